What follows belongs to an exercise in optimizing a design on an open flow for small area; a production flow would make more cautious choices. RTL that was checked went through simulation tests only; none was proved equivalent to the original. Order is by start time. A run may have started before the one above it ended, and the first run may already hold edits. Some runs may be left out. An edit can pass the tests and still lose a function that they never use. The RTL of runs 1, 2 and 5 was laid out without a check of its function. Power is estimated from default activity; no workload was simulated. The clock port is modelled as an ideal driver; clocking choices that lean on that would not hold on a real chip.

==> flow/design.v <==
`timescale 1ns/1ps
`default_nettype none
package aipPkg;
  typedef logic [32-1:0]     data_t;
  typedef logic [5-1:0]     code_t;
  typedef logic [5-1:0] memAddr_t;
  typedef logic [8-1:0]   statusBits_t;
  typedef struct packed {
    logic [32-3*8-1:0] zero;
    statusBits_t mask;
    statusBits_t flags;    
    statusBits_t status;   
  } statusRead_t;
  typedef struct packed {
    logic [32-3*8-1:0] unusedHi;
    statusBits_t newMask;
    statusBits_t clear;
    statusBits_t unusedLo;
  } statusWrite_t;
  typedef union packed {
    statusRead_t  rd;
    statusWrite_t wr;
  } statusWord_u;
  typedef enum logic [1:0] {
    SEL_MEMOUT = 2'd0,
    SEL_STATUS = 2'd1,
    SEL_ID     = 2'd2
  } readSel_t;
endpackage
`default_nettype wire
`timescale 1ns/1ps
`default_nettype none
`default_nettype wire
`timescale 1ns/1ps
`default_nettype none
module aipRegFile (
  input  wire logic        clk,
  input  wire logic        we_i,
  input  wire logic [4:0]  wrAddr_i,
  input  wire logic [31:0] wrData_i,
  input  wire logic [4:0]  rdAddr_i,
  output logic      [31:0] rdData_o
);
  logic [31:0] mem [0:31];
  logic [31:0] rdSel;
  always_ff @(posedge clk) begin
    if (we_i)
      mem[wrAddr_i] <= wrData_i;
  end
  assign rdSel = 32'd1 << rdAddr_i;
  always_comb begin
    rdData_o = '0;
    for (int i = 0; i < 32; i++)
      rdData_o = rdData_o | ({32{rdSel[i]}} & mem[i]);
  end
endmodule
`default_nettype wire
`timescale 1ns/1ps
`default_nettype none
`default_nettype wire
`timescale 1ns/1ps
`default_nettype none
module aipTop (
  input  wire logic  clk,
  input  wire logic  rst,
  input  wire logic  en_i,
  input  aipPkg::code_t      configAIP_i,
  input  aipPkg::data_t      dataInAIP_i,
  input  wire logic  writeAIP_i,
  input  wire logic  readAIP_i,
  input  wire logic  startAIP_i,
  output aipPkg::data_t      dataOutAIP_o,
  output logic       intAIP_o,
  input  aipPkg::memAddr_t   rdAddrMemIn0_i,
  input  aipPkg::memAddr_t   rdAddrMemIn1_i,
  input  aipPkg::data_t      wrDataMemOut_i,
  input  aipPkg::memAddr_t   wrAddrMemOut_i,
  input  wire logic  wrEnMemOut_i,
  input  aipPkg::statusBits_t statusIPcore_i,
  input  aipPkg::statusBits_t intIPCore_i,
  output aipPkg::data_t      rdDataMemIn0_o,
  output aipPkg::data_t      rdDataMemIn1_o,
  output aipPkg::data_t      rdDataConfigReg_o,
  output logic       startIPcore_o
);
  logic [4:0]  ptrIn0, ptrIn1, ptrOut;
  logic [31:0] confReg;
  logic [7:0]  flagReg, maskReg;
  logic        intReg;
  logic [31:0] rdDataMemOut;
  logic isC0, isC1, isC2, isC3, isC4, isC5, isC6, isC30;
  assign isC0  = (configAIP_i == 5'd0);
  assign isC1  = (configAIP_i == 5'd1);
  assign isC2  = (configAIP_i == 5'd2);
  assign isC3  = (configAIP_i == 5'd3);
  assign isC4  = (configAIP_i == 5'd4);
  assign isC5  = (configAIP_i == 5'd5);
  assign isC6  = (configAIP_i == 5'd6);
  assign isC30 = (configAIP_i == 5'd30);
  logic wrIn0, wrIn1, wrConf, wrStatus;
  assign wrIn0    = writeAIP_i & isC0;
  assign wrIn1    = writeAIP_i & isC2;
  assign wrConf   = writeAIP_i & isC6;
  assign wrStatus = writeAIP_i & isC30;
  assign startIPcore_o = startAIP_i;
  always_ff @(posedge clk or negedge rst) begin
    if (!rst) begin
      ptrIn0 <= '0;
      ptrIn1 <= '0;
      ptrOut <= '0;
    end else if (en_i) begin
      if (writeAIP_i & isC1)     ptrIn0 <= dataInAIP_i[4:0];
      else if (wrIn0)            ptrIn0 <= ptrIn0 + 5'd1;
      if (writeAIP_i & isC3)     ptrIn1 <= dataInAIP_i[4:0];
      else if (wrIn1)            ptrIn1 <= ptrIn1 + 5'd1;
      if (writeAIP_i & isC5)     ptrOut <= dataInAIP_i[4:0];
      else if (readAIP_i & isC4) ptrOut <= ptrOut + 5'd1;
    end
  end
  always_ff @(posedge clk or negedge rst) begin
    if (!rst)
      confReg <= '0;
    else if (wrConf)
      confReg <= dataInAIP_i;
  end
  assign rdDataConfigReg_o = confReg;
  always_ff @(posedge clk or negedge rst) begin
    if (!rst) begin
      flagReg <= '0;
      maskReg <= '0;
      intReg  <= 1'b0;
    end else begin
      flagReg <= (flagReg & ~(wrStatus ? dataInAIP_i[15:8] : 8'h00)) | intIPCore_i;
      if (wrStatus)
        maskReg <= dataInAIP_i[23:16];
      intReg <= |(flagReg & maskReg);
    end
  end
  assign intAIP_o = intReg;
  aipRegFile memIn0_i (
    .clk(clk), .we_i(wrIn0), .wrAddr_i(ptrIn0), .wrData_i(dataInAIP_i),
    .rdAddr_i(rdAddrMemIn0_i), .rdData_o(rdDataMemIn0_o));
  aipRegFile memIn1_i (
    .clk(clk), .we_i(wrIn1), .wrAddr_i(ptrIn1), .wrData_i(dataInAIP_i),
    .rdAddr_i(rdAddrMemIn1_i), .rdData_o(rdDataMemIn1_o));
  aipRegFile memOut_i (
    .clk(clk), .we_i(wrEnMemOut_i), .wrAddr_i(wrAddrMemOut_i), .wrData_i(wrDataMemOut_i),
    .rdAddr_i(ptrOut), .rdData_o(rdDataMemOut));
  always_comb begin
    if (isC4)
      dataOutAIP_o = rdDataMemOut;
    else if (isC30)
      dataOutAIP_o = {8'h00, maskReg, flagReg, statusIPcore_i};
    else
      dataOutAIP_o = 32'h0000_0001;
  end
endmodule
`default_nettype wire
==> flow/run.sh <==
#!/bin/bash
# synth_recipe.tcl (not shown) runs the flow's synth.tcl, then flattens the netlist and writes it again
# the make line also repeats each setting of config.mk as NAME=value (left out here)
make -C /OpenROAD-flow-scripts/flow DESIGN_CONFIG=/design/flow/config.mk WORK_HOME=/design/flow/orfs CLKGATE_MAP_FILE= SYNTH_SCRIPT=/design/flow/synth_recipe.tcl finish
==> flow/config.mk <==
export PLATFORM = sky130hd
export DESIGN_NAME = aipTop
export DESIGN_NICKNAME = aipTop
export VERILOG_FILES = /design/flow/design.v
export SDC_FILE = /design/flow/constraint.sdc
export NUM_CORES = 4
export LEC_CHECK = 0
export CAP_MARGIN = 20
export CORE_MARGIN = 2
export CORE_UTILIZATION = 40
export SETUP_SLACK_MARGIN = 0.2
export SLEW_MARGIN = 20
==> flow/constraint.sdc <==
create_clock -name core_clock -period 6.0 [get_ports {clk}]
set_input_delay 1.2000 -clock core_clock [delete_from_list [all_inputs] [get_ports {clk}]]
set_output_delay 1.2000 -clock core_clock [all_outputs]
set_load 0.01 [all_outputs]
==> summary.txt, run 1 <==
- Worst vdd ir: 0.245 mV
- Synth area leader: edfxtp_1
- Total grt overflow: 0
- Max_cap viols: 0
- Mean Syn Cell Area: 18.0 um^2
- Clk latency of the worst-skew pair: 940 ps
- Async SR Flop Fraction: 2.04%
- Worst R2R Start: ptrIn0[0]$_DFFE_PN0P_
- H-tree Lvls: 5
- Chip Height: 542 um
- # nets final: 7251
- FF-to-FF path depth: 5
- Buffers on Ports: 234
- Antenna violations before repair: 39
- Pleak: 43.1 nW
- Area Growth Syn to Fin: 18.2%
- Total die area: 0.294 mm^2
- WL/cell: 37.2 um
- Clk root buf: clkbuf_16
- Hold Buf Count CTS: 0
- Setup violators final: 0
- Synth top area share: 79.6%
- Final setup skew: 81.1 ps
- Worst setup startpoint: ptrOut[2]$_DFFE_PN0P_
- Largest net degree at the start of global routing: 90
- Top cells by area, synth: edfxtp_1 (80%), a22oi_1 (7.3%), dfrtp_1 (1.4%), nand4_1 (0.98%), nand2_1 (0.96%)
- Post-Synthesis Cells: 6455
- Antenna-violating nets left: 0
- CTS buffer count: 324
- Slew @ Worst Pin: 1190 ps
- Vias in the first global route: 68600
- # rows: 197
- Routed vias: 71800
- Starting DRT DRC Count: 12600
- Fmax: 171 MHz
- Worst hold path type: primary input to asynchronous set/reset pin
- Clk slew on worst S/H paths: 60 ps
- Max-slew violation count: 0
- Post-Syn Area: 0.116 mm^2
- Count of different cell masters after synthesis: 83
- Max Fanout on Critical Path: 89
- Crit path DAT: 4640 ps
- Die X: 542 um
- Sequential-to-total area share from yosys stat: 81.0%
- Post-Route WL: 417000 um
- Pwr/cell area: 346 mW/mm^2
- Most common cell in the netlist: edfxtp_1
- Dpl hpwl: 243000 um
- Core area: 0.288 mm^2
- Global-route wire length before repair: 565000 um
- CP required: 4800 ps
- RSZ-0062 raised after global routing: true
- Ys flop type: edfxtp_1
- CTS tree: built
- Seq cells post-synth: 3136
- Starting Density: 40.2%
- Reg-to-reg endpoint: memIn0_i.mem[4][16]$_DFFE_PP_
- Crit. End Element: output pin
- First-pass DRT Iterations: 8
- Reg2Reg Setup Slack: 3160 ps
- GP Congestion: 0.860
- Synth top cells by count: edfxtp_1 (3072), a22oi_1 (1128), nand2_1 (297), nor2_1 (245), buf_2 (186)
- Number of synthesized flops with an enable pin: 3072
- Share of cells above drive strength 1: 17.7%
- Status: no timing/DRC/antenna violations
- Final Hold Vio Count: 0
- Final design utilization: 47.6%
- Max_slew headroom: 20.8%
- Period utilization: 97.3%
- Clock sink total: 3136
- Fin crit period: 5840 ps
- I/O pins: 237
- Final hold slack: 149 ps
- Routed vias/inst: 6.42
- CP Class: flop to output pin
- Clock tree buffer depth: 4
- Synthesis Warnings: 2
- Worst Setup EP: dataOutAIP_o[15]
- GRT Overall Usage: 27.6%
- Startpoint Class: flop
- DRC: 0
==> repair_timing <==
item                                    CTS  global route
endpoints found under the setup margin   60            18
setup buffers                            11            13
pin swaps                                 3             7
resized for setup                        23            19
==> critical path, stage by stage, from the launching register on <==
cell             delay (ps)
dfrtp_4                 540
buf_12                  210
nor2_1                  910
buf_4                   350
a22o_1                  170
a222oi_1                 70
a21oi_1                 240
nor4_2                   80
a21oi_2                 340
clkdlybuf4s50_1         640
==> stage by stage <==
| step | cell area [um^2] | setup TNS, ps | std cells | setup slack (ps) | total power (W) |
|---|---|---|---|---|---|
| floorplan | 116000 | 0 | 6455 | 1870 | 0.0261 |
| global placement | 126000 | -114 | 10600 | -114 | 0.0281 |
| detailed placement | 126000 | -182 | 10600 | -168 | 0.0281 |
| CTS | 137000 | 0 | 11200 | 80.7 | 0.0474 |
| global route | 137000 | 0 | 11200 | 155 | 0.0484 |
| finish | 137000 | 0 | 11200 | 162 | 0.0474 |
==> worst min-delay path by stage <==
stage	slack, ps	end	cells past startpoint
2_1_floorplan	470	flagReg[0]$_DFF_PN0_	1
3_3_place_gp	490	confReg[23]$_DFFE_PN0P_	1
3_5_place_dp	490	confReg[17]$_DFFE_PN0P_	1
4_1_cts	90	ptrIn1[1]$_DFFE_PN0P_	1
5_1_grt	120	maskReg[3]$_DFFE_PN0P_	1
6_report	150	maskReg[3]$_DFFE_PN0P_	1
==> layout make-up <==
cell class | count | area, um^2
Antenna cell | 14 | 35.0
Inverter | 18 | 67.6
Sequential cell | 3136 | 93900
Timing Repair Buffer | 727 | 6650
Clock inverter | 179 | 1680
Multi-Input combinational cell | 2923 | 21500
Clock buffer | 405 | 8550
Tap cell | 3781 | 4730
Fill cell | 23800 | 151000
==> where the power goes <==
part	switching [W]	internal [W]
sequential	0.000113	0.0242
combinational	0.00234	0.00109
clock	0.00861	0.0110
total	0.0111	0.0363
==> metal layers <==
layer,up-vias,global-route usage [%],wire length [um]
li1,28300,-,-
met1,37000,37.0,151000
met2,5525,44.0,195000
met3,949,5.70,51300
met4,20,11.3,19600
met5,-,0,124
==> sequential cells by signal, indices dropped and copies added, names as in the netlist <==
signal,flops
maskReg,8
memOut_i.mem,1024
confReg,32
ptrOut,5
intReg,1
ptrIn0,5
ptrIn1,5
flagReg,8
memIn1_i.mem,1024
memIn0_i.mem,1024
==> cells by family after synthesis <==
family,synth area share [%]
multiplexers,1.49
flip-flops,81.0
AND/OR/NAND/NOR,4.78
adder cells (fa/ha/maj),0.151
AO/OA/AOI/OAI,10.9
buffers and inverters,1.73
==> placed cells by master, fill, tap and decap left out, types with 16 or more instances in the layout <==
cell,instances
a21oi_1,91
nand2_1,294
nor2_1,97
nand3b_1,24
clkbuf_16,328
dfrtp_1,61
mux2i_1,89
a32oi_1,48
clkbuf_1,72
clkdlybuf4s50_1,175
a22o_1,82
edfxtp_1,3072
buf_2,53
a222oi_1,28
nor2_4,147
or3_1,16
o21ai_0,53
buf_12,68
buf_4,424
nor3_1,67
a22oi_1,1127
nand3_1,52
mux2_2,68
bufinv_16,18
nand4_1,181
o22ai_1,22
a32o_1,20
clkinv_1,69
a221oi_1,74
clkinv_2,63
nor4_1,33
==> run 2, diff against run 1 <==
==> flow/config.mk (replaced) <==
export PLATFORM = sky130hd
export DESIGN_NAME = aipTop
export DESIGN_NICKNAME = aipTop
export VERILOG_FILES = /design/flow/design.v
export SDC_FILE = /design/flow/constraint.sdc
export NUM_CORES = 4
export LEC_CHECK = 0
export CAP_MARGIN = 10
export CORE_MARGIN = 2
export CORE_UTILIZATION = 60
export CTS_BUF_LIST = sky130_fd_sc_hd__clkbuf_8
export CTS_CLUSTER_DIAMETER = 60
export CTS_CLUSTER_SIZE = 14
export SETUP_SLACK_MARGIN = 0.05
export SLEW_MARGIN = 10
==> run 2 against run 1 <==
Effect of this change:
- the layout now fails its checks (setup timing)
- via count barely moved
- critical path depth down 2
- global-route usage grew 13 points
- area after synthesis did not move
- clock power shrank 42%
- largest cell class unchanged
- largest power group unchanged
==> summary.txt, run 2 <==
- Layout check faults: setup timing
- Synth area leader: edfxtp_1
- CTS buffer count: 278 (-14%)
- Pleak: 40.6 nW (-5.9%)
- Crit. End Element: output pin
- Final design utilization: 67.6% (+20 points)
- Clk slew on worst S/H paths: 100 ps (+40 ps)
- Pre-CTS WS: 299 ps (+467 ps)
- CP required: 4800 ps (about the same)
- Synth top area share: 79.6% (unchanged)
- RSZ-0062 raised after global routing: true
- DRC: 0 (unchanged)
- CP Class: flop to output pin
- Buffers on Ports: 234 (unchanged)
- Dpl hpwl: 237000 um (-2.4%)
- Pwr/cell area: 302 mW/mm^2 (-13%)
- Crit path DAT: 4820 ps (+180 ps)
- Max_slew headroom: 14.3% (-6.5 points)
- First-pass DRT Iterations: 8 (unchanged)
- Mean Syn Cell Area: 18.0 um^2 (unchanged)
- Final Hold Vio Count: 0 (unchanged)
- Max-slew violation count: 0 (unchanged)
- Status: failed layout checks
- Final setup skew: 34.1 ps (-47.0 ps)
- Area after DPL: 0.125 mm^2 (-1.1%)
- Fmax: 166 MHz (-2.9%)
- Most common cell in the netlist: edfxtp_1
- Total die area: 0.197 mm^2 (-33%)
- Commonest cells after routing, fill and taps aside: edfxtp_1 (3072), a22oi_1 (1128), buf_4 (415), nand2_1 (297), clkbuf_8 (289)
- Async SR Flop Fraction: 2.04% (unchanged)
- Clock sink total: 3136 (unchanged)
- Ys flop type: edfxtp_1
- Sequential-to-total area share from yosys stat: 81.0% (unchanged)
- # nets final: 7205 (-0.63%)
- Fin crit period: 6020 ps (+177 ps)
- Post-Route WL: 405000 um (-2.7%)
- Starting Density: 60.3% (+20 points)
- Slew @ Worst Pin: 1280 ps (+94.8 ps)
- Setup violators final: 1 (+1)
- Clk root buf: clkbuf_8
- Chip Height: 444 um (-18%)
- CTS tree: built
- Starting DRT DRC Count: 13700 (+8.6%)
- Global-route wire length before repair: 552000 um (-2.3%)
- Top cells by area, synth: edfxtp_1 (80%), a22oi_1 (7.3%), dfrtp_1 (1.4%), nand4_1 (0.98%), nand2_1 (0.96%)
- GP Congestion: 0.876 (+1.8%)
- Routed vias: 71800 (-0.022%)
- Total grt overflow: 0 (unchanged)
- Setup TNS: -15.2 ps (-15.2 ps)
- Core area: 0.192 mm^2 (-33%)
- Antenna violations before repair: 24 (-38%)
- Max Fanout on Critical Path: 35 (-61%)
- Die X: 444 um (-18%)
- Worst vdd ir: 0.236 mV (-3.9%)
- Share of cells above drive strength 1: 15.8% (-1.8 points)
- Setup ws final: -15.2 ps (-177 ps)
- WL/cell: 41.7 um (+12%)
- Worst hold path type: primary input to asynchronous set/reset pin
- GRT Overall Usage: 40.9% (+13 points)
- I/O pins: 237 (unchanged)
- Final instance area: 0.130 mm^2 (-5.3%)
- Vias in the first global route: 68400 (-0.31%)
- Top flop regs: memIn0_i.mem: 1024 flops, memIn1_i.mem: 1024 flops, memOut_i.mem: 1024 flops
- Area Growth Syn to Fin: 12.0%
- Post-Syn Area: 0.116 mm^2 (unchanged)
- Synthesis Warnings: 2 (unchanged)
- Startpoint Class: flop
- Antenna-violating nets left: 0 (unchanged)
- Max_cap viols: 0 (unchanged)
- Post-Synthesis Cells: 6455 (unchanged)
- Largest net degree at the start of global routing: 69 (-23%)
- H-tree Lvls: 5 (unchanged)
- # rows: 161 (-18%)
- Period utilization: 100% (+2.9 points)
- Synth top cells by count: edfxtp_1 (3072), a22oi_1 (1128), nand2_1 (297), nor2_1 (245), buf_2 (186)
- Clock tree buffer depth: 4 (unchanged)
- Number of synthesized flops with an enable pin: 3072 (unchanged)
- Routed vias/inst: 7.39 (+15%)
- Clk latency of the worst-skew pair: 1080 ps (+140 ps)
- Seq cells post-synth: 3136 (unchanged)
- Count of different cell masters after synthesis: 83 (unchanged)
- Commonest non-fill, non-tap cell in the layout: edfxtp_1
run 2: layer usage:
layer	up-vias	global-route usage, %	wire length (um)
li1	27900	-	-
met1	36500	58.2	144000
met2	6343	61.7	183000
met3	1050	8.81	56800
met4	8	18.6	21300
met5	-	0	56
run 2: final timing paths:
kind                                         start                              to  slack, ps  cells past startpoint
setup / recovery             ptrOut[2]$_DFFE_PN0P_                 dataOutAIP_o[8]        -20                      7
hold reg to reg            confReg[13]$_DFFE_PN0P_         confReg[13]$_DFFE_PN0P_        510                      1
hold / removal                                 rst            flagReg[4]$_DFF_PN0_        500                      2
min in group core_clock    confReg[13]$_DFFE_PN0P_         confReg[13]$_DFFE_PN0P_        510                      1
max in group asynchronous                      rst           ptrOut[3]$_DFFE_PN0P_       4380                      3
setup reg to reg             ptrIn1[0]$_DFFE_PN0P_  memIn1_i.mem[14][22]$_DFFE_PP_       3240                      5
run 2: cell type report:
class                   instances  area [um^2]
diodes                         18         45.0
clock buffers                 289         3980
clock inverters                74          340
fillers                     12900        62400
inverters                      18         67.6
multi-input cells            2923        21500
flip-flops and latches       3136        93900
well taps                    2526         3160
repair buffers                727         6870
run 2: metrics by stage:
stage / instances / hold WS (ps) / total power [W]
after global routing: 9702 / 473 / 0.0401
after detailed placement: 9313 / 495 / 0.0282
after CTS: 9692 / 407 / 0.0391
after floorplan: 6455 / 472 / 0.0261
after global placement: 9313 / 492 / 0.0281
final: 9711 / 496 / 0.0392
run 2: timing repair:
action / CTS / global route
endpoints found under the setup margin: 32 / 6
resized for setup: 33 / 3
hold endpoints to repair: 10 / 0
setup buffers: 14 / 0
pin swaps: 4 / 1
hold buffers: 1 / 0
gates cloned: 1 / 0
run 2: cells by family (layout without fill, tap and decap cells):
kind of cell             after synthesis  after routing  share of synthesized area (%)
adder cells (fa/ha/maj)               14             14                          0.151
other                                  0             18                              0
multiplexers                         162            162                           1.49
AND/OR/NAND/NOR                     1083           1083                           4.78
AO/OA/AOI/OAI                       1664           1664                           10.9
flip-flops                          3136           3136                           81.0
buffers and inverters                396           1108                           1.73
run 2: power by group:
part / switching [W] / total, W / internal [W]
registers: 0.000107 / 0.0243 / 0.0242
clock network: 0.00690 / 0.0113 / 0.00444
logic: 0.00243 / 0.00361 / 0.00118
run 2: critical path, cell delays in order (launching register included):
cell and delay, ps:
dfrtp_4 600, bufbuf_16 400, and4b_1 270, a2111oi_0 930
nand3_1 240, nor4_2 650, o21ai_1 110, clkdlybuf4s50_1 520
==> run 3, diff against run 2 <==
--- a/flow/design.v
+++ b/flow/design.v
@@ -33,26 +33,31 @@
 `default_nettype wire
 `timescale 1ns/1ps
 `default_nettype none
-module aipRegFile (
-  input  wire logic        clk,
-  input  wire logic        we_i,
-  input  wire logic [4:0]  wrAddr_i,
-  input  wire logic [31:0] wrData_i,
-  input  wire logic [4:0]  rdAddr_i,
-  output logic      [31:0] rdData_o
+module aipAoi3 (
+  input  wire logic a0, b0, a1, b1, a2, b2,
+  output logic      y
 );
-  logic [31:0] mem [0:31];
-  logic [31:0] rdSel;
-  always_ff @(posedge clk) begin
-    if (we_i)
-      mem[wrAddr_i] <= wrData_i;
+  assign y = ~((a0 & b0) | (a1 & b1) | (a2 & b2));
+endmodule
+module aipAoi2 (
+  input  wire logic a0, b0, a1, b1,
+  output logic      y
+);
+  assign y = ~((a0 & b0) | (a1 & b1));
+endmodule
+module aipRdBit (
+  input  wire logic [31:0] sel_i,
+  input  wire logic [31:0] d_i,
+  output logic             q_o
+);
+  logic [10:0] t;
+  for (genvar g = 0; g < 10; g++) begin : g_aoi
+    aipAoi3 u (.a0(sel_i[3*g]),   .b0(d_i[3*g]),
+               .a1(sel_i[3*g+1]), .b1(d_i[3*g+1]),
+               .a2(sel_i[3*g+2]), .b2(d_i[3*g+2]), .y(t[g]));
   end
-  assign rdSel = 32'd1 << rdAddr_i;
-  always_comb begin
-    rdData_o = '0;
-    for (int i = 0; i < 32; i++)
-      rdData_o = rdData_o | ({32{rdSel[i]}} & mem[i]);
-  end
+  aipAoi2 u_last (.a0(sel_i[30]), .b0(d_i[30]), .a1(sel_i[31]), .b1(d_i[31]), .y(t[10]));
+  assign q_o = ~(&t[3:0]) | ~(&t[7:4]) | ~(&t[10:8]);
 endmodule
 `default_nettype wire
 `timescale 1ns/1ps
@@ -88,6 +93,9 @@
   logic [7:0]  flagReg, maskReg;
   logic        intReg;
   logic [31:0] rdDataMemOut;
+  logic [31:0] memIn0 [0:31];
+  logic [31:0] memIn1 [0:31];
+  logic [31:0] memOut [0:31];
   logic isC0, isC1, isC2, isC3, isC4, isC5, isC6, isC30;
   assign isC0  = (configAIP_i == 5'd0);
   assign isC1  = (configAIP_i == 5'd1);
@@ -137,15 +145,33 @@
     end
   end
   assign intAIP_o = intReg;
-  aipRegFile memIn0_i (
-    .clk(clk), .we_i(wrIn0), .wrAddr_i(ptrIn0), .wrData_i(dataInAIP_i),
-    .rdAddr_i(rdAddrMemIn0_i), .rdData_o(rdDataMemIn0_o));
-  aipRegFile memIn1_i (
-    .clk(clk), .we_i(wrIn1), .wrAddr_i(ptrIn1), .wrData_i(dataInAIP_i),
-    .rdAddr_i(rdAddrMemIn1_i), .rdData_o(rdDataMemIn1_o));
-  aipRegFile memOut_i (
-    .clk(clk), .we_i(wrEnMemOut_i), .wrAddr_i(wrAddrMemOut_i), .wrData_i(wrDataMemOut_i),
-    .rdAddr_i(ptrOut), .rdData_o(rdDataMemOut));
+  always_ff @(posedge clk) begin
+    if (wrIn0)
+      memIn0[ptrIn0] <= dataInAIP_i;
+  end
+  always_ff @(posedge clk) begin
+    if (wrIn1)
+      memIn1[ptrIn1] <= dataInAIP_i;
+  end
+  always_ff @(posedge clk) begin
+    if (wrEnMemOut_i)
+      memOut[wrAddrMemOut_i] <= wrDataMemOut_i;
+  end
+  logic [31:0] sel0, sel1, selO;
+  assign sel0 = 32'd1 << rdAddrMemIn0_i;
+  assign sel1 = 32'd1 << rdAddrMemIn1_i;
+  assign selO = 32'd1 << ptrOut;
+  for (genvar b = 0; b < 32; b++) begin : g_rd
+    logic [31:0] col0, col1, colO;
+    for (genvar w = 0; w < 32; w++) begin : g_w
+      assign col0[w] = memIn0[w][b];
+      assign col1[w] = memIn1[w][b];
+      assign colO[w] = memOut[w][b];
+    end
+    aipRdBit u_rd0 (.sel_i(sel0), .d_i(col0), .q_o(rdDataMemIn0_o[b]));
+    aipRdBit u_rd1 (.sel_i(sel1), .d_i(col1), .q_o(rdDataMemIn1_o[b]));
+    aipRdBit u_rdO (.sel_i(selO), .d_i(colO), .q_o(rdDataMemOut[b]));
+  end
   always_comb begin
     if (isC4)
       dataOutAIP_o = rdDataMemOut;
==> flow/config.mk (replaced) <==
export PLATFORM = sky130hd
export DESIGN_NAME = aipTop
export DESIGN_NICKNAME = aipTop
export VERILOG_FILES = /design/flow/design.v
export SDC_FILE = /design/flow/constraint.sdc
export NUM_CORES = 4
export LEC_CHECK = 0
export CAP_MARGIN = 0
export CORE_MARGIN = 2
export CORE_UTILIZATION = 60
export CTS_BUF_LIST = sky130_fd_sc_hd__clkbuf_16
export CTS_CLUSTER_DIAMETER = 80
export CTS_CLUSTER_SIZE = 26
export GPL_TIMING_DRIVEN = 0
export SETUP_SLACK_MARGIN = 0.15
export SLEW_MARGIN = 0
export SYNTH_HIERARCHICAL = 1
export SYNTH_MINIMUM_KEEP_SIZE = 0
==> run 3 against run 2 <==
Effect of this change:
- the run now finishes clean
- non-clock buffer count down 215
- combinational power fell by 13%
- sequential cell count unchanged
- core utilization up 1.5 points
- sequential share of layout area increased by 2.1 points
- cell area shrank 2.8%
- total power shrank 1.7%
- clock power about the same
- cell count is 16% lower
- register-to-register slack gained 70 ps
- sequential power barely moved
- die area decreased by 5.1%
- largest power group unchanged
==> summary.txt, run 3 <==
- Top flop regs: memIn0: 1024 flops, memIn1: 1024 flops, memOut: 1024 flops
- Seq cells post-synth: 3136 (unchanged)
- WL/cell: 37.4 um (-10%)
- Post-Route WL: 306000 um (-25%)
- Synth area leader: edfxtp_1
- Clock sink total: 3136 (unchanged)
- Final std cells w/o fill: 8167 (-16%)
- Clk slew on worst S/H paths: 90 ps (about the same)
- Max-slew violation count: 0 (unchanged)
- Delay-heaviest family, CP: buffers and inverters
- Max_slew headroom: 16.8% (+2.5 points)
- First-pass DRT Iterations: 7 (-1)
- Chip Height: 432 um (-2.6%)
- Final setup skew: 25.4 ps (-8.65 ps)
- Worst path bufs/invs: 4 (+2)
- Global-route wire length before repair: 427000 um (-23%)
- Starting Density: 60.2% (-0.11 points)
- Die X: 432 um (-2.6%)
- Area Growth Syn to Fin: 14.7%
- Starting DRT DRC Count: 11400 (-17%)
- Clock power frac: 29.0% (about the same)
- Antenna-violating nets left: 0 (unchanged)
- Cell repeated most along the worst path: clkdlybuf4s50_1
- Dpl hpwl: 197000 um (-17%)
- Worst hold path type: primary input to asynchronous set/reset pin
- Status: no timing/DRC/antenna violations
- DRC: 0 (unchanged)
- Count of different cell masters after synthesis: 53 (-36%)
- Hold Buf Count CTS: 0 (-1)
- Startpoint Class: primary input
- Antenna violations before repair: 25 (+4.2%)
- Max Fanout on Critical Path: 32 (-8.6%)
- Net Switching: 0.00855 W (-9.4%)
- Cell breakdown of the critical path: clkdlybuf4s50_1 > nand3b_1 > buf_4 > nor2_4 > buf_12 > a222oi_1 > nand4_1 > or3_1 > clkdlybuf4s50_1
- Total grt overflow: 0 (unchanged)
- Top cells by area, synth: edfxtp_1 (84%), a222oi_1 (8.7%), dfrtp_1 (1.5%), nand4_1 (1.1%), a22oi_2 (1.1%)
- Buffers on Ports: 235 (+0.43%)
- RSZ-0062 raised after global routing: true
- CP Class: primary input to output pin
- Period utilization: 98.2% (-2.1 points)
- Post-Synthesis Cells: 5091 (-21%)
- CP required: 4800 ps (about the same)
- CTS tree: built
- Synth top cells by count: edfxtp_1 (3072), a222oi_1 (960), nor2_1 (198), nand4_1 (195), nand3_1 (115)
- GRT Overall Usage: 32.6% (-8.3 points)
- Switching Fraction: 22.2% (-1.9 points)
- Setup TNS: 0 ps (+15.2 ps)
- Synthesis Warnings: 7 (+5)
- Max_cap viols: 0 (unchanged)
- Share of cells above drive strength 1: 14.3% (-1.6 points)
- Vias in the first global route: 57700 (-16%)
- Cell-internal power: 0.0300 W (+0.78%)
- Async SR Flop Fraction: 2.04% (unchanged)
- Final Hold Vio Count: 0 (unchanged)
- Commonest non-fill, non-tap cell in the layout: edfxtp_1
- Pwr/cell area: 306 mW/mm^2 (+1.2%)
- H-tree Lvls: 4 (-1)
- Slowest cell on the critical path: clkdlybuf4s50_1
- Sequential-to-total area share from yosys stat: 85.3% (+4.4 points)
- Largest stage delay, worst path: 730 ps (-200 ps)
- Commonest cells after routing, fill and taps aside: edfxtp_1 (3072), a222oi_1 (960), clkdlybuf4s50_1 (200), nand4_1 (195), nor2_4 (183)
- Routed vias: 59800 (-17%)
- Crit path DAT: 4690 ps (-130 ps)
- Crit. End Element: output pin
- Comb power frac: 8.1% (-1.1 points)
- Post-Syn Area: 0.110 mm^2 (-5.1%)
- Most common cell in the netlist: edfxtp_1
- Clk root buf: clkbuf_16
- CTS buffer count: 142 (-49%)
- Inst Count DP: 7953 (-15%)
- Largest net degree at the start of global routing: 69 (unchanged)
- Ys flop type: edfxtp_1
- Setup violators final: 0 (-1)
- Slew @ Worst Pin: 1240 ps (-38.4 ps)
- Worst vdd ir: 0.275 mV (+17%)
- # rows: 157 (-2.5%)
- Synth top area share: 83.9% (+4.3 points)
- Total die area: 0.187 mm^2 (-5.1%)
- Fin crit period: 5890 ps (-124 ps)
- Number of synthesized flops with an enable pin: 3072 (unchanged)
- GP Congestion: 0.833 (-4.9%)
- Clk latency of the worst-skew pair: 830 ps (-250 ps)
- Core area: 0.183 mm^2 (-4.9%)
- I/O pins: 237 (unchanged)
- Mean Syn Cell Area: 21.6 um^2 (+20%)
- Pleak: 38.2 nW (-6.0%)
- Clock tree buffer depth: 3 (-1)
- Fmax: 170 MHz (+2.1%)
- # nets final: 5835 (-19%)
- Seq pwr share: 62.9% (+1.0 points)
- Routed vias/inst: 7.32 (-0.98%)
==> run 3: cell count changes in the layout (fill, tap and decap cells not counted), sizes merged, moves of 63 or more <==
| cell | change |
|---|---|
| a22oi | -1027 |
| a222oi | +932 |
| nand2 | -257 |
| buf | -243 |
| clkbuf | -118 |
| a21oi | -90 |
| or3 | +86 |
| mux2i | -85 |
| a221oi | -78 |
| nor3 | -77 |
| nand3 | +63 |
==> run 3: logic make-up (layout without fill, tap and decap cells) <==
kind of cell    count (synthesis)  in the layout  synth area share, %
flops                        3136           3136                 85.3
compound gates               1127           1127                 10.3
simple gates                  724            724                 3.54
buf+inv                        47            727                0.199
mux                            43             43                0.436
fa+ha+maj                      14             14                0.159
other cells                     0             11                    0
==> run 3: path summary, 6_finish.rpt <==
kind | end | startpoint | cells past startpoint | slack, ps
min in group core_clock | confReg[3]$_DFFE_PN0P_ | confReg[3]$_DFFE_PN0P_ | 2 | 510
worst min-delay path | confReg[9]$_DFFE_PN0P_ | rst | 1 | 200
worst max register to register | memIn1[6][6]$_DFFE_PP_ | ptrIn1[3]$_DFFE_PN0P_ | 5 | 3310
worst max-delay path | rdDataMemIn0_o[21] | rdAddrMemIn0_i[3] | 9 | 110
worst min register to register | confReg[3]$_DFFE_PN0P_ | confReg[3]$_DFFE_PN0P_ | 2 | 510
max in group asynchronous | ptrOut[3]$_DFFE_PN0P_ | rst | 2 | 5240
==> run 3: modules after synthesis, one instance, submodules excluded <==
module,cells inside,flip-flops and latches,copies in the design
aipTop,3651,3136,1
aipAoi3,1,0,960
aipAoi2,1,0,96
aipRdBit,4,0,96
==> run 3: final cells by class <==
cell class | instances | area, um^2
Sequential cell | 3136 | 93900
Fill cell | 11300 | 56600
Tap cell | 2385 | 2980
Antenna cell | 11 | 27.5
Buffer | 31 | 184
Inverter | 14 | 52.6
Clock buffer | 151 | 3780
Clock inverter | 50 | 398
Timing Repair Buffer | 481 | 7480
Multi-Input combinational cell | 1908 | 17400
==> run 3: timing repair <==
item,in CTS,in global routing
resized for setup,20,14
pin swaps,2,6
setup buffers,0,4
setup endpoints to repair,88,22
==> run 3: through the flow <==
step	util (%)	hold slack, ps	instance area [um^2]	setup slack [ps]	power, W
floorplan	-	473	110000	1050	0.0258
global placement	63.1	472	115000	-3290	0.0275
detailed placement	66.7	487	122000	-456	0.0278
CTS	69.0	140	126000	166	0.0387
global route	69.0	170	126000	86.6	0.0395
finish	69.0	198	126000	109	0.0386
==> run 3: power by group through the flow <==
stage               logic (W)  registers (W)  clock network [W]
detailed placement    0.00307         0.0248                  0
global placement      0.00273         0.0248                  0
CTS                   0.00309         0.0243             0.0113
finish                0.00313         0.0243             0.0112
floorplan             0.00105         0.0248                  0
global route          0.00321         0.0243             0.0120
==> run 3: metal layers <==
| layer | global-route usage, % | routed length (um) | up-vias |
|---|---|---|---|
| met5 | 0 | 34 | - |
| met4 | 13.9 | 14200 | 4 |
| met3 | 4.68 | 29000 | 495 |
| met2 | 54.0 | 151000 | 3597 |
| met1 | 44.0 | 111000 | 31000 |
| li1 | - | - | 24600 |
==> run 4, diff against run 3 <==
==> flow/config.mk (replaced) <==
export PLATFORM = sky130hd
export DESIGN_NAME = aipTop
export DESIGN_NICKNAME = aipTop
export VERILOG_FILES = /design/flow/design.v
export SDC_FILE = /design/flow/constraint.sdc
export NUM_CORES = 4
export LEC_CHECK = 0
export CAP_MARGIN = 20
export CORE_MARGIN = 2
export CORE_UTILIZATION = 60
export CTS_BUF_LIST = sky130_fd_sc_hd__clkbuf_16
export CTS_CLUSTER_DIAMETER = 80
export CTS_CLUSTER_SIZE = 26
export SETUP_SLACK_MARGIN = 0.15
export SLEW_MARGIN = 20
export SYNTH_HIERARCHICAL = 1
export SYNTH_MINIMUM_KEEP_SIZE = 0
==> run 4 against run 3 <==
Effect of this change:
- still clean
- cell count increased by 1.2%
- core utilization decreased by 1.3 points
- clock power about the same
- die area unchanged
- area after synthesis unchanged
- total power about the same
- critical path type is now flop to output pin
- largest power group unchanged
==> summary.txt, run 4 <==
- CP required: 4800 ps (about the same)
- Period utilization: 97.0% (-1.2 points)
- Crit path DAT: 4620 ps (-70 ps)
- Status: no timing/DRC/antenna violations
- Commonest cells after routing, fill and taps aside: edfxtp_1 (3072), a222oi_1 (960), buf_4 (334), nand4_1 (195), clkdlybuf4s50_1 (184)
- Hold Buf Count CTS: 0 (unchanged)
- Clk latency of the worst-skew pair: 850 ps (+20 ps)
- Global-route wire length before repair: 432000 um (+1.1%)
- Reg2Reg Setup Slack: 3050 ps (-260 ps)
- Area Growth Syn to Fin: 12.5%
- Final setup skew: 21.9 ps (-3.52 ps)
- CTS buffer count: 143 (+0.70%)
- Worst path bufs/invs: 3 (-1)
- Sequential-to-total area share from yosys stat: 85.3% (unchanged)
- DRC: 0 (unchanged)
- Max_cap viols: 0 (unchanged)
- I/O pins: 237 (unchanged)
- Clk root buf: clkbuf_16
- Max-slew violation count: 0 (unchanged)
- Setup TNS: 0 ps (unchanged)
- Worst vdd ir: 0.287 mV (+4.4%)
- H-tree Lvls: 4 (unchanged)
- Antenna-violating nets left: 0 (unchanged)
- Startpoint Class: flop
- Clock tree buffer depth: 3 (unchanged)
- Fmax: 172 MHz (+1.2%)
- Synth top area share: 83.9% (unchanged)
- WL/cell: 37.8 um (+1.1%)
- Crit. End Element: output pin
- Clock sink total: 3136 (unchanged)
- Top flop regs: memIn0: 1024 flops, memIn1: 1024 flops, memOut: 1024 flops
- Share of cells above drive strength 1: 16.2% (+1.9 points)
- Slowest cell on the critical path: or3_1
- FF-to-FF path depth: 5 (unchanged)
- Top cells by area, synth: edfxtp_1 (84%), a222oi_1 (8.7%), dfrtp_1 (1.5%), nand4_1 (1.1%), a22oi_2 (1.1%)
- Routed vias/inst: 7.36 (+0.55%)
- Most common cell in the netlist: edfxtp_1
- First-pass DRT Iterations: 7 (unchanged)
- Clk slew on worst S/H paths: 100 ps (about the same)
- Final Hold Vio Count: 0 (unchanged)
- Starting Density: 60.2% (unchanged)
- # rows: 157 (unchanged)
- Delay-heaviest family, CP: simple AND/OR/NAND/NOR gates
- Routed vias: 60800 (+1.8%)
- Dpl hpwl: 183000 um (-6.9%)
- Cell breakdown of the critical path: inv_1 > ha_1 > nand2_1 > nor3_2 > buf_4 > a222oi_1 > nand4_1 > or3_1 > a22o_1 > clkdlybuf4s50_1
- Max Fanout on Critical Path: 17 (-47%)
- Vias in the first global route: 56900 (-1.4%)
- Slew @ Worst Pin: 1160 ps (-79.9 ps)
- Ys flop type: edfxtp_1
- Final std cells w/o fill: 8267 (+1.2%)
- Pwr/cell area: 312 mW/mm^2 (+1.9%)
- Die X: 432 um (unchanged)
- Synthesis Warnings: 7 (unchanged)
- Worst R2R Start: ptrIn1[0]$_DFFE_PN0P_
- Worst path depth: 10 (+1)
- Async SR Flop Fraction: 2.04% (unchanged)
- Largest net degree at the start of global routing: 69 (unchanged)
- Reg-to-reg endpoint: memIn1[10][2]$_DFFE_PP_
- GP Congestion: 0.874 (+4.9%)
- Commonest non-fill, non-tap cell in the layout: edfxtp_1
- Max_slew headroom: 22.2% (+5.4 points)
- Post-Synthesis Cells: 5091 (unchanged)
- Starting DRT DRC Count: 12900 (+13%)
- Post-Syn Area: 0.110 mm^2 (unchanged)
- Fin crit period: 5820 ps (-69.2 ps)
- Setup violators final: 0 (unchanged)
- Mean Syn Cell Area: 21.6 um^2 (unchanged)
- Seq cells post-synth: 3136 (unchanged)
- Chip Height: 432 um (unchanged)
- Synth area leader: edfxtp_1
- Synth top cells by count: edfxtp_1 (3072), a222oi_1 (960), nor2_1 (198), nand4_1 (195), nand3_1 (115)
- CP Class: flop to output pin
- GRT Overall Usage: 33.0% (+0.37 points)
- # nets final: 5928 (+1.6%)
- Post-Route WL: 313000 um (+2.3%)
- Total die area: 0.187 mm^2 (unchanged)
- Buffers on Ports: 234 (-0.43%)
- Largest stage delay, worst path: 690 ps (-40 ps)
- Total grt overflow: 0 (unchanged)
- Count of different cell masters after synthesis: 53 (unchanged)
- Antenna violations before repair: 17 (-32%)
- Pleak: 37.8 nW (-0.99%)
- RSZ-0062 raised after global routing: true
- Worst hold path type: primary input to asynchronous set/reset pin
- CTS tree: built
- Core area: 0.183 mm^2 (unchanged)
- Inst Count DP: 8039 (+1.1%)
- Number of synthesized flops with an enable pin: 3072 (unchanged)
## run 4: modules after synthesis, one instance, submodules excluded
module,times used,flip-flops and latches,cells
aipAoi3,960,0,1
aipAoi2,96,0,1
aipRdBit,96,0,4
aipTop,1,3136,3651
## run 4: logic make-up after synthesis
group | synth area share [%]
multiplexers | 0.436
buffers and inverters | 0.199
flip-flops | 85.3
AO/OA/AOI/OAI | 10.3
AND/OR/NAND/NOR | 3.54
adder cells (fa/ha/maj) | 0.159
## run 4: metal layers
layer | vias up | wire length [um] | global-route usage, %
li1 | 24800 | - | -
met1 | 31800 | 116000 | 46.1
met2 | 3744 | 154000 | 53.8
met3 | 473 | 31900 | 5.40
met4 | 2 | 11100 | 10.8
met5 | - | 89 | 0
## run 4: stage by stage
stage,area [um^2],hold slack [ps],setup slack (ps),utilization (%),total power [W]
2_1_floorplan,110000,473,1050,-,0.0258
3_3_place_gp,119000,471,174,65.4,0.0277
3_5_place_dp,119000,493,130,65.4,0.0277
4_1_cts,124000,466,138,67.7,0.0386
5_1_grt,124000,512,137,67.7,0.0395
6_report,124000,464,178,67.7,0.0386
## run 4: area by class of cell
type                            count  area (um^2)
Clock buffer                      155         3880
Multi-Input combinational cell   1912        17300
Sequential cell                  3136        93900
Fill cell                       11800        58900
Tap cell                         2385         2980
Clock inverter                     55          388
Antenna cell                       10         25.0
Inverter                           14         52.6
Timing Repair Buffer              600         5260
## run 4: how the worst max path moves through the flow
stage | startpoint | end | slack [ps]
6_report | ptrOut[0]$_DFFE_PN0P_ | dataOutAIP_o[21] | 180
5_1_grt | ptrOut[3]$_DFFE_PN0P_ | dataOutAIP_o[11] | 140
4_1_cts | ptrOut[0]$_DFFE_PN0P_ | dataOutAIP_o[11] | 140
3_5_place_dp | rdAddrMemIn0_i[0] | rdDataMemIn0_o[8] | 130
3_3_place_gp | rdAddrMemIn0_i[0] | rdDataMemIn0_o[8] | 170
2_1_floorplan | rdAddrMemIn0_i[0] | rdDataMemIn0_o[0] | 1050
## run 4: what timing repair did
action                     4_1_cts  5_1_grt
setup buffers                    0        4
gates cloned                     0        4
gates resized for setup         11        5
setup endpoints to repair       21       31
pin swaps                        6        8
## run 4: where the power goes
group / total, W / internal (W) / switching [W]
Sequential: 0.0243 / 0.0242 / 0.0000997
Combinational: 0.00297 / 0.000959 / 0.00201
Clock: 0.0113 / 0.00484 / 0.00650
Total: 0.0386 / 0.0300 / 0.00861
==> run 5, diff against run 4 <==
--- a/flow/design.v
+++ b/flow/design.v
@@ -30,6 +30,33 @@
 `default_nettype wire
 `timescale 1ns/1ps
 `default_nettype none
+module aipNand2 (
+  input  wire logic a, b,
+  output logic      y
+);
+  assign y = ~(a & b);
+endmodule
+module aipInv (
+  input  wire logic a,
+  output logic      y
+);
+  assign y = ~a;
+endmodule
+module aipDec32 (
+  input  wire logic       en_i,
+  input  wire logic [4:0] a_i,
+  output logic     [31:0] y_o
+);
+  logic [3:0] lo;
+  logic [7:0] hi;
+  assign lo = 4'd1 << a_i[1:0];
+  assign hi = {8{en_i}} & (8'd1 << a_i[4:2]);
+  for (genvar w = 0; w < 32; w++) begin : g_w
+    logic n;
+    aipNand2 u_n (.a(lo[w % 4]), .b(hi[w / 4]), .y(n));
+    aipInv   u_i (.a(n), .y(y_o[w]));
+  end
+endmodule
 `default_nettype wire
 `timescale 1ns/1ps
 `default_nettype none
@@ -145,22 +172,29 @@
     end
   end
   assign intAIP_o = intReg;
+  logic [31:0] we0, we1, weO;
+  aipDec32 u_we0 (.en_i(wrIn0),        .a_i(ptrIn0),         .y_o(we0));
+  aipDec32 u_we1 (.en_i(wrIn1),        .a_i(ptrIn1),         .y_o(we1));
+  aipDec32 u_weO (.en_i(wrEnMemOut_i), .a_i(wrAddrMemOut_i), .y_o(weO));
   always_ff @(posedge clk) begin
-    if (wrIn0)
-      memIn0[ptrIn0] <= dataInAIP_i;
+    for (int w = 0; w < 32; w++)
+      if (we0[w])
+        memIn0[w] <= dataInAIP_i;
   end
   always_ff @(posedge clk) begin
-    if (wrIn1)
-      memIn1[ptrIn1] <= dataInAIP_i;
+    for (int w = 0; w < 32; w++)
+      if (we1[w])
+        memIn1[w] <= dataInAIP_i;
   end
   always_ff @(posedge clk) begin
-    if (wrEnMemOut_i)
-      memOut[wrAddrMemOut_i] <= wrDataMemOut_i;
+    for (int w = 0; w < 32; w++)
+      if (weO[w])
+        memOut[w] <= wrDataMemOut_i;
   end
   logic [31:0] sel0, sel1, selO;
-  assign sel0 = 32'd1 << rdAddrMemIn0_i;
-  assign sel1 = 32'd1 << rdAddrMemIn1_i;
-  assign selO = 32'd1 << ptrOut;
+  aipDec32 u_sel0 (.en_i(1'b1), .a_i(rdAddrMemIn0_i), .y_o(sel0));
+  aipDec32 u_sel1 (.en_i(1'b1), .a_i(rdAddrMemIn1_i), .y_o(sel1));
+  aipDec32 u_selO (.en_i(1'b1), .a_i(ptrOut),         .y_o(selO));
   for (genvar b = 0; b < 32; b++) begin : g_rd
     logic [31:0] col0, col1, colO;
     for (genvar w = 0; w < 32; w++) begin : g_w
==> run 5 against run 4 <==
Effect of this change:
- core utilization shrank 0.38 points
- critical path depth shrank 1
- sequential cell count is the same
- via count grew 0.87%
- combinational power shrank 49%
- setup slack lost 51 ps
- sequential share of layout area grew 0.19 points
- total power shrank 3.8%
- first-iteration DRC count shrank 3.6%
- hold slack gained 19 ps
- fmax shrank 0.86%
- critical path type is now primary input to output pin
- critical endpoint is now rdDataMemIn0_o[18]
- largest power group unchanged
- highest routed layer unchanged
==> summary.txt, run 5 <==
- Ys flop type: edfxtp_1
- Cell breakdown of the critical path: clkdlybuf4s50_1 > and4bb_1 > nand2_1 > clkinvlp_4 > buf_4 > a222oi_1 > nand4_1 > or3_1 > clkdlybuf4s50_1
- CTS tree: built
- Starting Density: 60.4% (+0.21 points)
- Crit. End Element: output pin
- CP Class: primary input to output pin
- Post-Route WL: 312000 um (-0.35%)
- Met2 Resource Use GR: 53.0% (-0.87 points)
- Starting DRT DRC Count: 12400 (-3.6%)
- Largest net degree at the start of global routing: 69 (unchanged)
- Antenna violations before repair: 27 (+10)
- GP Congestion: 0.842 (-3.7%)
- DRC: 0 (unchanged)
- Clk slew on worst S/H paths: 100 ps (about the same)
- Register area: 0.0939 mm^2 (about the same)
- Period utilization: 97.9% (+0.84 points)
- Grt met3 use: 4.44% (-0.96 points)
- Hold Buf Count CTS: 0 (unchanged)
- Synthesis Warnings: 10 (+3)
- Routed vias/inst: 7.20 (-2.2%)
- Slew @ Worst Pin: 1200 ps (+39.8 ps)
- Grt peak-use layer: met2
- Total die area: 0.188 mm^2 (+0.66%)
- Fin crit period: 5870 ps (+50.5 ps)
- Post-synthesis compound-gate area fraction: 10.2% (-0.12 points)
- Setup violators final: 0 (unchanged)
- Mean Syn Cell Area: 21.1 um^2 (-2.2%)
- Final Hold Vio Count: 0 (unchanged)
- Status: no timing/DRC/antenna violations
- Commonest cells after routing, fill and taps aside: edfxtp_1 (3072), a222oi_1 (960), buf_4 (316), nand2_1 (208), nand4_1 (195)
- Count of different cell masters after synthesis: 50 (-5.7%)
- Routed vias: 61400 (+0.87%)
- Final hold slack: 483 ps (+19.1 ps)
- Clock tree buffer depth: 3 (unchanged)
- Die X: 434 um (+0.33%)
- Xor-xnor portion of the synthesized cell area: 0% (unchanged)
- Buffers on Ports: 234 (unchanged)
- Share of cells above drive strength 1: 13.1% (-3.1 points)
- Clk latency of the worst-skew pair: 850 ps (about the same)
- Fmax: 170 MHz (-0.86%)
- Post-Synthesis Cells: 5242 (+3.0%)
- CP required: 4800 ps (about the same)
- Final setup skew: 21.0 ps (-0.858 ps)
- I/O pins: 237 (unchanged)
- Worst hold path type: primary input to asynchronous set/reset pin
- Top flop regs: memIn0: 1024 flops, memIn1: 1024 flops, memOut: 1024 flops
- Simple-Gate Fraction of Synth Area: 3.74% (+0.20 points)
- Setup TNS: 0 ps (unchanged)
- Area used by multi-input combinational logic: 0.0161 mm^2 (-6.9%)
- Max-slew violation count: 0 (unchanged)
- Total grt overflow: 0 (unchanged)
- Async SR Flop Fraction: 2.04% (unchanged)
- Post-Syn Area: 0.111 mm^2 (+0.67%)
- Max_cap viols: 0 (unchanged)
- Clk root buf: clkbuf_16
- Adder-Cell Fraction of Synth Area: 0.0339% (-0.13 points)
- Clock sink total: 3136 (unchanged)
- RSZ-0062 raised after global routing: true
- Crit path DAT: 4670 ps (+50 ps)
- Global-route wire length before repair: 432000 um (+0.13%)
- Mux contribution to synthesized area: 0.488% (+0.052 points)
- # nets final: 6094 (+2.8%)
- Fill count: 12000 (+1.7%)
- GRT Overall Usage: 32.9% (-0.087 points)
- Core area: 0.183 mm^2 (+0.32%)
- Pre-CTS WS: 46.5 ps (-83.6 ps)
- CTS buffer count: 144 (+0.70%)
- H-tree Lvls: 4 (unchanged)
- Vias in the first global route: 57200 (+0.52%)
- Number of synthesized flops with an enable pin: 3072 (unchanged)
- Worst vdd ir: 0.360 mV (+25%)
- Top cells by area, synth: edfxtp_1 (83%), a222oi_1 (8.7%), dfrtp_1 (1.4%), nand4_1 (1.1%), a22oi_2 (1.1%)
- Most common cell in the netlist: edfxtp_1
- Area Growth Syn to Fin: 11.5%
- Pleak: 39.5 nW (+4.6%)
- Synth top area share: 83.3% (-0.56 points)
- Synth top cells by count: edfxtp_1 (3072), a222oi_1 (960), nand2_1 (208), inv_1 (199), nand4_1 (195)
- Seq cells post-synth: 3136 (unchanged)
- GRT met1 Usage: 46.8% (+0.72 points)
- Antenna-violating nets left: 0 (unchanged)
- Pwr/cell area: 301 mW/mm^2 (-3.6%)
- Setup ws final: 127 ps (-50.5 ps)
- Chip Height: 434 um (+0.33%)
- Startpoint Class: primary input
- Synth area leader: edfxtp_1
- Slowest cell on the critical path: clkdlybuf4s50_1
- WL/cell: 36.5 um (-3.4%)
- # rows: 157 (unchanged)
- Cell repeated most along the worst path: clkdlybuf4s50_1
- Commonest non-fill, non-tap cell in the layout: edfxtp_1
- Sequential-to-total area share from yosys stat: 84.8% (-0.57 points)
- Final design utilization: 67.4% (-0.38 points)
- Main combinational cell family by area after synthesis: compound AO/OA/AOI/OAI gates
- Max Fanout on Critical Path: 8 (-9)
- Max_slew headroom: 19.7% (-2.5 points)
- First-pass DRT Iterations: 9 (+2)
- Dpl hpwl: 178000 um (-2.9%)
- Largest stage delay, worst path: 620 ps (-70 ps)
==> run 5: cell count changes after synthesis, moves of 11 or more <==
cell,change
inv_1,+185
and2_1,+14
and3_1,-12
and4bb_1,+12
and4b_2,+12
clkbuf_1,-16
nor2_1,-186
nand3_1,-13
nand2_1,+165
ha_1,-11
nand3b_1,-14
nor2b_1,+11
==> run 5: layer usage <==
layer  share of wire (%)  vias to the layer above
met5              0.0042                        -
met4                 3.9                        2
met3                  10                      459
met2                  48                     3821
met1                  37                    31900
li1                    -                    25200
==> run 5: worst max-delay path, delay by kind of cell <==
kind	cells	cell delay (ps)
compound gates	1	380
simple gates	4	1570
buf+inv	4	1510
==> run 5: repair_timing <==
item	CTS	global route
endpoints found under the setup margin	1	7
gates resized for setup	3	4
pin swaps	2	2
hold endpoints to repair	0	0
setup buffers	8	11
==> run 5: stage by stage <==
stage                     area, um^2  power [W]  cells
after floorplan               111000     0.0252   5265
after global placement        119000     0.0262   8281
after detailed placement      119000     0.0263   8282
after CTS                     123000     0.0372   8505
after global routing          123000     0.0380   8522
final                         123000     0.0371   8529
==> run 5: cells by family after synthesis <==
group,after synthesis
other,1
adder cells (fa/ha/maj),3
AO/OA/AOI/OAI,1119
AND/OR/NAND/NOR,720
multiplexers,49
buffers and inverters,214
flip-flops,3136
==> run 5: report_power, final <==
part / total (W) / switching [W] / internal [W]
Clock: 0.0114 / 0.00650 / 0.00485
Combinational: 0.00151 / 0.00103 / 0.000483
Sequential: 0.0243 / 0.0000881 / 0.0242
==> run 5: final cells by class <==
cell class	instances	area share, %
inverter	199	0.624
tap	2464	2.50
antenna	12	0.0243
clock buffer	155	3.14
multi-input combinational	1915	13.1
timing repair buffer	588	4.27
clock inverter	60	0.349
sequential	3136	76.0
==> run 5: Yosys stat by module (local to each module, per instance) <==
| module | flip-flops and latches | cells inside |
|---|---|---|
| aipAoi3 | 0 | 1 |
| aipRdBit | 0 | 4 |
| aipDec32 | 0 | 12 |
| aipInv | 0 | 1 |
| aipNand2 | 0 | 1 |
| aipAoi2 | 0 | 1 |
| aipTop | 3136 | 3346 |
==> run 5: worst paths after layout <==
| kind | slack (ps) | depth (start not counted) | start | to |
|---|---|---|---|---|
| min in group core_clock | 500 | 1 | confReg[3]$_DFFE_PN0P_ | confReg[3]$_DFFE_PN0P_ |
| worst min-delay path | 480 | 1 | rst | confReg[6]$_DFFE_PN0P_ |
| max in group asynchronous | 4770 | 1 | rst | ptrOut[2]$_DFFE_PN0P_ |
| worst max register to register | 3380 | 4 | ptrIn0[2]$_DFFE_PN0P_ | memIn0[19][29]$_DFFE_PP_ |
| worst max-delay path | 130 | 9 | rdAddrMemIn0_i[2] | rdDataMemIn0_o[18] |
| worst min register to register | 500 | 1 | confReg[3]$_DFFE_PN0P_ | confReg[3]$_DFFE_PN0P_ |
==> run 6, diff against run 5 <==
--- a/flow/design.v
+++ b/flow/design.v
@@ -66,25 +66,20 @@
 );
   assign y = ~((a0 & b0) | (a1 & b1) | (a2 & b2));
 endmodule
-module aipAoi2 (
-  input  wire logic a0, b0, a1, b1,
-  output logic      y
-);
-  assign y = ~((a0 & b0) | (a1 & b1));
-endmodule
 module aipRdBit (
   input  wire logic [31:0] sel_i,
   input  wire logic [31:0] d_i,
   output logic             q_o
 );
-  logic [10:0] t;
+  logic [11:0] t;
   for (genvar g = 0; g < 10; g++) begin : g_aoi
     aipAoi3 u (.a0(sel_i[3*g]),   .b0(d_i[3*g]),
                .a1(sel_i[3*g+1]), .b1(d_i[3*g+1]),
                .a2(sel_i[3*g+2]), .b2(d_i[3*g+2]), .y(t[g]));
   end
-  aipAoi2 u_last (.a0(sel_i[30]), .b0(d_i[30]), .a1(sel_i[31]), .b1(d_i[31]), .y(t[10]));
-  assign q_o = ~(&t[3:0]) | ~(&t[7:4]) | ~(&t[10:8]);
+  aipNand2  u_n30 (.a(sel_i[30]), .b(d_i[30]), .y(t[10]));
+  aipNand2  u_n31 (.a(sel_i[31]), .b(d_i[31]), .y(t[11]));
+  assign q_o = ~(&t[3:0]) | ~(&t[7:4]) | ~(&t[11:8]);
 endmodule
 `default_nettype wire
 `timescale 1ns/1ps
==> flow/flow/run.sh (new file) <==
#!/bin/bash
# The standard layout, except that the port buffers use the smallest buffer
# cell instead of the delay buffer the port-buffering step picks by default.
set -e
export BUFFER_PORTS_ARGS="-buffer_cell sky130_fd_sc_hd__buf_1"
bash standard.sh > standard.log 2>&1
==> flow/standard.sh (new file) <==
#!/bin/bash
# synth_recipe.tcl (not shown) runs the flow's synth.tcl, then flattens the netlist and writes it again
# the make line also repeats each setting of config.mk as NAME=value (left out here)
make -C /OpenROAD-flow-scripts/flow DESIGN_CONFIG=/design/flow/config.mk WORK_HOME=/design/flow/orfs CLKGATE_MAP_FILE= SYNTH_SCRIPT=/design/flow/synth_recipe.tcl "${@:-finish}"
removed: flow/run.sh
==> run 6 against run 5 <==
Effect of this change:
- total power is 0.60% lower
- core utilization shrank 1.2 points
- cell count rose by 0.25%
- clock power about the same
- clock-buffer cell count did not move
- first-iteration DRC count is 4.1% higher
- synthesized cell count is 1.8% higher
- combinational power fell by 13%
- via count is 1.3% higher
- setup slack improved by 110 ps
- critical endpoint is now rdDataMemIn1_o[12]
- highest routed layer unchanged
==> summary.txt, run 6 <==
- Routed vias/inst: 7.27 (+1.0%)
- Top cells by area, synth: edfxtp_1 (84%), a222oi_1 (8.7%), nand4_1 (1.6%), dfrtp_1 (1.5%), nand2_1 (1.4%)
- Clk root buf: clkbuf_16
- Worst vdd ir: 0.318 mV (-11%)
- Sequential-to-total area share from yosys stat: 85.0% (+0.28 points)
- Reg-to-reg endpoint: memIn0[21][11]$_DFFE_PP_
- # nets final: 6124 (+0.49%)
- Seq cells post-synth: 3136 (unchanged)
- Post-Synthesis Cells: 5338 (+1.8%)
- Fmax: 174 MHz (+2.0%)
- WL/cell: 37.5 um (+2.6%)
- GRT met1 Usage: 48.8% (+1.9 points)
- Final design utilization: 66.1% (-1.2 points)
- Post-Syn Area: 0.110 mm^2 (-0.33%)
- Synthesis Warnings: 10 (unchanged)
- Mean Syn Cell Area: 20.7 um^2 (-2.1%)
- Worst path bufs/invs: 4 (unchanged)
- Pleak: 38.6 nW (-2.2%)
- Clock sink total: 3136 (unchanged)
- Largest net degree at the start of global routing: 69 (unchanged)
- Worst path depth: 9 (unchanged)
- Crit path DAT: 4560 ps (-110 ps)
- Max_slew headroom: 18.9% (-0.83 points)
- Max-slew violation count: 0 (unchanged)
- Cell breakdown of the critical path: buf_1 > and4bb_1 > nand2_1 > clkinv_1 > buf_4 > a222oi_1 > nand4_1 > or3_1 > buf_1
- Count of different cell masters after synthesis: 50 (unchanged)
- GP Congestion: 0.869 (+3.3%)
- RSZ-0062 raised after global routing: false
- Largest stage delay, worst path: 890 ps (+270 ps)
- CP required: 4800 ps (about the same)
- Synth area leader: edfxtp_1
- Crit. End Element: output pin
- Starting DRT DRC Count: 12900 (+4.1%)
- Clk slew on worst S/H paths: 90 ps (about the same)
- Total grt overflow: 0 (unchanged)
- Worst setup startpoint: rdAddrMemIn1_i[2]
- Status: no timing/DRC/antenna violations
- Global-route wire length before repair: 445000 um (+2.8%)
- Pwr/cell area: 305 mW/mm^2 (+1.5%)
- Total die area: 0.187 mm^2 (-0.32%)
- Hold Buf Count CTS: 0 (unchanged)
- Post-Route WL: 321000 um (+2.9%)
- Slew @ Worst Pin: 1210 ps (+10.6 ps)
- Worst Setup EP: rdDataMemIn1_o[12]
- FF-to-FF path depth: 4 (unchanged)
- Worst R2R Start: ptrIn0[0]$_DFFE_PN0P_
- Post-CTS Resized: 0 (-3)
- Clock tree buffer depth: 3 (unchanged)
- Startpoint Class: primary input
- CP Class: primary input to output pin
- Number of synthesized flops with an enable pin: 3072 (unchanged)
- Most common cell in the netlist: edfxtp_1
- Antenna violations before repair: 30 (+11%)
- Fin crit period: 5760 ps (-115 ps)
- Clk latency of the worst-skew pair: 840 ps (about the same)
- Grt met3 use: 5.74% (+1.3 points)
- Met2 Resource Use GR: 54.3% (+1.3 points)
- GRT Overall Usage: 34.1% (+1.2 points)
- Core area: 0.183 mm^2 (-0.21%)
- Synth top cells by count: edfxtp_1 (3072), a222oi_1 (960), nand2_1 (400), nand4_1 (291), inv_1 (199)
- Dpl hpwl: 191000 um (+7.3%)
- DRC: 0 (unchanged)
- Max_cap viols: 0 (unchanged)
- I/O pins: 237 (unchanged)
- Top flop regs: memIn0: 1024 flops, memIn1: 1024 flops, memOut: 1024 flops
- CTS buffer count: 144 (unchanged)
- Ys flop type: edfxtp_1
- Synth top area share: 83.6% (+0.27 points)
- Commonest non-fill, non-tap cell in the layout: edfxtp_1
- Delay-heaviest family, CP: buffers and inverters
- Final Hold Vio Count: 0 (unchanged)
- Final setup skew: 21.0 ps (-0.0293 ps)
- H-tree Lvls: 4 (unchanged)
- Starting Density: 60.3% (-0.067 points)
- Routed vias: 62100 (+1.3%)
- Commonest cells after routing, fill and taps aside: edfxtp_1 (3072), a222oi_1 (960), nand2_1 (400), nand4_1 (291), buf_4 (284)
- Post-CTS Setup Bufs: 0 (-8)
- Vias in the first global route: 58100 (+1.6%)
- Grt peak-use layer: met2
- Setup violators final: 0 (unchanged)
- Share of cells above drive strength 1: 10.6% (-2.4 points)
- Antenna-violating nets left: 0 (unchanged)
- Area Growth Syn to Fin: 9.59%
- Buffers on Ports: 234 (unchanged)
- Worst hold path type: primary input to asynchronous set/reset pin
- Chip Height: 433 um (-0.16%)
- Slowest cell on the critical path: clkinv_1
- Die X: 433 um (-0.16%)
- Async SR Flop Fraction: 2.04% (unchanged)
- # rows: 157 (unchanged)
- Setup TNS: 0 ps (unchanged)
- First-pass DRT Iterations: 10 (+1)
- Reg2Reg Setup Slack: 3510 ps (+130 ps)
- Cell repeated most along the worst path: buf_1
- Period utilization: 96.0% (-1.9 points)
- CTS tree: built
- Max Fanout on Critical Path: 17 (+9)
run 6: stage by stage:
stage / power (W) / hold WS (ps) / instance area, um^2 / setup slack, ps / instances
floorplan: 0.0252 / 473 / 110000 / 2090 / 5361
global placement: 0.0260 / 467 / 117000 / 493 / 8330
detailed placement: 0.0261 / 483 / 117000 / 575 / 8331
CTS: 0.0370 / 504 / 121000 / 263 / 8540
global route: 0.0378 / 513 / 121000 / 233 / 8546
finish: 0.0369 / 487 / 121000 / 242 / 8550
run 6: layer usage:
layer  wire length [um]  vias up
li1                   -    25200
met3              36400      434
met4              10900        2
met5                 11        -
met1             119000    32400
met2             155000     4069
run 6: how the worst min path moves through the flow:
stage                           startpoint                       to  slack [ps]  cells after the start
floorplan             flagReg[4]$_DFF_PN0_     flagReg[4]$_DFF_PN0_         470                      1
global placement    confReg[7]$_DFFE_PN0P_   confReg[7]$_DFFE_PN0P_         470                      1
detailed placement  confReg[7]$_DFFE_PN0P_   confReg[7]$_DFFE_PN0P_         480                      1
CTS                 confReg[7]$_DFFE_PN0P_   confReg[7]$_DFFE_PN0P_         500                      1
global route                           rst   confReg[3]$_DFFE_PN0P_         510                      1
finish                                 rst  confReg[26]$_DFFE_PN0P_         490                      1
run 6: cells by family after synthesis:
kind of cell	synth area share, %
other cells	0.00340
simple gates	4.52
fa+ha+maj	0.0340
buf+inv	0.753
flops	85.0
compound gates	9.15
mux	0.490
run 6: area by class of cell:
class / count / area (um^2)
antenna: 9 / 22.5
fill: 12200 / 62000
clock buffer: 155 / 3880
sequential: 3136 / 93900
inverter: 199 / 763
timing repair buffer: 522 / 3170
multi-input combinational: 2011 / 15800
clock inverter: 54 / 399
tap: 2464 / 3080
run 6: power breakdown:
group          internal, W  leakage (nW)  switching [W]
Clock              0.00484          2.17        0.00648
Combinational     0.000311          8.08        0.00101
Sequential          0.0242          28.4      0.0000880
run 6: Yosys stat by module (local to each module, per instance):
module / cells / copies in the design / flip-flops and latches / area, um^2
aipAoi3: 1 / 960 / 0 / 10.0
aipDec32: 12 / 6 / 0 / 118
aipInv: 1 / 192 / 0 / 3.75
aipNand2: 1 / 384 / 0 / 3.75
aipRdBit: 4 / 96 / 0 / 25.0
aipTop: 3346 / 1 / 3136 / 95500
==> run 7, diff against run 6 <==
==> flow/flow/run.sh (replaced) <==
#!/bin/bash
# The standard layout with two changes:
# - the port buffers use the smallest buffer cell instead of the delay buffer
#   the port-buffering step picks by default;
# - before global placement, the inverters that drive a word line (write
#   enable or read select, 32 loads) are sized up (flow/presize.tcl), so the
#   repair step does not hang buffer trees on them.
set -e
export BUFFER_PORTS_ARGS="-buffer_cell sky130_fd_sc_hd__buf_1"
export PRE_GLOBAL_PLACE_TCL="$PWD/flow/presize.tcl"
export PRESIZE_CELL=sky130_fd_sc_hd__inv_2
bash standard.sh > standard.log 2>&1
==> flow/flow/presize.tcl (new file) <==
# Give the decoder inverters that drive a whole word line (a write enable or
# a read select, 16 or more loads) a stronger size up front.
set n_up 0
foreach inst [get_cells *] {
  set m [get_property $inst ref_name]
  if { $m == "sky130_fd_sc_hd__inv_1" || $m == "sky130_fd_sc_hd__clkinv_1" } {
    set pin [get_pins -of_objects $inst -filter "direction==output"]
    set net [get_nets -of_objects $pin]
    set loads [llength [get_pins -of_objects $net -filter "direction==input"]]
    if { $loads >= 16 } {
      replace_cell $inst $::env(PRESIZE_CELL)
      incr n_up
    }
  }
}
puts "presize: resized $n_up word-line inverters to $::env(PRESIZE_CELL)"
--- a/flow/config.mk
+++ b/flow/config.mk
@@ -7,10 +7,10 @@
 export LEC_CHECK = 0
 export CAP_MARGIN = 20
 export CORE_MARGIN = 2
-export CORE_UTILIZATION = 60
+export CORE_UTILIZATION = 68
 export CTS_BUF_LIST = sky130_fd_sc_hd__clkbuf_16
 export CTS_CLUSTER_DIAMETER = 80
-export CTS_CLUSTER_SIZE = 26
+export CTS_CLUSTER_SIZE = 32
 export SETUP_SLACK_MARGIN = 0.15
 export SLEW_MARGIN = 20
 export SYNTH_HIERARCHICAL = 1
==> run 7 against run 6 <==
Effect of this change:
- wire length fell by 7.3%
- highest routed layer unchanged
- cell count fell by 5.9%
- non-clock buffer count fell by 207
==> summary.txt, run 7 <==
- Pleak: 37.3 nW (-3.6%)
- Final design utilization: 74.0% (+7.8 points)
- GP Congestion: 0.859 (-1.2%)
- Sequential-to-total area share from yosys stat: 85.0% (unchanged)
- Cell-internal power: 0.0293 W (-0.16%)
- Total die area: 0.166 mm^2 (-12%)
- Clk slew on worst S/H paths: 100 ps (about the same)
- RSZ-0062 raised after global routing: false
- Period utilization: 90.1% (-5.9 points)
- Clk root buf: clkbuf_16
- Chip Height: 407 um (-6.0%)
- Post-CTS Resized: 0 (unchanged)
- Share of cells above drive strength 1: 10.1% (-0.52 points)
- Clock power frac: 30.9% (+0.2 points)
- Mean Syn Cell Area: 20.7 um^2 (unchanged)
- Delay-heaviest family, CP: simple AND/OR/NAND/NOR gates
- Net Switching: 0.00771 W (+1.7%)
- Top flop regs: memIn0: 1024 flops, memIn1: 1024 flops, memOut: 1024 flops
- CP required: 4800 ps (about the same)
- GRT Overall Usage: 35.8% (+1.7 points)
- First-pass DRT Iterations: 13 (+3)
- H-tree Lvls: 4 (unchanged)
- Seq pwr share: 65.6% (about the same)
- Post-Route WL: 297000 um (-7.3%)
- Worst vdd ir: 0.356 mV (+12%)
- Commonest cells after routing, fill and taps aside: edfxtp_1 (3072), a222oi_1 (960), nand2_1 (400), nand4_1 (291), buf_1 (201)
- Synth area leader: edfxtp_1
- Reg-to-reg endpoint: memIn0[21][4]$_DFFE_PP_
- Top cells by area, synth: edfxtp_1 (84%), a222oi_1 (8.7%), nand4_1 (1.6%), dfrtp_1 (1.5%), nand2_1 (1.4%)
- Hold Buf Count CTS: 0 (unchanged)
- Crit path DAT: 4200 ps (-360 ps)
- Dpl hpwl: 162000 um (-15%)
- Status: no timing/DRC/antenna violations
- # nets final: 5905 (-3.6%)
- Most common cell in the netlist: edfxtp_1
- Largest stage delay, worst path: 960 ps (+70 ps)
- Slew @ Worst Pin: 1220 ps (+8.30 ps)
- Worst path bufs/invs: 3 (-1)
- Max_slew headroom: 18.5% (-0.44 points)
- Startpoint Class: primary input
- Pwr/cell area: 311 mW/mm^2 (+1.8%)
- Routed vias/inst: 7.57 (+4.2%)
- Antenna violations before repair: 24 (-20%)
- Switching Fraction: 20.8% (+0.31 points)
- Area Growth Syn to Fin: 7.88%
- Setup ws final: 597 ps (+354 ps)
- CTS tree: built
- Max Fanout on Critical Path: 32 (+15)
- Seq cells post-synth: 3136 (unchanged)
- Cell repeated most along the worst path: buf_1
- Final setup skew: 22.5 ps (+1.48 ps)
- Setup violators final: 0 (unchanged)
- Global-route wire length before repair: 413000 um (-7.2%)
- Routed vias: 60900 (-1.9%)
- Worst R2R Start: ptrIn0[0]$_DFFE_PN0P_
- Post-Syn Area: 0.110 mm^2 (unchanged)
- Async SR Flop Fraction: 2.04% (unchanged)
- CP Class: primary input to output pin
- Cell breakdown of the critical path: buf_1 > nor4b_2 > nand2_1 > inv_2 > a222oi_1 > nand4_1 > or3_1 > buf_1
- Max_cap viols: 0 (unchanged)
- Number of synthesized flops with an enable pin: 3072 (unchanged)
- Die X: 407 um (-6.0%)
- Starting Density: 68.6% (+8.2 points)
- Clock sink total: 3136 (unchanged)
- Slowest cell on the critical path: a222oi_1
- Ys flop type: edfxtp_1
- Final std cells w/o fill: 8048 (-5.9%)
- Antenna-violating nets left: 0 (unchanged)
- Fmax: 185 MHz (+6.6%)
- Synthesis Warnings: 10 (unchanged)
- Crit. End Element: output pin
- CTS buffer count: 132 (-8.3%)
- Setup TNS: 0 ps (unchanged)
- Clk latency of the worst-skew pair: 820 ps (-20 ps)
- WL/cell: 36.9 um (-1.5%)
- Synth top area share: 83.6% (unchanged)
- Starting DRT DRC Count: 13600 (+5.3%)
- Core area: 0.161 mm^2 (-12%)
- Reg2Reg Setup Slack: 3460 ps (-50 ps)
- Pre-CTS WS: 766 ps (+192 ps)
- Largest net degree at the start of global routing: 69 (unchanged)
- Commonest non-fill, non-tap cell in the layout: edfxtp_1
- DRC: 0 (unchanged)
- Tot Pwr: 0.0370 W (+0.23%)
- Vias in the first global route: 56900 (-2.2%)
- Post-Synthesis Cells: 5338 (unchanged)
- # rows: 147 (-6.4%)
- Worst hold path type: primary input to asynchronous set/reset pin
- Post-CTS Setup Bufs: 0 (unchanged)
- I/O pins: 237 (unchanged)
- Clock tree buffer depth: 3 (unchanged)
- Synth top cells by count: edfxtp_1 (3072), a222oi_1 (960), nand2_1 (400), nand4_1 (291), inv_1 (199)
- Max-slew violation count: 0 (unchanged)
- Count of different cell masters after synthesis: 50 (unchanged)
- Inst Count DP: 7821 (-6.1%)
- Total grt overflow: 0 (unchanged)
- Final Hold Vio Count: 0 (unchanged)
- Comb power frac: 3.5% (about the same)
- Buffers on Ports: 234 (unchanged)
- FF-to-FF path depth: 3 (-1)
- Fin crit period: 5400 ps (-354 ps)
## run 7: how the worst max path moves through the flow
stage                           from                      to  slack [ps]  depth (start not counted)
2_1_floorplan         configAIP_i[4]  memIn1[0][0]$_DFFE_PP_        2090                          7
3_3_place_gp       rdAddrMemIn0_i[3]      rdDataMemIn0_o[10]         760                          8
3_5_place_dp       rdAddrMemIn0_i[3]       rdDataMemIn0_o[9]         770                          8
4_1_cts        ptrOut[2]$_DFFE_PN0P_         dataOutAIP_o[6]         670                          8
5_1_grt        ptrOut[2]$_DFFE_PN0P_         dataOutAIP_o[2]         570                          8
6_report           rdAddrMemIn0_i[3]       rdDataMemIn0_o[9]         600                          8
## run 7: power groups by stage
| stage | registers (W) | clock network (W) | logic (W) |
|---|---|---|---|
| floorplan | 0.0247 | 0 | 0.000421 |
| global placement | 0.0247 | 0 | 0.00126 |
| detailed placement | 0.0248 | 0 | 0.00129 |
| CTS | 0.0243 | 0.0115 | 0.00130 |
| global route | 0.0243 | 0.0121 | 0.00138 |
| finish | 0.0243 | 0.0114 | 0.00131 |
## run 7: cell families after synthesis
family                     synth area share, %
AOI/OAI and AO/OA                         9.15
DFF                                       85.0
other                                  0.00340
and+or+nand+nor                           4.52
buffers and inverters                    0.753
muxes                                    0.490
adders and majority gates               0.0340
## run 7: stage by stage
| stage | area, um^2 | hold WS (ps) |
|---|---|---|
| after CTS | 119000 | 190 |
| after detailed placement | 115000 | 476 |
| after floorplan | 110000 | 473 |
| final | 119000 | 233 |
| after global routing | 119000 | 218 |
| after global placement | 115000 | 470 |
## run 7: routing by layer
| layer | global-route usage, % | wire [um] |
|---|---|---|
| met1 | 50.2 | 104000 |
| met2 | 56.7 | 142000 |
| met3 | 6.53 | 37300 |
| met4 | 15.0 | 13400 |
| met5 | 0 | 57 |
## run 7: cell type report
class | instances | area (um^2)
sequential | 3136 | 93900
fill | 9360 | 41900
multi-input combinational | 2011 | 15800
clock buffer | 141 | 3530
tap | 2160 | 2700
timing repair buffer | 315 | 1530
clock inverter | 81 | 905
inverter | 199 | 751
antenna | 5 | 12.5
## run 7: per-module statistics from Yosys, one instance, submodules excluded
module / cells inside / copies in the design / area [um^2] / flip-flops and latches
aipAoi3: 1 / 960 / 10.0 / 0
aipDec32: 12 / 6 / 118 / 0
aipInv: 1 / 192 / 3.75 / 0
aipNand2: 1 / 384 / 3.75 / 0
aipRdBit: 4 / 96 / 25.0 / 0
aipTop: 3346 / 1 / 95500 / 3136
==> run 8, diff against run 7 <==
--- a/flow/config.mk
+++ b/flow/config.mk
@@ -7,10 +7,10 @@
 export LEC_CHECK = 0
 export CAP_MARGIN = 20
 export CORE_MARGIN = 2
-export CORE_UTILIZATION = 68
+export CORE_UTILIZATION = 60
 export CTS_BUF_LIST = sky130_fd_sc_hd__clkbuf_16
 export CTS_CLUSTER_DIAMETER = 80
-export CTS_CLUSTER_SIZE = 32
+export CTS_CLUSTER_SIZE = 26
 export SETUP_SLACK_MARGIN = 0.15
 export SLEW_MARGIN = 20
 export SYNTH_HIERARCHICAL = 1
==> run 8 against run 7 <==
Effect of this change:
- still clean on timing, DRC and antenna
- sequential share of layout area decreased by 0.27 points
- via count shrank 0.35%
- first-iteration DRC count fell by 11%
- clock skew up 5.0 ps
- critical path depth stayed put
- total power down 0.63%
- cell count up 4.0%
- setup slack gained 41 ps
- clock-buffer cell count grew 13
- sequential power about the same
- cell area rose by 0.34%
- fmax increased by 0.77%
- critical path type is now flop to output pin
- largest cell class unchanged
==> summary.txt, run 8 <==
- Status: no timing/DRC/antenna violations
- Core area: 0.183 mm^2 (+14%)
- Largest net degree at the start of global routing: 69 (unchanged)
- Top flop regs: memIn0: 1024 flops, memIn1: 1024 flops, memOut: 1024 flops
- Worst hold path type: primary input to asynchronous set/reset pin
- Clk latency of the worst-skew pair: 840 ps (+20 ps)
- # nets final: 5937 (+0.54%)
- Post-Synthesis Cells: 5338 (unchanged)
- Cell breakdown of the critical path: nor2b_1 > nand2_1 > inv_2 > a222oi_1 > nand4_1 > or3_1 > a22o_1 > buf_1
- Clock sink total: 3136 (unchanged)
- Max_slew headroom: 20.2% (+1.8 points)
- Top cells by area, synth: edfxtp_1 (84%), a222oi_1 (8.7%), nand4_1 (1.6%), dfrtp_1 (1.5%), nand2_1 (1.4%)
- Dpl hpwl: 167000 um (+3.2%)
- Register area: 0.0939 mm^2 (unchanged)
- Startpoint Class: flop
- Fin crit period: 5360 ps (-41.3 ps)
- Post-CTS Resized: 0 (unchanged)
- Global-route wire length before repair: 431000 um (+4.4%)
- Period utilization: 89.4% (-0.69 points)
- Fill count: 12500 (+33%)
- Post-Route WL: 311000 um (+4.5%)
- Number of synthesized flops with an enable pin: 3072 (unchanged)
- Share of cells above drive strength 1: 10.3% (+0.20 points)
- Crit path DAT: 4160 ps (-40 ps)
- Chip Height: 433 um (+6.4%)
- WL/cell: 37.1 um (+0.49%)
- Final design utilization: 65.3% (-8.7 points)
- Post-CTS Setup Bufs: 0 (unchanged)
- Count of different cell masters after synthesis: 50 (unchanged)
- I/O pins: 237 (unchanged)
- RSZ-0062 raised after global routing: false
- Total grt overflow: 0 (unchanged)
- Worst setup startpoint: ptrOut[0]$_DFFE_PN0P_
- Most common cell in the netlist: edfxtp_1
- FF-to-FF path depth: 3 (unchanged)
- Synth top cells by count: edfxtp_1 (3072), a222oi_1 (960), nand2_1 (400), nand4_1 (291), inv_1 (199)
- Clock tree buffer depth: 3 (unchanged)
- Max Fanout on Critical Path: 32 (unchanged)
- Pleak: 37.5 nW (+0.59%)
- Antenna violations before repair: 23 (-4.2%)
- Area Growth Syn to Fin: 8.25%
- Commonest cells after routing, fill and taps aside: edfxtp_1 (3072), a222oi_1 (960), nand2_1 (400), nand4_1 (291), inv_2 (191)
- Ys flop type: edfxtp_1
- Post-Syn Area: 0.110 mm^2 (unchanged)
- Worst R2R Start: ptrIn1[0]$_DFFE_PN0P_
- Largest stage delay, worst path: 830 ps (-130 ps)
- Sequential-to-total area share from yosys stat: 85.0% (unchanged)
- Commonest non-fill, non-tap cell in the layout: edfxtp_1
- Clk slew on worst S/H paths: 100 ps (about the same)
- Synth area leader: edfxtp_1
- Synth top area share: 83.6% (unchanged)
- Max-slew violation count: 0 (unchanged)
- Area used by multi-input combinational logic: 0.0158 mm^2 (unchanged)
- Starting Density: 60.3% (-8.2 points)
- Async SR Flop Fraction: 2.04% (unchanged)
- Setup TNS: 0 ps (unchanged)
- Total die area: 0.187 mm^2 (+13%)
- Synthesis Warnings: 10 (unchanged)
- Slowest cell on the critical path: inv_2
- Vias in the first global route: 56900 (+0.093%)
- Max_cap viols: 0 (unchanged)
- First-pass DRT Iterations: 10 (-3)
- GRT Overall Usage: 33.0% (-2.8 points)
- Mean Syn Cell Area: 20.7 um^2 (unchanged)
- Clk root buf: clkbuf_16
- CTS tree: built
- Pwr/cell area: 308 mW/mm^2 (-0.97%)
- H-tree Lvls: 4 (unchanged)
- CP Class: flop to output pin
- CP required: 4800 ps (about the same)
- Routed vias/inst: 7.26 (-4.2%)
- Die X: 433 um (+6.4%)
- Hold Buf Count CTS: 0 (unchanged)
- DRC: 0 (unchanged)
- Starting DRT DRC Count: 12100 (-11%)
- Antenna-violating nets left: 0 (unchanged)
- Fmax: 186 MHz (+0.77%)
- Seq cells post-synth: 3136 (unchanged)
- Routed vias: 60700 (-0.35%)
- CTS buffer count: 142 (+7.6%)
- # rows: 157 (+6.8%)
- Slew @ Worst Pin: 1200 ps (-26.3 ps)
- Worst vdd ir: 0.255 mV (-28%)
- Setup violators final: 0 (unchanged)
- Crit. End Element: output pin
- GP Congestion: 0.835 (-2.8%)
- Final setup skew: 27.5 ps (+5.02 ps)
- Final Hold Vio Count: 0 (unchanged)
- Buffers on Ports: 234 (unchanged)
==> run 8: logic make-up after synthesis <==
family	after synthesis	synth area share [%]
other cells	1	0.00340
flops	3136	85.0
buf+inv	214	0.753
fa+ha+maj	3	0.0340
compound gates	1023	9.15
simple gates	912	4.52
mux	49	0.490
==> run 8: metrics by stage <==
stage | cells | power [W] | area (um^2) | setup WS (ps) | hold WS [ps]
2_1_floorplan | 5361 | 0.0252 | 110000 | 2090 | 473
3_3_place_gp | 8144 | 0.0260 | 115000 | 1020 | 473
3_5_place_dp | 8145 | 0.0261 | 115000 | 993 | 483
4_1_cts | 8357 | 0.0369 | 119000 | 599 | 195
5_1_grt | 8360 | 0.0377 | 119000 | 463 | 226
6_report | 8368 | 0.0367 | 119000 | 638 | 237
==> run 8: final cells by class <==
cell class / instances / share of cell area (%)
Tap cell: 2464 / 2.58
Timing Repair Buffer: 337 / 1.48
Antenna cell: 9 / 0.0189
Clock buffer: 154 / 3.23
Sequential cell: 3136 / 78.6
Inverter: 199 / 0.627
Multi-Input combinational cell: 2011 / 13.2
Clock inverter: 58 / 0.299
==> run 8: layer usage <==
metal | part of all wire, % | GRT usage (%) | vias up
li1 | - | - | 24900
met1 | 37 | 46.3 | 31500
met2 | 48 | 52.8 | 3846
met3 | 11 | 5.44 | 503
met4 | 4.1 | 12.4 | 2
met5 | 0.0023 | 0 | -
==> run 8: worst paths after layout <==
path,to,slack (ps)
min in group core_clock,confReg[7]$_DFFE_PN0P_,510
max in group asynchronous,flagReg[3]$_DFF_PN0_,4590
worst min register to register,confReg[7]$_DFFE_PN0P_,510
worst max-delay path,dataOutAIP_o[12],640
worst max register to register,memIn1[5][5]$_DFFE_PP_,3450
worst min-delay path,confReg[2]$_DFFE_PN0P_,240
==> run 8: report_power, final <==
part | switching [W] | internal [W] | total [W]
Combinational | 0.000999 | 0.000301 | 0.00130
Clock | 0.00643 | 0.00476 | 0.0112
Sequential | 0.0000890 | 0.0242 | 0.0243
Total | 0.00752 | 0.0292 | 0.0367
==> run 8: worst max-delay path, delay by kind of cell (launching register included) <==
kind                   cells  cell delay (ps)
and+or+nand+nor            4             1010
DFF                        1              540
buffers and inverters      2             1040
AOI/OAI and AO/OA          2              710
==> run 8: modules after synthesis (local to each module, per instance) <==
module    flip-flops and latches  copies in the design  cells inside  area [um^2]
aipNand2                       0                   384             1         3.75
aipRdBit                       0                    96             4         25.0
aipInv                         0                   192             1         3.75
aipDec32                       0                     6            12          118
aipTop                      3136                     1          3346        95500
aipAoi3                        0                   960             1         10.0
==> run 9, diff against run 8 <==
--- a/flow/design.v
+++ b/flow/design.v
@@ -51,6 +51,20 @@
   logic [7:0] hi;
   assign lo = 4'd1 << a_i[1:0];
   assign hi = {8{en_i}} & (8'd1 << a_i[4:2]);
+  for (genvar w = 0; w < 32; w++) begin : g_w
+    logic n;
+    aipNand2 u_n (.a(lo[w % 4]), .b(hi[w / 4]), .y(n));
+    aipInv   u_i (.a(n), .y(y_o[w]));
+  end
+endmodule
+module aipSel32 (
+  input  wire logic [4:0] a_i,
+  output logic     [31:0] y_o
+);
+  logic [3:0] lo;
+  logic [7:0] hi;
+  assign lo = 4'd1 << a_i[1:0];
+  assign hi = 8'd1 << a_i[4:2];
   for (genvar w = 0; w < 32; w++) begin : g_w
     logic n;
     aipNand2 u_n (.a(lo[w % 4]), .b(hi[w / 4]), .y(n));
@@ -187,9 +201,9 @@
         memOut[w] <= wrDataMemOut_i;
   end
   logic [31:0] sel0, sel1, selO;
-  aipDec32 u_sel0 (.en_i(1'b1), .a_i(rdAddrMemIn0_i), .y_o(sel0));
-  aipDec32 u_sel1 (.en_i(1'b1), .a_i(rdAddrMemIn1_i), .y_o(sel1));
-  aipDec32 u_selO (.en_i(1'b1), .a_i(ptrOut),         .y_o(selO));
+  aipSel32 u_sel0 (.a_i(rdAddrMemIn0_i), .y_o(sel0));
+  aipSel32 u_sel1 (.a_i(rdAddrMemIn1_i), .y_o(sel1));
+  aipSel32 u_selO (.a_i(ptrOut),         .y_o(selO));
   for (genvar b = 0; b < 32; b++) begin : g_rd
     logic [31:0] col0, col1, colO;
     for (genvar w = 0; w < 32; w++) begin : g_w
==> flow/flow/run.sh (replaced) <==
#!/bin/bash
# The standard layout with these changes:
# - the port buffers use the smallest buffer cell instead of the delay buffer
#   the port-buffering step picks by default;
# - before global placement, the inverters that drive a word line (write
#   enable or read select, 32 loads) are sized up (flow/presize.tcl), so the
#   repair step does not hang buffer trees on them;
# - clock tree synthesis runs with the same settings as config.mk gives it,
#   but without dummy balancing loads.
set -e
export BUFFER_PORTS_ARGS="-buffer_cell sky130_fd_sc_hd__buf_1"
export PRE_GLOBAL_PLACE_TCL="$PWD/flow/presize.tcl"
export PRESIZE_CELL=sky130_fd_sc_hd__inv_2
export CTS_ARGS="-sink_clustering_enable -repair_clock_nets -sink_clustering_size 26 -sink_clustering_max_diameter 80 -buf_list sky130_fd_sc_hd__clkbuf_16 -dont_use_dummy_load"
bash standard.sh > standard.log 2>&1
--- a/flow/config.mk
+++ b/flow/config.mk
@@ -11,6 +11,7 @@
 export CTS_BUF_LIST = sky130_fd_sc_hd__clkbuf_16
 export CTS_CLUSTER_DIAMETER = 80
 export CTS_CLUSTER_SIZE = 26
+export GPL_TIMING_DRIVEN = 0
 export SETUP_SLACK_MARGIN = 0.15
 export SLEW_MARGIN = 20
 export SYNTH_HIERARCHICAL = 1
==> run 9 against run 8 <==
Effect of this change:
- register-to-register slack gained 120 ps
- fmax is 3.1% lower
- critical path depth fell by 2
- clock power fell by 6%
- first-iteration DRC count fell by 9.7%
- die area is essentially flat
- largest cell class unchanged
==> summary.txt, run 9 <==
- Area after DPL: 0.115 mm^2 (+0.16%)
- Total grt overflow: 0 (unchanged)
- Number of synthesized flops with an enable pin: 3072 (unchanged)
- Worst path depth: 6 (-2)
- Worst vdd ir: 0.286 mV (+12%)
- GRT Overall Usage: 32.5% (-0.47 points)
- I/O pins: 237 (unchanged)
- Commonest cells after routing, fill and taps aside: edfxtp_1 (3072), a222oi_1 (960), nand2_1 (400), nand4_1 (291), inv_2 (174)
- Commonest non-fill, non-tap cell in the layout: edfxtp_1
- Clk slew on worst S/H paths: 100 ps (about the same)
- FF-to-FF path depth: 3 (unchanged)
- Final Hold Vio Count: 0 (unchanged)
- Most common cell in the netlist: edfxtp_1
- Mean Syn Cell Area: 20.7 um^2 (about the same)
- Reg-to-reg endpoint: memIn1[17][4]$_DFFE_PP_
- Fin crit period: 5530 ps (+172 ps)
- Seq cells post-synth: 3136 (unchanged)
- Max Fanout on Critical Path: 10 (-69%)
- Synth top cells by count: edfxtp_1 (3072), a222oi_1 (960), nand2_1 (400), nand4_1 (291), inv_1 (199)
- Slowest cell on the critical path: clkbuf_1
- Setup TNS: 0 ps (unchanged)
- Vias in the first global route: 56300 (-1.1%)
- Cell repeated most along the worst path: buf_1
- CP Class: primary input to output pin
- Final instance area: 0.119 mm^2 (-0.32%)
- Reg2Reg Setup Slack: 3570 ps (+120 ps)
- Starting Density: 60.3% (about the same)
- Final design utilization: 65.1% (-0.21 points)
- Top flop regs: memIn0: 1024 flops, memIn1: 1024 flops, memOut: 1024 flops
- H-tree Lvls: 4 (unchanged)
- GP Congestion: 0.823 (-1.4%)
- Worst hold path type: primary input to asynchronous set/reset pin
- Post-Synthesis Cells: 5337 (-0.019%)
- First-pass DRT Iterations: 10 (unchanged)
- Crit path DAT: 4330 ps (+170 ps)
- Period utilization: 92.2% (+2.9 points)
- Dpl hpwl: 167000 um (-0.13%)
- Max_slew headroom: 21.5% (+1.2 points)
- Final setup skew: 43.6 ps (+16.1 ps)
- CTS tree: built
- RSZ-0062 raised after global routing: false
- Global-route wire length before repair: 422000 um (-2.0%)
- Post-Route WL: 306000 um (-1.4%)
- Antenna violations before repair: 31 (+35%)
- Area Growth Syn to Fin: 8.00%
- Slew @ Worst Pin: 1180 ps (-20.2 ps)
- # rows: 157 (unchanged)
- Routed vias: 59500 (-2.1%)
- Chip Height: 433 um (about the same)
- DRC: 0 (unchanged)
- Hold Buf Count CTS: 0 (unchanged)
- Buffers on Ports: 234 (unchanged)
- Pwr/cell area: 306 mW/mm^2 (-0.68%)
- Core area: 0.183 mm^2 (unchanged)
- Post-CTS Resized: 0 (unchanged)
- Antenna-violating nets left: 0 (unchanged)
- Startpoint Class: primary input
- Clk latency of the worst-skew pair: 820 ps (-20 ps)
- # nets final: 5879 (-0.98%)
- Ys flop type: edfxtp_1
- Total die area: 0.187 mm^2 (about the same)
- Top cells by area, synth: edfxtp_1 (84%), a222oi_1 (8.7%), nand4_1 (1.7%), dfrtp_1 (1.5%), nand2_1 (1.4%)
- Starting DRT DRC Count: 10900 (-9.7%)
- Worst R2R Start: ptrIn1[0]$_DFFE_PN0P_
- Pleak: 36.8 nW (-1.8%)
- Max_cap viols: 0 (unchanged)
- Die X: 433 um (about the same)
- Post-Syn Area: 0.110 mm^2 (about the same)
- Post-CTS Setup Bufs: 0 (unchanged)
- Sequential-to-total area share from yosys stat: 85.1% (about the same)
- Synth top area share: 83.7% (about the same)
- Delay-heaviest family, CP: buffers and inverters
- Final hold slack: 372 ps (+135 ps)
- Clock sink total: 3136 (unchanged)
- Largest stage delay, worst path: 820 ps (about the same)
- Share of cells above drive strength 1: 9.31% (-1.0 points)
- Count of different cell masters after synthesis: 51 (+2.0%)
- Cell breakdown of the critical path: buf_1 > nand3b_1 > nor2_1 > clkbuf_1 > a22o_1 > buf_1
- Synth area leader: edfxtp_1
- Clk root buf: clkbuf_16
- Synthesis Warnings: 10 (unchanged)
- Tot Pwr: 0.0364 W (-0.99%)
- Crit. End Element: output pin
- Setup violators final: 0 (unchanged)
- Largest net degree at the start of global routing: 38 (-45%)
- Max-slew violation count: 0 (unchanged)
- Routed vias/inst: 7.20 (-0.79%)
- Async SR Flop Fraction: 2.04% (unchanged)
- Clock tree buffer depth: 3 (unchanged)
- Fmax: 181 MHz (-3.1%)
- CP required: 4800 ps (about the same)
- Status: no timing/DRC/antenna violations
- WL/cell: 37.1 um (about the same)
- CTS buffer count: 144 (+1.4%)
- Worst path bufs/invs: 3 (+1)
## run 9: cell count changes after synthesis
cell	delta
and3_2	+3
and4bb_2	-3
nor3b_1	+9
conb_1	-1
nor4b_2	-3
and4_2	-3
nor3_1	+3
and4b_2	-6
and3b_2	+9
and4b_1	-3
and4bb_1	-6
## run 9: modules after synthesis, one instance, submodules excluded
module    times used  cell area, um^2  flops+latches  cells inside
aipSel32           3             87.6              0            12
aipTop             1            95500           3136          3345
aipAoi3          960             10.0              0             1
aipRdBit          96             25.0              0             4
aipDec32           3              118              0            12
aipInv           192             3.75              0             1
aipNand2         384             3.75              0             1
## run 9: routing by layer
metal  routed length, um  up-vias  track usage (%)
met3               28100      494             4.64
met4               15800        8             15.6
met5                  48        -                0
li1                    -    24700                -
met1              110000    30900             43.0
met2              152000     3384             53.9
## run 9: cells by family (layout without fill, tap and decap cells)
kind of cell               Yosys count  in the layout  synth area share [%]
AOI/OAI and AO/OA                 1023           1023                  9.16
adders and majority gates            3              3                0.0340
buffers and inverters              214            644                 0.754
DFF                               3136           3136                  85.1
muxes                               49             49                 0.490
other                                0             26                     0
and+or+nand+nor                    912            912                  4.44
## run 9: how the worst max path moves through the flow
stage	to	from
2_1_floorplan	memIn1[0][0]$_DFFE_PP_	configAIP_i[4]
3_3_place_gp	flagReg[2]$_DFF_PN0_	rst
3_5_place_dp	dataOutAIP_o[22]	configAIP_i[1]
4_1_cts	dataOutAIP_o[12]	ptrOut[0]$_DFFE_PN0P_
5_1_grt	dataOutAIP_o[12]	ptrOut[2]$_DFFE_PN0P_
6_report	dataOutAIP_o[12]	configAIP_i[1]
## run 9: through the flow
stage	instances	worst slack [ps]
2_1_floorplan	5337	2090
3_3_place_gp	8035	443
3_5_place_dp	8085	618
4_1_cts	8229	604
5_1_grt	8242	469
6_report	8257	466
## run 9: layout make-up
cell class	count	area [um^2]
inverter	199	786
clock buffer	144	3600
multi-input combinational	1987	15600
tap	2464	3080
timing repair buffer	286	2020
buffer	15	86.3
fill	12300	63800
antenna	26	65.1
sequential	3136	93900
## run 9: where the power goes
| part | internal, W | leakage (nW) | total (W) | switching [W] |
|---|---|---|---|---|
| clock | 0.00431 | 1.77 | 0.0105 | 0.00617 |
| sequential | 0.0242 | 28.4 | 0.0242 | 0.0000838 |
| combinational | 0.000438 | 6.64 | 0.00166 | 0.00123 |
| total | 0.0289 | 36.8 | 0.0364 | 0.00748 |
## run 9: worst reg2reg max path: stages (launching register included)
cell,delay (ps)
dfrtp_1,480
nor2b_1,590
nand2_1,140
inv_2,790
==> run 10, diff against run 9 <==
--- a/flow/config.mk
+++ b/flow/config.mk
@@ -11,7 +11,6 @@
 export CTS_BUF_LIST = sky130_fd_sc_hd__clkbuf_16
 export CTS_CLUSTER_DIAMETER = 80
 export CTS_CLUSTER_SIZE = 26
-export GPL_TIMING_DRIVEN = 0
 export SETUP_SLACK_MARGIN = 0.15
 export SLEW_MARGIN = 20
 export SYNTH_HIERARCHICAL = 1
==> run 10 against run 9 <==
Effect of this change:
- clock-buffer cell count unchanged
- cell area decreased by 0.22%
- global-route usage increased by 0.43 points
- non-clock buffer count increased by 47
- cell count rose by 0.45%
- still clean on timing, DRC and antenna
- largest cell class unchanged
- hold slack got worse by 100 ps
- via count up 1.7%
- total power about the same
- fmax increased by 4.3%
- clock skew is 4.8 ps higher
- combinational power barely moved
- critical path depth up 2
==> summary.txt, run 10 <==
- CP Class: flop to output pin
- CTS buffer count: 144 (unchanged)
- Global-route wire length before repair: 430000 um (+1.8%)
- Number of synthesized flops with an enable pin: 3072 (unchanged)
- Clk slew on worst S/H paths: 90 ps (about the same)
- Synth area leader: edfxtp_1
- Chip Height: 433 um (unchanged)
- Mean Syn Cell Area: 20.7 um^2 (unchanged)
- FF-to-FF path depth: 3 (unchanged)
- Setup violators final: 0 (unchanged)
- Clk root buf: clkbuf_16
- Status: no timing/DRC/antenna violations
- Sequential-to-total area share from yosys stat: 85.1% (unchanged)
- Fin crit period: 5310 ps (-227 ps)
- Core area: 0.183 mm^2 (unchanged)
- Setup TNS: 0 ps (unchanged)
- Routed vias/inst: 7.29 (+1.3%)
- Fmax: 188 MHz (+4.3%)
- Synth top cells by count: edfxtp_1 (3072), a222oi_1 (960), nand2_1 (400), nand4_1 (291), inv_1 (199)
- Mux contribution to synthesized area: 0.490% (unchanged)
- Most common cell in the netlist: edfxtp_1
- Clock tree buffer depth: 3 (unchanged)
- Post-Synthesis Cells: 5337 (unchanged)
- Top flop regs: memIn0: 1024 flops, memIn1: 1024 flops, memOut: 1024 flops
- Buffers on Ports: 234 (unchanged)
- Share of cells above drive strength 1: 10.1% (+0.75 points)
- Final setup skew: 48.4 ps (+4.81 ps)
- CTS tree: built
- Post-synthesis compound-gate area fraction: 9.16% (unchanged)
- Post-CTS Resized: 0 (unchanged)
- Pwr/cell area: 306 mW/mm^2 (+0.19%)
- Post-Syn Area: 0.110 mm^2 (unchanged)
- Hold Buf Count CTS: 0 (unchanged)
- Commonest cells after routing, fill and taps aside: edfxtp_1 (3072), a222oi_1 (960), nand2_1 (400), nand4_1 (291), inv_2 (185)
- Starting Density: 60.3% (unchanged)
- Routed vias: 60500 (+1.7%)
- Xor-xnor portion of the synthesized cell area: 0% (unchanged)
- Worst setup startpoint: ptrOut[0]$_DFFE_PN0P_
- Tot Pwr: 0.0364 W (about the same)
- Post-CTS Setup Bufs: 0 (unchanged)
- Area Growth Syn to Fin: 7.76%
- Max Fanout on Critical Path: 32 (+22)
- Slew @ Worst Pin: 1170 ps (-7.37 ps)
- CP required: 4800 ps (about the same)
- Max-slew violation count: 0 (unchanged)
- Max_slew headroom: 22.0% (+0.49 points)
- Seq cells post-synth: 3136 (unchanged)
- Worst R2R Start: ptrIn1[0]$_DFFE_PN0P_
- Clock sink total: 3136 (unchanged)
- # nets final: 5926 (+0.80%)
- Post-Route WL: 311000 um (+1.4%)
- I/O pins: 237 (unchanged)
- Main combinational cell family by area after synthesis: compound AO/OA/AOI/OAI gates
- Async SR Flop Fraction: 2.04% (unchanged)
- GRT Overall Usage: 33.0% (+0.43 points)
- Dpl hpwl: 168000 um (+0.59%)
- Worst hold path type: primary input to asynchronous set/reset pin
- WL/cell: 37.5 um (+0.93%)
- Crit. End Element: output pin
- Startpoint Class: flop
- Count of different cell masters after synthesis: 51 (unchanged)
- Antenna violations before repair: 27 (-13%)
- Worst vdd ir: 0.353 mV (+24%)
- Period utilization: 88.5% (-3.8 points)
- Synth top area share: 83.7% (unchanged)
- First-pass DRT Iterations: 9 (-1)
- Starting DRT DRC Count: 11300 (+4.3%)
- # rows: 157 (unchanged)
- Largest net degree at the start of global routing: 69 (+82%)
- Crit path DAT: 4110 ps (-220 ps)
- Commonest non-fill, non-tap cell in the layout: edfxtp_1
- Antenna-violating nets left: 0 (unchanged)
- H-tree Lvls: 4 (unchanged)
- Max_cap viols: 0 (unchanged)
- Total grt overflow: 0 (unchanged)
- Clk latency of the worst-skew pair: 830 ps (about the same)
- DRC: 0 (unchanged)
- Simple-Gate Fraction of Synth Area: 4.44% (unchanged)
- Final Hold Vio Count: 0 (unchanged)
- Vias in the first global route: 57100 (+1.3%)
- GP Congestion: 0.864 (+4.9%)
- Adder-Cell Fraction of Synth Area: 0.0340% (unchanged)
- Pleak: 36.9 nW (+0.13%)
- Total die area: 0.187 mm^2 (unchanged)
- Synthesis Warnings: 10 (unchanged)
- Top cells by area, synth: edfxtp_1 (84%), a222oi_1 (8.7%), nand4_1 (1.7%), dfrtp_1 (1.5%), nand2_1 (1.4%)
- Ys flop type: edfxtp_1
- RSZ-0062 raised after global routing: false
- Die X: 433 um (unchanged)
==> run 10: cell families after synthesis <==
group                    Yosys count
flip-flops                      3136
AO/OA/AOI/OAI                   1023
AND/OR/NAND/NOR                  912
buffers and inverters            214
multiplexers                      49
adder cells (fa/ha/maj)            3
==> run 10: worst max-delay path: stages (launching register included) <==
cell and delay (ps):
dfrtp_1 510, nor2b_1 540, nand2_1 140, inv_2 830, a222oi_1 220, nand4_1 270, or3_1 180, a22o_1 400
buf_1 200
==> run 10: report_power, final <==
group | internal [W] | switching [W]
Combinational | 0.000394 | 0.00124
Clock | 0.00431 | 0.00618
Sequential | 0.0242 | 0.0000818
==> run 10: layout make-up <==
type | count | area [um^2]
sequential | 3136 | 93900
fill | 12400 | 64100
multi-input combinational | 1987 | 15600
clock buffer | 144 | 3600
tap | 2464 | 3080
timing repair buffer | 348 | 1890
inverter | 199 | 759
antenna | 16 | 40.0
==> run 10: through the flow <==
step	util [%]	cell area, um^2	instances	setup WS [ps]	hold WS (ps)
final	65.0	119000	8294	692	271
after global routing	64.9	119000	8282	599	266
after CTS	64.9	119000	8277	663	226
after detailed placement	62.9	115000	8133	1010	481
after global placement	62.9	115000	8131	1010	469
after floorplan	-	110000	5337	2090	473
==> run 10: Yosys stat by module (local to each module, per instance) <==
module | times used | cells inside | flip-flops and latches
aipTop | 1 | 3345 | 3136
aipDec32 | 3 | 12 | 0
aipAoi3 | 960 | 1 | 0
aipRdBit | 96 | 4 | 0
aipNand2 | 384 | 1 | 0
aipSel32 | 3 | 12 | 0
aipInv | 192 | 1 | 0
==> run 10: path summary, 6_finish.rpt <==
path	end	slack, ps
worst max register to register	memIn1[1][3]$_DFFE_PP_	3410
max in group asynchronous	flagReg[0]$_DFF_PN0_	4530
min in group core_clock	confReg[7]$_DFFE_PN0P_	500
worst min-delay path	confReg[25]$_DFFE_PN0P_	270
worst min register to register	confReg[7]$_DFFE_PN0P_	500
worst max-delay path	dataOutAIP_o[12]	690
==> run 10: metal layers <==
metal / global-route usage (%) / part of all wire (%) / up-vias
met5: 0 / 0.023 / -
met4: 12.2 / 3.9 / 12
met3: 5.46 / 10 / 496
met2: 54.3 / 49 / 3533
met1: 44.9 / 37 / 31700
li1: - / - / 24800
==> run 11, diff against run 10 <==
--- a/flow/flow/run.sh
+++ b/flow/flow/run.sh
@@ -11,5 +11,6 @@
 export BUFFER_PORTS_ARGS="-buffer_cell sky130_fd_sc_hd__buf_1"
 export PRE_GLOBAL_PLACE_TCL="$PWD/flow/presize.tcl"
 export PRESIZE_CELL=sky130_fd_sc_hd__inv_2
-export CTS_ARGS="-sink_clustering_enable -repair_clock_nets -sink_clustering_size 26 -sink_clustering_max_diameter 80 -buf_list sky130_fd_sc_hd__clkbuf_16 -dont_use_dummy_load"
+export PRESIZE_DE_CELL=sky130_fd_sc_hd__inv_4
+export CTS_ARGS="-sink_clustering_enable -repair_clock_nets -sink_clustering_size 32 -sink_clustering_max_diameter 60 -buf_list sky130_fd_sc_hd__clkbuf_16 -dont_use_dummy_load"
 bash standard.sh > standard.log 2>&1
==> flow/flow/presize.tcl (replaced) <==
# Give the decoder inverters that drive a word line (a write enable or a read
# select, 16 or more loads) a stronger size up front. Write enables, which
# reach a whole word of flip-flops, get PRESIZE_DE_CELL; read selects get
# PRESIZE_CELL.
set n_up 0
foreach inst [get_cells *] {
  set m [get_property $inst ref_name]
  if { $m == "sky130_fd_sc_hd__inv_1" || $m == "sky130_fd_sc_hd__clkinv_1" } {
    set pin [get_pins -of_objects $inst -filter "direction==output"]
    set net [get_nets -of_objects $pin]
    set sinks [get_pins -of_objects $net -filter "direction==input"]
    if { [llength $sinks] >= 16 } {
      set cell $::env(PRESIZE_CELL)
      foreach s $sinks {
        if { [get_property $s lib_pin_name] == "DE" } {
          set cell $::env(PRESIZE_DE_CELL)
          break
        }
      }
      replace_cell $inst $cell
      incr n_up
    }
  }
}
puts "presize: resized $n_up word-line inverters"
--- a/flow/config.mk
+++ b/flow/config.mk
@@ -9,8 +9,8 @@
 export CORE_MARGIN = 2
 export CORE_UTILIZATION = 60
 export CTS_BUF_LIST = sky130_fd_sc_hd__clkbuf_16
-export CTS_CLUSTER_DIAMETER = 80
-export CTS_CLUSTER_SIZE = 26
+export CTS_CLUSTER_DIAMETER = 60
+export CTS_CLUSTER_SIZE = 32
 export SETUP_SLACK_MARGIN = 0.15
 export SLEW_MARGIN = 20
 export SYNTH_HIERARCHICAL = 1
==> run 11 against run 10 <==
Effect of this change:
- via count up 0.17%
- global-route usage up 0.13 points
- cell count fell by 0.19%
- clock power up 9%
- critical path depth is the same
- clock skew increased by 12 ps
- clock-buffer cell count rose by 27
==> summary.txt, run 11 <==
- Crit. End Element: output pin
- CP Class: flop to output pin
- Worst vdd ir: 0.271 mV (-23%)
- Antenna violations before repair: 25 (-7.4%)
- CP required: 4800 ps (about the same)
- Post-Synthesis Cells: 5337 (unchanged)
- Area after DPL: 0.115 mm^2 (about the same)
- Count of different cell masters after synthesis: 51 (unchanged)
- WL/cell: 37.7 um (+0.65%)
- Max Used Layer: met5
- Routed vias: 60600 (+0.17%)
- Crit path DAT: 4170 ps (+60 ps)
- Adder-Cell Fraction of Synth Area: 0.0340% (unchanged)
- Clk root buf: clkbuf_16
- Share of cells above drive strength 1: 9.89% (-0.17 points)
- Met3 wire length: 30700 um (-1.3%)
- Starting DRT DRC Count: 11300 (-0.035%)
- Clock tree buffer depth: 3 (unchanged)
- CTS buffer count: 171 (+19%)
- Metal2 WL: 153000 um (-0.40%)
- Period utilization: 89.5% (+1.0 points)
- Final setup skew: 60.6 ps (+12.2 ps)
- Hold Buf Count CTS: 0 (unchanged)
- Slowest cell on the critical path: inv_2
- Sequential-to-total area share from yosys stat: 85.1% (unchanged)
- Register area: 0.0939 mm^2 (unchanged)
- Antenna-violating nets left: 0 (unchanged)
- Main combinational cell family by area after synthesis: compound AO/OA/AOI/OAI gates
- Die X: 433 um (unchanged)
- Buffers on Ports: 234 (unchanged)
- Pwr/cell area: 313 mW/mm^2 (+2.1%)
- Cell-internal power: 0.0296 W (+2.6%)
- Seq pwr share: 65.0% (-1.7 points)
- Total grt overflow: 0 (unchanged)
- Post-Syn Area: 0.110 mm^2 (unchanged)
- RSZ-0062 raised after global routing: false
- Vias in the first global route: 58000 (+1.7%)
- Comb power frac: 4.4% (about the same)
- Setup ws final: 630 ps (-62.1 ps)
- Delay-heaviest family, CP: buffers and inverters
- I/O pins: 237 (unchanged)
- Slew @ Worst Pin: 1250 ps (+78.7 ps)
- Max-slew violation count: 0 (unchanged)
- Final instance area: 0.119 mm^2 (+0.46%)
- Clk latency of the worst-skew pair: 850 ps (+20 ps)
- CTS tree: built
- Clk slew on worst S/H paths: 80 ps (about the same)
- Synth top area share: 83.7% (unchanged)
- Post-synthesis compound-gate area fraction: 9.16% (unchanged)
- DRC: 0 (unchanged)
- Startpoint Class: flop
- Fin crit period: 5370 ps (+62.1 ps)
- Synthesis Warnings: 10 (unchanged)
- # nets final: 5916 (-0.17%)
- Global-route wire length before repair: 433000 um (+0.75%)
- Xor-xnor portion of the synthesized cell area: 0% (unchanged)
- Number of synthesized flops with an enable pin: 3072 (unchanged)
- Switching Fraction: 20.6% (about the same)
- Pre-CTS WS: 1060 ps (+46.0 ps)
- GP Congestion: 0.843 (-2.4%)
- Post-Route WL: 312000 um (+0.46%)
- Most common cell in the netlist: edfxtp_1
- Fmax: 186 MHz (-1.2%)
- Core area: 0.183 mm^2 (unchanged)
- Setup violators final: 0 (unchanged)
- Setup TNS: 0 ps (unchanged)
- Seq cells post-synth: 3136 (unchanged)
- GRT Overall Usage: 33.1% (+0.13 points)
- Clock sink total: 3136 (unchanged)
- Chip Height: 433 um (unchanged)
- Area used by multi-input combinational logic: 0.0156 mm^2 (unchanged)
- Ys flop type: edfxtp_1
- Worst R2R Start: ptrIn1[0]$_DFFE_PN0P_
- Pleak: 36.9 nW (+0.19%)
- H-tree Lvls: 4 (unchanged)
- Final Hold Vio Count: 0 (unchanged)
- Dpl hpwl: 166000 um (-1.5%)
- Routed vias/inst: 7.32 (+0.36%)
- Worst path bufs/invs: 2 (unchanged)
- Max_slew headroom: 16.8% (-5.1 points)
- Mux contribution to synthesized area: 0.490% (unchanged)
- Largest net degree at the start of global routing: 69 (unchanged)
- Reg2Reg Setup Slack: 3620 ps (+210 ps)
- Max_cap viols: 0 (unchanged)
- Synth top cells by count: edfxtp_1 (3072), a222oi_1 (960), nand2_1 (400), nand4_1 (291), inv_1 (199)
- Total die area: 0.187 mm^2 (unchanged)
- Max Fanout on Critical Path: 32 (unchanged)
- Reg-to-reg endpoint: memIn1[21][14]$_DFFE_PP_
- # rows: 157 (unchanged)
- Top flop regs: memIn0: 1024 flops, memIn1: 1024 flops, memOut: 1024 flops
- Net Switching: 0.00769 W (+2.5%)
- Status: no timing/DRC/antenna violations
- Met1 WL: 116000 um (+1.8%)
- Synth area leader: edfxtp_1
- Cell breakdown of the critical path: nor3b_1 > nand2_1 > inv_2 > a222oi_1 > nand4_1 > or3_1 > a22o_1 > buf_1
- Mean Syn Cell Area: 20.7 um^2 (unchanged)
- Area Growth Syn to Fin: 8.25%
- Post-CTS Setup Bufs: 0 (unchanged)
- Post-CTS Resized: 0 (unchanged)
- Inst Count DP: 8097 (-0.44%)
- Fill count: 12400 (-0.064%)
- FF-to-FF path depth: 3 (unchanged)
- Worst hold path type: primary input to asynchronous set/reset pin
- First-pass DRT Iterations: 9 (unchanged)
- Commonest cells after routing, fill and taps aside: edfxtp_1 (3072), a222oi_1 (960), nand2_1 (400), nand4_1 (291), buf_1 (176)
- Clock power frac: 30.6% (+1.8 points)
- Commonest non-fill, non-tap cell in the layout: edfxtp_1
- Final std cells w/o fill: 8278 (-0.19%)
- Starting Density: 60.3% (unchanged)
- Async SR Flop Fraction: 2.04% (unchanged)
- Final hold slack: 492 ps (+222 ps)
- Largest stage delay, worst path: 800 ps (-30 ps)
- Top cells by area, synth: edfxtp_1 (84%), a222oi_1 (8.7%), nand4_1 (1.7%), dfrtp_1 (1.5%), nand2_1 (1.4%)
- Simple-Gate Fraction of Synth Area: 4.44% (unchanged)
[run 11: cell counts after synthesis]
No cell type changed its count.
[run 11: stage by stage]
step           util [%]  total power, W
5_1_grt            65.3          0.0382
2_1_floorplan         -          0.0253
6_report           65.3          0.0373
3_3_place_gp       62.9          0.0263
4_1_cts            65.2          0.0374
3_5_place_dp       62.9          0.0264
[run 11: layout make-up]
| type | instances | area share, % |
|---|---|---|
| antenna | 10 | 0.0210 |
| clock buffer | 171 | 3.59 |
| inverter | 199 | 0.827 |
| multi-input combinational | 1987 | 13.1 |
| sequential | 3136 | 78.6 |
| tap | 2464 | 2.58 |
| timing repair buffer | 311 | 1.29 |
[run 11: power by group through the flow]
stage	combinational, W	clock (W)	sequential, W
floorplan	0.000571	0	0.0247
global placement	0.00160	0	0.0247
detailed placement	0.00162	0	0.0247
CTS	0.00163	0.0115	0.0243
global route	0.00171	0.0122	0.0243
finish	0.00163	0.0114	0.0243
[run 11: how the worst max path moves through the flow]
stage,startpoint,endpoint,slack [ps],cells past startpoint
global placement,rdAddrMemIn0_i[2],rdDataMemIn0_o[4],1110,8
floorplan,configAIP_i[4],memIn1[0][0]$_DFFE_PP_,2090,7
global route,ptrOut[2]$_DFFE_PN0P_,dataOutAIP_o[12],520,8
detailed placement,rdAddrMemIn0_i[4],rdDataMemIn0_o[29],1060,8
finish,ptrOut[2]$_DFFE_PN0P_,dataOutAIP_o[12],630,8
CTS,ptrOut[2]$_DFFE_PN0P_,dataOutAIP_o[12],660,8
[run 11: routing by layer]
metal | vias to the layer above | global-route usage (%)
met5 | - | 0
met4 | 10 | 12.9
met3 | 492 | 5.19
met2 | 3646 | 54.0
met1 | 31700 | 45.5
li1 | 24700 | -
[run 11: cell families after synthesis]
| group | after synthesis |
|---|---|
| fa+ha+maj | 3 |
| buf+inv | 214 |
| flops | 3136 |
| mux | 49 |
| simple gates | 912 |
| compound gates | 1023 |
[run 11: worst register-to-register path, stage by stage, from the launching register on]
cell     delay, ps
dfrtp_1        480
nor2b_1        720
nand2_1        220
inv_4          510
[run 11: per-module statistics from Yosys (local to each module, per instance)]
module	flops+latches	area, um^2	copies in the design
aipDec32	0	118	3
aipNand2	0	3.75	384
aipInv	0	3.75	192
aipTop	3136	95500	1
aipAoi3	0	10.0	960
aipSel32	0	87.6	3
aipRdBit	0	25.0	96
==> run 12, diff against run 11 <==
--- a/flow/flow/run.sh
+++ b/flow/flow/run.sh
@@ -11,6 +11,5 @@
 export BUFFER_PORTS_ARGS="-buffer_cell sky130_fd_sc_hd__buf_1"
 export PRE_GLOBAL_PLACE_TCL="$PWD/flow/presize.tcl"
 export PRESIZE_CELL=sky130_fd_sc_hd__inv_2
-export PRESIZE_DE_CELL=sky130_fd_sc_hd__inv_4
-export CTS_ARGS="-sink_clustering_enable -repair_clock_nets -sink_clustering_size 32 -sink_clustering_max_diameter 60 -buf_list sky130_fd_sc_hd__clkbuf_16 -dont_use_dummy_load"
+export CTS_ARGS="-sink_clustering_enable -repair_clock_nets -sink_clustering_size 30 -sink_clustering_max_diameter 100 -buf_list sky130_fd_sc_hd__clkbuf_16 -dont_use_dummy_load"
 bash standard.sh > standard.log 2>&1
==> flow/flow/presize.tcl (replaced) <==
# Give the decoder inverters that drive a whole word line (a write enable or
# a read select, 16 or more loads) a stronger size up front.
set n_up 0
foreach inst [get_cells *] {
  set m [get_property $inst ref_name]
  if { $m == "sky130_fd_sc_hd__inv_1" || $m == "sky130_fd_sc_hd__clkinv_1" } {
    set pin [get_pins -of_objects $inst -filter "direction==output"]
    set net [get_nets -of_objects $pin]
    set loads [llength [get_pins -of_objects $net -filter "direction==input"]]
    if { $loads >= 16 } {
      replace_cell $inst $::env(PRESIZE_CELL)
      incr n_up
    }
  }
}
puts "presize: resized $n_up word-line inverters to $::env(PRESIZE_CELL)"
--- a/flow/config.mk
+++ b/flow/config.mk
@@ -9,8 +9,8 @@
 export CORE_MARGIN = 2
 export CORE_UTILIZATION = 60
 export CTS_BUF_LIST = sky130_fd_sc_hd__clkbuf_16
-export CTS_CLUSTER_DIAMETER = 60
-export CTS_CLUSTER_SIZE = 32
+export CTS_CLUSTER_DIAMETER = 100
+export CTS_CLUSTER_SIZE = 30
 export SETUP_SLACK_MARGIN = 0.15
 export SLEW_MARGIN = 20
 export SYNTH_HIERARCHICAL = 1
==> run 12 against run 11 <==
Effect of this change:
- clock power decreased by 17%
- non-clock buffer count grew 37
- clock-buffer cell count is 57 lower
- via count is 0.97% lower
- fmax grew 1.9%
- register-to-register slack got worse by 170 ps
- first-iteration DRC count grew 3.2%
- area after synthesis unchanged
- highest routed layer unchanged
==> summary.txt, run 12 <==
- CTS tree: built
- Setup TNS: 0 ps (unchanged)
- Final setup skew: 30.2 ps (-30.4 ps)
- Hold Buf Count CTS: 0 (unchanged)
- Status: no timing/DRC/antenna violations
- Die X: 433 um (unchanged)
- I/O pins: 237 (unchanged)
- Crit path DAT: 4070 ps (-100 ps)
- Max Fanout on Critical Path: 32 (unchanged)
- Routed vias: 60000 (-0.97%)
- Final hold slack: 281 ps (-212 ps)
- Area after DPL: 0.115 mm^2 (about the same)
- Synth area leader: edfxtp_1
- FF-to-FF path depth: 3 (unchanged)
- Vias in the first global route: 56800 (-2.1%)
- Met3 wire length: 31300 um (+2.1%)
- Fin crit period: 5270 ps (-101 ps)
- Final Hold Vio Count: 0 (unchanged)
- Slowest cell on the critical path: inv_2
- Starting Density: 60.3% (unchanged)
- Top cells by area, synth: edfxtp_1 (84%), a222oi_1 (8.7%), nand4_1 (1.7%), dfrtp_1 (1.5%), nand2_1 (1.4%)
- Crit. End Element: output pin
- WL/cell: 37.6 um (-0.31%)
- GP Congestion: 0.864 (+2.5%)
- Core area: 0.183 mm^2 (unchanged)
- Async SR Flop Fraction: 2.04% (unchanged)
- Synth top area share: 83.7% (unchanged)
- Routed vias/inst: 7.27 (-0.70%)
- RSZ-0062 raised after global routing: false
- DRC: 0 (unchanged)
- Mux contribution to synthesized area: 0.490% (unchanged)
- Sequential-to-total area share from yosys stat: 85.1% (unchanged)
- H-tree Lvls: 3 (-1)
- Clock power frac: 26.7% (-3.9 points)
- CTS buffer count: 114 (-33%)
- Max-slew violation count: 0 (unchanged)
- Adder-Cell Fraction of Synth Area: 0.0340% (unchanged)
- Fmax: 190 MHz (+1.9%)
- Max Used Layer: met5
- Setup violators final: 0 (unchanged)
- Pleak: 36.5 nW (-1.2%)
- CP required: 4800 ps (about the same)
- Worst R2R Start: ptrIn1[1]$_DFFE_PN0P_
- Post-CTS Resized: 0 (unchanged)
- Starting DRT DRC Count: 11700 (+3.2%)
- Seq cells post-synth: 3136 (unchanged)
- Number of synthesized flops with an enable pin: 3072 (unchanged)
- Register area: 0.0939 mm^2 (unchanged)
- Share of cells above drive strength 1: 9.60% (-0.29 points)
- CP Class: flop to output pin
- Chip Height: 433 um (unchanged)
- Mean Syn Cell Area: 20.7 um^2 (unchanged)
- Xor-xnor portion of the synthesized cell area: 0% (unchanged)
- Post-CTS Setup Bufs: 0 (unchanged)
- Max_cap viols: 0 (unchanged)
- Metal2 WL: 154000 um (+0.38%)
- Synth top cells by count: edfxtp_1 (3072), a222oi_1 (960), nand2_1 (400), nand4_1 (291), inv_1 (199)
- Count of different cell masters after synthesis: 51 (unchanged)
- # nets final: 5896 (-0.34%)
- Comb power frac: 4.6% (+0.2 points)
- Simple-Gate Fraction of Synth Area: 4.44% (unchanged)
- Top flop regs: memIn0: 1024 flops, memIn1: 1024 flops, memOut: 1024 flops
- Post-Syn Area: 0.110 mm^2 (unchanged)
- Period utilization: 87.8% (-1.7 points)
- Tot Pwr: 0.0353 W (-5.3%)
- Synthesis Warnings: 10 (unchanged)
- Global-route wire length before repair: 430000 um (-0.77%)
- Worst vdd ir: 0.247 mV (-8.9%)
- Total grt overflow: 0 (unchanged)
- Post-Synthesis Cells: 5337 (unchanged)
- Post-Route WL: 310000 um (-0.57%)
- Met1 WL: 113000 um (-2.0%)
- Area Growth Syn to Fin: 7.06%
- Commonest non-fill, non-tap cell in the layout: edfxtp_1
- Startpoint Class: flop
- Main combinational cell family by area after synthesis: compound AO/OA/AOI/OAI gates
- Antenna violations before repair: 29 (+16%)
- First-pass DRT Iterations: 9 (unchanged)
- Clk root buf: clkbuf_16
- Worst setup startpoint: ptrOut[0]$_DFFE_PN0P_
- Worst hold path type: primary input to asynchronous set/reset pin
- Most common cell in the netlist: edfxtp_1
- Final instance area: 0.118 mm^2 (-1.1%)
- Antenna-violating nets left: 0 (unchanged)
- Slew @ Worst Pin: 1300 ps (+48.6 ps)
- Clock tree buffer depth: 3 (unchanged)
- Switching Fraction: 20.8% (+0.19 points)
- Clk latency of the worst-skew pair: 810 ps (-40 ps)
- Largest net degree at the start of global routing: 69 (unchanged)
- Net Switching: 0.00735 W (-4.5%)
- Pwr/cell area: 299 mW/mm^2 (-4.3%)
- Area used by multi-input combinational logic: 0.0156 mm^2 (unchanged)
- Commonest cells after routing, fill and taps aside: edfxtp_1 (3072), a222oi_1 (960), nand2_1 (400), nand4_1 (291), inv_2 (185)
- GRT Overall Usage: 32.9% (-0.24 points)
- Buffers on Ports: 234 (unchanged)
- Ys flop type: edfxtp_1
- Cell-internal power: 0.0280 W (-5.6%)
- Dpl hpwl: 168000 um (+1.5%)
- Largest stage delay, worst path: 810 ps (about the same)
- Clock sink total: 3136 (unchanged)
- Clk slew on worst S/H paths: 110 ps (+30 ps)
- Total die area: 0.187 mm^2 (unchanged)
- # rows: 157 (unchanged)
- Seq pwr share: 68.6% (+3.6 points)
- Max_slew headroom: 13.6% (-3.2 points)
- Cell breakdown of the critical path: nor2b_1 > nand2_1 > inv_2 > a222oi_1 > nand4_1 > or3_1 > a22o_1 > buf_1
- Post-synthesis compound-gate area fraction: 9.16% (unchanged)
- Fill count: 12500 (+0.68%)
## run 12: per-layer routing
metal	global-route usage (%)	vias up
met1	45.0	31300
met2	54.5	3498
met5	0	-
met4	11.1	16
met3	5.21	473
li1	-	24700
## run 12: Yosys stat by module (local to each module, per instance)
module    times used  cells inside  cell area (um^2)  flip-flops and latches
aipInv           192             1              3.75                       0
aipTop             1          3345             95500                    3136
aipNand2         384             1              3.75                       0
aipSel32           3            12              87.6                       0
aipDec32           3            12               118                       0
aipRdBit          96             4              25.0                       0
aipAoi3          960             1              10.0                       0
## run 12: worst max-delay path, delay by kind of cell (launching register included)
kind	cells	cell delay [ps]
AOI/OAI and AO/OA	2	600
and+or+nand+nor	4	1130
DFF	1	510
buffers and inverters	2	1000
## run 12: cell families (layout without fill, tap and decap cells)
family / count (synthesis) / after routing
and+or+nand+nor: 912 / 912
AOI/OAI and AO/OA: 1023 / 1023
adders and majority gates: 3 / 3
muxes: 49 / 49
other: 0 / 8
buffers and inverters: 214 / 661
DFF: 3136 / 3136
## run 12: final timing paths
kind	endpoint	slack (ps)
worst min register to register	confReg[7]$_DFFE_PN0P_	500
max in group asynchronous	maskReg[3]$_DFFE_PN0N_	4580
worst max-delay path	dataOutAIP_o[12]	730
worst max register to register	memIn1[26][14]$_DFFE_PP_	3450
worst min-delay path	confReg[0]$_DFFE_PN0P_	280
min in group core_clock	confReg[7]$_DFFE_PN0P_	500
## run 12: area by class of cell
| type | instances | share of cell area (%) |
|---|---|---|
| Antenna cell | 8 | 0.0170 |
| Clock buffer | 114 | 2.42 |
| Inverter | 199 | 0.643 |
| Multi-Input combinational cell | 1987 | 13.2 |
| Sequential cell | 3136 | 79.5 |
| Tap cell | 2464 | 2.61 |
| Timing Repair Buffer | 348 | 1.60 |
## run 12: through the flow
| stage | cells | util (%) | worst slack [ps] |
|---|---|---|---|
| finish | 8256 | 64.5 | 731 |
| global route | 8251 | 64.5 | 577 |
| CTS | 8247 | 64.5 | 657 |
| detailed placement | 8133 | 62.9 | 1010 |
| global placement | 8131 | 62.9 | 1010 |
| floorplan | 5337 | - | 2090 |
## run 12: power groups by stage
stage               combinational (W)  sequential, W  clock, W
global route                  0.00171         0.0243    0.0102
detailed placement            0.00163         0.0248         0
floorplan                    0.000571         0.0247         0
finish                        0.00163         0.0242   0.00945
CTS                           0.00163         0.0243   0.00954
global placement              0.00160         0.0247         0
==> run 13, diff against run 12 <==
--- a/flow/flow/run.sh
+++ b/flow/flow/run.sh
@@ -11,5 +11,5 @@
 export BUFFER_PORTS_ARGS="-buffer_cell sky130_fd_sc_hd__buf_1"
 export PRE_GLOBAL_PLACE_TCL="$PWD/flow/presize.tcl"
 export PRESIZE_CELL=sky130_fd_sc_hd__inv_2
-export CTS_ARGS="-sink_clustering_enable -repair_clock_nets -sink_clustering_size 30 -sink_clustering_max_diameter 100 -buf_list sky130_fd_sc_hd__clkbuf_16 -dont_use_dummy_load"
+export CTS_ARGS="-sink_clustering_enable -repair_clock_nets -sink_clustering_size 28 -sink_clustering_max_diameter 100 -buf_list sky130_fd_sc_hd__clkbuf_16 -dont_use_dummy_load"
 bash standard.sh > standard.log 2>&1
--- a/flow/config.mk
+++ b/flow/config.mk
@@ -10,7 +10,7 @@
 export CORE_UTILIZATION = 60
 export CTS_BUF_LIST = sky130_fd_sc_hd__clkbuf_16
 export CTS_CLUSTER_DIAMETER = 100
-export CTS_CLUSTER_SIZE = 30
+export CTS_CLUSTER_SIZE = 28
 export SETUP_SLACK_MARGIN = 0.15
 export SLEW_MARGIN = 20
 export SYNTH_HIERARCHICAL = 1
==> run 13 against run 12 <==
Effect of this change:
- core utilization grew 0.21 points
- die area is the same
- clock power rose by 6%
- hold slack worse by 7.3 ps
- synthesized cell count did not move
- area after synthesis stayed put
- wire length about the same
- sequential cell count unchanged
- critical path depth did not move
- clock-buffer cell count up 16
- sequential share of layout area is 0.26 points lower
- via count up 0.33%
- critical endpoint unchanged
- largest power group unchanged
==> summary.txt, run 13 <==
- CP Class: flop to output pin
- Worst vdd ir: 0.366 mV (+48%)
- Worst R2R Start: ptrIn1[1]$_DFFE_PN0P_
- Cell breakdown of the critical path: nor2b_1 > nand2_1 > inv_2 > a222oi_1 > nand4_1 > or3_1 > a22o_1 > buf_1
- CTS tree: built
- Die X: 433 um (unchanged)
- Ys flop type: edfxtp_1
- Worst path bufs/invs: 2 (unchanged)
- WL/cell: 37.5 um (-0.21%)
- # nets final: 5911 (+0.25%)
- Commonest non-fill, non-tap cell in the layout: edfxtp_1
- Antenna violations before repair: 25 (-14%)
- I/O pins: 237 (unchanged)
- Antenna-violating nets left: 0 (unchanged)
- Post-CTS Setup Bufs: 0 (unchanged)
- Synthesis Warnings: 10 (unchanged)
- Fill count: 12400 (-0.48%)
- Hold Buf Count CTS: 0 (unchanged)
- Largest stage delay, worst path: 790 ps (-20 ps)
- CP required: 4800 ps (about the same)
- Post-CTS Resized: 0 (unchanged)
- Setup violators final: 0 (unchanged)
- Max_cap viols: 0 (unchanged)
- Crit. End Element: output pin
- Pre-CTS WS: 1010 ps (unchanged)
- Reg-to-reg endpoint: memIn1[26][26]$_DFFE_PP_
- Global-route wire length before repair: 430000 um (+0.11%)
- Top cells by area, synth: edfxtp_1 (84%), a222oi_1 (8.7%), nand4_1 (1.7%), dfrtp_1 (1.5%), nand2_1 (1.4%)
- Routed vias: 60200 (+0.33%)
- Worst path depth: 8 (unchanged)
- Count of different cell masters after synthesis: 51 (unchanged)
- Synth top cells by count: edfxtp_1 (3072), a222oi_1 (960), nand2_1 (400), nand4_1 (291), inv_1 (199)
- Period utilization: 88.1% (+0.32 points)
- Buffers on Ports: 234 (unchanged)
- Fin crit period: 5290 ps (+19.3 ps)
- Max-slew violation count: 0 (unchanged)
- Async SR Flop Fraction: 2.04% (unchanged)
- Slew @ Worst Pin: 1290 ps (-4.47 ps)
- Reg2Reg Setup Slack: 3410 ps (-40 ps)
- Routed vias/inst: 7.28 (+0.11%)
- Starting DRT DRC Count: 11600 (-0.90%)
- FF-to-FF path depth: 3 (unchanged)
- CTS buffer count: 130 (+14%)
- Max_slew headroom: 13.9% (+0.30 points)
- Top flop regs: memIn0: 1024 flops, memIn1: 1024 flops, memOut: 1024 flops
- Number of synthesized flops with an enable pin: 3072 (unchanged)
- Clk slew on worst S/H paths: 100 ps (about the same)
- Vias in the first global route: 57100 (+0.42%)
- # rows: 157 (unchanged)
- Area Growth Syn to Fin: 7.41%
- Post-Route WL: 310000 um (about the same)
- Post-Syn Area: 0.110 mm^2 (unchanged)
- Total die area: 0.187 mm^2 (unchanged)
- Largest net degree at the start of global routing: 69 (unchanged)
- RSZ-0062 raised after global routing: false
- Synth area leader: edfxtp_1
- Starting Density: 60.3% (unchanged)
- Worst Setup EP: dataOutAIP_o[12]
- Worst hold path type: primary input to asynchronous set/reset pin
- Setup ws final: 712 ps (-19.3 ps)
- GP Congestion: 0.864 (unchanged)
- Share of cells above drive strength 1: 9.83% (+0.23 points)
- Clk root buf: clkbuf_16
- First-pass DRT Iterations: 10 (+1)
- Pleak: 36.7 nW (+0.52%)
- Seq cells post-synth: 3136 (unchanged)
- Fmax: 189 MHz (-0.37%)
- Register area: 0.0939 mm^2 (unchanged)
- Pwr/cell area: 303 mW/mm^2 (+1.4%)
- Sequential-to-total area share from yosys stat: 85.1% (unchanged)
- Synth top area share: 83.7% (unchanged)
- Max Fanout on Critical Path: 32 (unchanged)
- Commonest cells after routing, fill and taps aside: edfxtp_1 (3072), a222oi_1 (960), nand2_1 (400), nand4_1 (291), inv_2 (185)
- Slowest cell on the critical path: inv_2
- Area used by multi-input combinational logic: 0.0156 mm^2 (unchanged)
- Chip Height: 433 um (unchanged)
- Core area: 0.183 mm^2 (unchanged)
- Clk latency of the worst-skew pair: 840 ps (+30 ps)
- Final hold slack: 273 ps (-7.29 ps)
- DRC: 0 (unchanged)
- Clock tree buffer depth: 3 (unchanged)
- Startpoint Class: flop
- Final std cells w/o fill: 8274 (+0.22%)
- Clock sink total: 3136 (unchanged)
- Inst Count DP: 8133 (unchanged)
- Mean Syn Cell Area: 20.7 um^2 (unchanged)
- GRT Overall Usage: 33.0% (+0.10 points)
- Status: no timing/DRC/antenna violations
- Worst setup startpoint: ptrOut[0]$_DFFE_PN0P_
- Setup TNS: 0 ps (unchanged)
- Final setup skew: 40.4 ps (+10.2 ps)
- Post-Synthesis Cells: 5337 (unchanged)
- Most common cell in the netlist: edfxtp_1
- Final Hold Vio Count: 0 (unchanged)
- Delay-heaviest family, CP: simple AND/OR/NAND/NOR gates
- H-tree Lvls: 4 (+1)
- Dpl hpwl: 168000 um (unchanged)
- Total grt overflow: 0 (unchanged)
- Crit path DAT: 4090 ps (+20 ps)
==> run 13: cell counts after synthesis <==
Identical to the previous run, type by type.
==> run 13: worst min-delay path by stage <==
stage | from | to | slack (ps) | cells after the start
floorplan | flagReg[4]$_DFF_PN0_ | flagReg[4]$_DFF_PN0_ | 470 | 1
global placement | confReg[3]$_DFFE_PN0P_ | confReg[3]$_DFFE_PN0P_ | 470 | 1
detailed placement | confReg[7]$_DFFE_PN0P_ | confReg[7]$_DFFE_PN0P_ | 480 | 1
CTS | rst | confReg[25]$_DFFE_PN0P_ | 230 | 1
global route | rst | confReg[3]$_DFFE_PN0P_ | 260 | 1
finish | rst | confReg[7]$_DFFE_PN0P_ | 270 | 1
==> run 13: kinds of logic (layout without fill, tap and decap cells) <==
logic type / count (synthesis) / in the layout / share of synthesized area, %
AOI/OAI and AO/OA: 1023 / 1023 / 9.16
adders and majority gates: 3 / 3 / 0.0340
buffers and inverters: 214 / 676 / 0.754
DFF: 3136 / 3136 / 85.1
muxes: 49 / 49 / 0.490
other: 0 / 11 / 0
and+or+nand+nor: 912 / 912 / 4.44
==> run 13: area by class of cell <==
| type | count | area share (%) |
|---|---|---|
| Timing Repair Buffer | 347 | 1.58 |
| Inverter | 199 | 0.641 |
| Sequential cell | 3136 | 79.2 |
| Multi-Input combinational cell | 1987 | 13.2 |
| Tap cell | 2464 | 2.60 |
| Antenna cell | 11 | 0.0232 |
| Clock buffer | 130 | 2.75 |
==> run 13: Yosys stat by module, one instance, submodules excluded <==
| module | flip-flops and latches | area (um^2) |
|---|---|---|
| aipAoi3 | 0 | 10.0 |
| aipDec32 | 0 | 118 |
| aipInv | 0 | 3.75 |
| aipNand2 | 0 | 3.75 |
| aipRdBit | 0 | 25.0 |
| aipSel32 | 0 | 87.6 |
| aipTop | 3136 | 95500 |
==> run 13: routing by layer <==
| layer | GRT usage [%] | share of wire, % | vias up |
|---|---|---|---|
| met2 | 54.3 | 49 | 3537 |
| met5 | 0 | 0.031 | - |
| met4 | 11.7 | 3.8 | 16 |
| met3 | 5.42 | 9.9 | 485 |
| met1 | 45.1 | 37 | 31400 |
| li1 | - | - | 24700 |
==> run 13: per-stage QoR <==
step                utilization [%]  area [um^2]  total power, W
floorplan                         -       110000          0.0253
finish                         64.8       118000          0.0359
global placement               62.9       115000          0.0263
detailed placement             62.9       115000          0.0264
global route                   64.7       118000          0.0368
CTS                            64.7       118000          0.0360
==> run 13: power by group <==
group          internal, W  total [W]  switching (W)  leakage [nW]
sequential          0.0242     0.0242      0.0000823          28.4
clock              0.00392     0.0100        0.00613          1.60
combinational     0.000394    0.00163        0.00124          6.68

-- what the ideal ports hide --
The flow's constraints put no driver on any port. The routed layouts listed below were extracted and timed again, unchanged, in two steps.
Step 1 sets driving cells, clkbuf_16 on the clock port and buf_2 on the other inputs (assumed; they add their load-dependent delay and slew).
Step 2 times the ports against the registers' clock, not the clock port: input delays grow and output delays shrink by t, the midpoint of the rising clock arrivals with the driver on.
a / b / c = ideal / step 1 / step 2; a / b = the first two.
| run | t (ns) | slack for setup (ns) | worst hold slack (ns) | worst setup path after step 2 | latest minus earliest clock arrival (ns) |
|---|---|---|---|---|---|
| run 1 | 0.995 | 0.162 / 0.063 / 0.243 | 0.149 / 0.190 / 0.504 | input to output | 0.089 / 0.090 |
| run 2 | 1.163 | -0.015 / -0.107 / 0.207 | 0.496 / 0.428 / 0.515 | input to output | 0.061 / 0.061 |
| run 3 | 0.913 | 0.109 / -0.028 / -0.028 | 0.198 / 0.140 / 0.509 | input to output | 0.039 / 0.039 |
| run 4 | 0.934 | 0.178 / 0.081 / 0.157 | 0.464 / 0.398 / 0.513 | input to output | 0.033 / 0.033 |
| run 5 | 0.924 | 0.127 / 0.040 / 0.040 | 0.483 / 0.412 / 0.495 | input to output | 0.033 / 0.032 |
| run 6 | 0.924 | 0.242 / 0.221 / 0.221 | 0.487 / 0.419 / 0.499 | input to output | 0.031 / 0.031 |
| run 7 | 0.900 | 0.597 / 0.507 / 0.569 | 0.233 / 0.168 / 0.501 | input to output | 0.031 / 0.032 |
| run 8 | 0.922 | 0.638 / 0.547 / 0.816 | 0.237 / 0.169 / 0.509 | input to output | 0.031 / 0.031 |
| run 9 | 0.909 | 0.466 / 0.441 / 0.441 | 0.372 / 0.292 / 0.492 | input to output | 0.055 / 0.055 |
| run 10 | 0.901 | 0.692 / 0.602 / 0.840 | 0.271 / 0.206 / 0.501 | input to output | 0.065 / 0.064 |
| run 11 | 0.918 | 0.630 / 0.541 / 0.917 | 0.492 / 0.427 / 0.492 | input to output | 0.079 / 0.080 |
| run 12 | 0.883 | 0.731 / 0.642 / 0.828 | 0.281 / 0.219 / 0.503 | input to output | 0.037 / 0.037 |
| run 13 | 0.893 | 0.712 / 0.622 / 0.848 | 0.273 / 0.209 / 0.507 | input to output | 0.079 / 0.079 |
Met with ideal ports but missed after step 2: setup timing in run 3. The setup slack of run 3, which loses most, moves by -0.137 ns with the drivers and by -0.137 ns with both steps.
